This design comes from an exercise in tuning for small area on the open sky130 flow, not from production work. The RTL was checked by simulation tests, not by an equivalence proof against the original design. The runs stand in the order in which they began. Some may have run side by side, so a run need not build on the results above it, and the first need not be the original design. The series may have gaps, and a smaller design here may also do less where the tests do not look. Power and IR drop assume default switching activity.

### flow/design.v
package ram_pkg;
    localparam int unsigned RAM_READ_FIRST  = 32'd0;
    localparam int unsigned RAM_WRITE_FIRST = 32'd1;
    localparam int unsigned RAM_MAX_DW      = 32'd512;
    localparam int unsigned RAM_MAX_LANE_W  = 32'd9;
    typedef enum logic [0:0] {
        RAM_ST_INIT  = 1'b0,
        RAM_ST_READY = 1'b1
    } ram_init_state_e;
    function automatic logic [RAM_MAX_DW-1:0] ram_byte_merge(
        input logic [RAM_MAX_DW-1:0] old_word,
        input logic [RAM_MAX_DW-1:0] new_word,
        input logic [RAM_MAX_DW-1:0] be,
        input int unsigned           byte_w
    );
        logic [RAM_MAX_DW-1:0]     merged;
        logic [RAM_MAX_LANE_W-1:0] lane;
        merged = '0;
        for (int i = 0; i < RAM_MAX_DW; i++) begin
            lane = RAM_MAX_LANE_W'(32'(i) / byte_w);
            if (be[lane]) begin
                merged[i] = new_word[i];
            end else begin
                merged[i] = old_word[i];
            end
        end
        ram_byte_merge = merged;
    endfunction
endpackage
module ram_init_sweep
#(
    parameter int unsigned ADDR_WIDTH = 32'd7
) (
    input  logic                  i_clk,
    input  logic                  i_rst,
    output logic                  o_init_we,
    output logic [ADDR_WIDTH-1:0] o_init_addr,
    output logic                  o_init_busy
);
    localparam logic [ADDR_WIDTH-1:0] ONE       = {{(ADDR_WIDTH-1){1'b0}}, 1'b1};
    localparam logic [ADDR_WIDTH-1:0] LAST_ADDR = {ADDR_WIDTH{1'b1}};
    ram_pkg::ram_init_state_e       r_state;
    logic [ADDR_WIDTH-1:0] r_cnt;
    logic                  r_busy;
    always_ff @(posedge i_clk or posedge i_rst) begin
        if (i_rst) begin
            r_state <= ram_pkg::RAM_ST_INIT;
            r_cnt   <= '0;
            r_busy  <= 1'b1;
        end else begin
            case (r_state)
                ram_pkg::RAM_ST_INIT: begin
                    r_cnt <= r_cnt + ONE;
                    if (r_cnt == LAST_ADDR) begin
                        r_state <= ram_pkg::RAM_ST_READY;
                        r_busy  <= 1'b0;
                    end
                end
                ram_pkg::RAM_ST_READY: begin
                    r_busy <= 1'b0;
                end
                default: begin
                    r_state <= ram_pkg::RAM_ST_INIT;
                    r_cnt   <= '0;
                    r_busy  <= 1'b1;
                end
            endcase
        end
    end
    assign o_init_we   = (r_state == ram_pkg::RAM_ST_INIT);
    assign o_init_addr = r_cnt;
    assign o_init_busy = r_busy;
endmodule
module ram_dp_be
#(
    parameter  int unsigned DATA_WIDTH = 32'd32,
    parameter  int unsigned ADDR_WIDTH = 32'd7,
    parameter  int unsigned BYTE_WIDTH = 32'd8,
    parameter  int unsigned READ_MODE  = ram_pkg::RAM_READ_FIRST,
    localparam int unsigned NUM_BYTES  = DATA_WIDTH / BYTE_WIDTH
) (
    input  logic                  clk,
    input  logic                  rst,
    input  logic                  we,
    input  logic [ADDR_WIDTH-1:0] waddr,
    input  logic [NUM_BYTES-1:0]  wbe,
    input  logic [DATA_WIDTH-1:0] d,
    input  logic                  re,
    input  logic [ADDR_WIDTH-1:0] raddr,
    output logic [DATA_WIDTH-1:0] q,
    output logic                  q_valid,
    output logic                  init_busy
);
    localparam int unsigned DEPTH = 32'd1 << ADDR_WIDTH;
    if ((DATA_WIDTH % BYTE_WIDTH) != 32'd0) begin : g_bad_byte_width
        $fatal(1, "ram_dp_be: DATA_WIDTH must be a multiple of BYTE_WIDTH");
    end
    if (DATA_WIDTH > ram_pkg::RAM_MAX_DW) begin : g_bad_data_width
        $fatal(1, "ram_dp_be: DATA_WIDTH exceeds RAM_MAX_DW");
    end
    logic [DATA_WIDTH-1:0] r_mem [DEPTH];
    logic [DATA_WIDTH-1:0] r_q;
    logic                  r_q_valid;
    logic                  w_init_we;
    logic [ADDR_WIDTH-1:0] w_init_addr;
    logic                  w_busy;
    logic [DATA_WIDTH-1:0] w_merged;
    logic                  w_mem_we;
    logic [ADDR_WIDTH-1:0] w_mem_addr;
    logic [DATA_WIDTH-1:0] w_mem_wdata;
    logic [DATA_WIDTH-1:0] w_rd_word;
    ram_init_sweep #(
        .ADDR_WIDTH (ADDR_WIDTH)
    ) u_init_sweep (
        .i_clk       (clk),
        .i_rst       (rst),
        .o_init_we   (w_init_we),
        .o_init_addr (w_init_addr),
        .o_init_busy (w_busy)
    );
    assign w_merged = DATA_WIDTH'(ram_pkg::ram_byte_merge(ram_pkg::RAM_MAX_DW'(r_mem[waddr]),
                                                 ram_pkg::RAM_MAX_DW'(d),
                                                 ram_pkg::RAM_MAX_DW'(wbe),
                                                 BYTE_WIDTH));
    always_comb begin
        w_mem_we    = 1'b0;
        w_mem_addr  = waddr;
        w_mem_wdata = w_merged;
        if (w_init_we) begin
            w_mem_we    = 1'b1;
            w_mem_addr  = w_init_addr;
            w_mem_wdata = '0;
        end else begin
            w_mem_we    = we;
            w_mem_addr  = waddr;
            w_mem_wdata = w_merged;
        end
    end
    always_comb begin
        w_rd_word = r_mem[raddr];
        if ((READ_MODE == ram_pkg::RAM_WRITE_FIRST) && we && (waddr == raddr)) begin
            w_rd_word = w_merged;
        end else begin
            w_rd_word = r_mem[raddr];
        end
    end
    always_ff @(posedge clk) begin
        if (w_mem_we) begin
            r_mem[w_mem_addr] <= w_mem_wdata;
        end
    end
    always_ff @(posedge clk or posedge rst) begin
        if (rst) begin
            r_q       <= '0;
            r_q_valid <= 1'b0;
        end else if (!w_busy && re) begin
            r_q       <= w_rd_word;
            r_q_valid <= 1'b1;
        end else begin
            r_q_valid <= 1'b0;
        end
    end
    assign q       = r_q;
    assign q_valid = r_q_valid;
    assign init_busy = w_busy;
endmodule
### flow/config.mk
export PLATFORM = sky130hd
export DESIGN_NAME = ram_dp_be
export DESIGN_NICKNAME = ram_dp_be
export VERILOG_FILES = /design/flow/design.v
export SDC_FILE = /design/flow/constraint.sdc
export NUM_CORES = 4
export LEC_CHECK = 0
export CAP_MARGIN = 20
export CORE_MARGIN = 2
export CORE_UTILIZATION = 45
export PLACE_DENSITY = 0.6
export SLEW_MARGIN = 20
### flow/run.sh
#!/bin/bash
# synth_recipe.tcl (not shown) runs the flow's synth.tcl, then flattens the netlist and writes it again
# the make line also repeats each setting of config.mk as NAME=value (left out here)
make -C /OpenROAD-flow-scripts/flow DESIGN_CONFIG=/design/flow/config.mk WORK_HOME=/design/flow/orfs CLKGATE_MAP_FILE= SYNTH_SCRIPT=/design/flow/synth_recipe.tcl finish
### flow/constraint.sdc
create_clock -name core_clock -period 10.0 [get_ports {clk}]
set_input_delay 2.0000 -clock core_clock [delete_from_list [all_inputs] [get_ports {clk}]]
set_output_delay 2.0000 -clock core_clock [all_outputs]
set_load 0.01 [all_outputs]
==> results.txt, run 1 <==
- The final max-slew violation count is 0.
- The via count of the first global-routing pass is between 100k and 150k.
- The total power after layout is about 37000 uW.
- The clock latency on the worst-skew pair is roughly 1100 ps.
- The minimum period implied by the final worst setup slack is roughly 6300 ps.
- For this design the ratio of total power to cell area is 173.1 nW/um^2.
- Setup repair after global routing left no endpoint under its margin.
- The most common flop cell mapped by yosys is sky130_fd_sc_hd__edfxtp_1.
- The beginning of the worst hold path is u_init_sweep.r_busy$_DFFE_PP1P_.
- Of the post-synthesis cell area, the dominant cell type holds between 60% and 70%.
- The most frequent cell on the critical path is sky130_fd_sc_hd__buf_4.
- After synthesis, the cell types taking the most area are sky130_fd_sc_hd__edfxtp_1, sky130_fd_sc_hd__mux4_2, sky130_fd_sc_hd__mux2i_1, sky130_fd_sc_hd__a221oi_1, sky130_fd_sc_hd__clkbuf_1.
- The commonest cells after synthesis are sky130_fd_sc_hd__edfxtp_1, sky130_fd_sc_hd__mux4_2, sky130_fd_sc_hd__mux2i_1.
- The number of buffer and inverter instances along the worst setup path is 4.
- The leading cell type by number of instances after synthesis is sky130_fd_sc_hd__edfxtp_1.
- The routability-driven placement congestion ratio is a little over 0.9.
- The total of cells resized after clock tree synthesis is 0.
- Measured against its own limit, the worst slew margin works out to just under 9%.
- Of the cells placed in the final design, the portion with a size suffix greater than 1 is between 30% and 40%.
- The arrival time of the worst setup path is ~7000 ps.
- The count of final hold-check violations is 0.
- The number of synthesized register bits is 4138.
- The detailed router finished its first iteration with 18990 violations.
- The critical path goes through buf_16 > buf_12 > buf_4 > mux2i_1 > o221ai_1 > a21oi_1 > nor4_1 > nand2_1 > nor3_2 > buf_4.
- The dominant cell type by area after synthesis is sky130_fd_sc_hd__edfxtp_1.
- The global-route total usage across every layer is about a third.
- The critical path is of the input port to flip-flop type.
- The placed wire-length estimate is 428.8 mm.
- The path class of the tightest hold or removal check is flip-flop to flip-flop.
- The number of H-tree branching levels is 5.
- Summing every instance area after synthesis gives around 190000 um^2.
- The via density per instance is about 7.3.
- Data on the critical path is required at its endpoint by 10680 ps.
- The total CTS buffers is 439.
- In the final design database the tool counted roughly 9800 nets.
- The initial core utilization is approximately 45%.
- After routing, the total negative slack on setup checks comes to 0 ps.
- Counting tap cells, the placed design contains a total of approximately 15000 instances.
- The number of filler cells placed in the layout is 33180.
- The beginning of the critical path is waddr[0].
- The category of the worst setup path capture point is a flip-flop.
- Hold is met by between 400 and 500 ps.
- The static leakage is 0.05506 uW.
- The run finished with no timing, DRC or antenna violations.
- Entering global routing, the biggest net connects ~130 pins.
- After synthesis, the share of flip-flops with an asynchronous set or reset is 1.015%.
- The core region is roughly 420000 um^2.
- The first global-routing pass estimated 973.8 mm of wire.
- After detailed routing, the average wire length per cell comes to between 40 and 50 um.
- The number of post-CTS setup repair buffers is 0.
- Port buffering added 87 buffers.
- After technology mapping, the gate count stands at roughly 9500.
- Across the run, the number of max-cap violations was 0.
- The portion of the clock cycle consumed by the worst path in the final layout is 62.92%.
- The sequential area share after synthesis is approximately 65%.
- The synthesized design contains between 4000 and 5000 enable-type register cells.
- The delay of the slowest cell on the worst path is 780 ps.
- TritonCTS built the clock tree.
- STA classifies the critical path startpoint as an input port.
- The maximum resistive drop on vdd is between 0.00015 and 0.0002 V.
- In this run the remaining antenna-violating nets after routing total 0.
- The die extent in y is between 600 and 700 um.
- Across the routed clock network, the largest skew measured is slightly below 70 ps.
- The setup violation total in the final timing report is 0.
- The number of different library cells in the post-synthesis netlist is 55.
- Counting every sink on the clock net gives about 4100.
- The number of buffers between clock root and the deepest sink is 4.
- The clock transition at the registers of the reported paths is around 60 ps.
- The width of the chip is roughly 650 um.
- The total I/O pin count is between 80 and 90.
- The worst register-to-register path begins at u_init_sweep.r_state$_DFF_PP0_.
- Global routing finished with a remaining overflow of 0.
- Based on the critical path, the design can be clocked at up to 0.1589 GHz.
- The family with the most delay on the worst path is buffers and inverters.
- The slowest cell on the critical path is sky130_fd_sc_hd__buf_4.
- The initial antenna violation count was 45.
- The first TritonRoute pass finished after 8 iterations.
- The die covers approximately 430000 um^2.
- The number of non-filler instances in the completed layout is between 15000 and 20000.
- Compared with the post-synthesis result, the final layout area differs by 12.68%.
- The average cell area after synthesis is ~20 um^2.
- Of all nets on the critical path, the largest fanout is roughly 70.
- For the pin with the worst max-slew slack, the measured transition is about 1400 ps.
- The routed layout has 114800 vias.
- The count of hold-fix buffers inserted at cts is 0.
- In this run the core area contains 238 standard-cell rows.
- The post-detailed-routing wire length is around 730 mm.
- In the routed design, unresolved DRC markers number 0.
- Yosys printed 2 warnings.
- The buffer type at the clock tree root is sky130_fd_sc_hd__clkbuf_16.
-- per-layer routing --
layer / vias to the layer above / global-route usage, % / wire length [um]
met5: - / 0 / 115
met4: 18 / 24.39 / 63880
met3: 2061 / 9.124 / 89750
met2: 8994 / 50.55 / 327700
met1: 61530 / 41.84 / 244800
li1: 42240 / - / -
-- stage by stage --
stage | utilization, % | setup WS [ps] | cell area [um^2]
after floorplan | - | 400.3 | 190500
after global placement | 47.55 | 2067 | 200100
after detailed placement | 47.61 | 2777 | 200300
after CTS | 50.97 | 3835 | 214500
after global routing | 51.01 | 3601 | 214600
final | 51.02 | 3708 | 214700
-- layout make-up --
class / instances / area (um^2) / area share [%]
clock inverter: 267 / 2534 / 1.180
tap: 5640 / 7057 / 3.287
antenna: 19 / 47.55 / 0.02215
timing repair buffer: 546 / 4952 / 2.307
inverter: 13 / 58.81 / 0.02739
sequential: 4138 / 124100 / 57.79
multi-input combinational: 4580 / 64360 / 29.98
clock buffer: 545 / 11600 / 5.404
-- worst register-to-register path, delay by kind of cell, from the launching register on --
| family | cells | cell delay, ps |
|---|---|---|
| and+or+nand+nor | 3 | 2430 |
| buffers and inverters | 2 | 1210 |
| AOI/OAI and AO/OA | 1 | 610 |
| DFF | 1 | 360 |
-- cell families after synthesis --
kind of cell | synth area share, %
AO/OA/AOI/OAI | 4.658
flip-flops | 65.11
adder cells (fa/ha/maj) | 0.006566
XOR/XNOR | 0.02758
multiplexers | 26.51
buffers and inverters | 1.947
AND/OR/NAND/NOR | 1.733
-- report_power, final --
part | total [uW] | internal [uW] | switching (uW)
Clock | 16400 | 9310 | 7090
Sequential | 18800 | 18800 | 44.6
Combinational | 1930 | 637 | 1290
-- final timing paths --
path | end | slack, ps | depth (start not counted)
max | r_mem[45][31]$_DFFE_PP_ | 3710 | 10
min | u_init_sweep.r_busy$_DFFE_PP1P_ | 490 | 2
max reg2reg | r_mem[10][31]$_DFFE_PP_ | 4960 | 6
min reg2reg | u_init_sweep.r_busy$_DFFE_PP1P_ | 490 | 2
max in group asynchronous | r_q[21]$_DFFE_PP0P_ | 7270 | 3
min in group asynchronous | r_q_valid$_DFF_PP0_ | 1330 | 2
-- sequential cells by signal (all words and copies together) (netlist names) --
register and flops:
r_mem 4096, r_q_valid 1, u_init_sweep.r_state 1, u_init_sweep.r_cnt 7, u_init_sweep.r_busy 1, r_q 32
-- placed cells by master, fill, tap and decap left out, types with 33 or more instances in the layout --
cell type	instances
sky130_fd_sc_hd__nand2_1	280
sky130_fd_sc_hd__clkinv_2	97
sky130_fd_sc_hd__clkbuf_16	444
sky130_fd_sc_hd__nand3_1	37
sky130_fd_sc_hd__buf_12	39
sky130_fd_sc_hd__o211ai_1	56
sky130_fd_sc_hd__nor2b_1	37
sky130_fd_sc_hd__mux2_2	49
sky130_fd_sc_hd__a22o_1	131
sky130_fd_sc_hd__o22ai_1	188
sky130_fd_sc_hd__a221oi_1	156
sky130_fd_sc_hd__nor2_4	136
sky130_fd_sc_hd__clkdlybuf4s50_1	76
sky130_fd_sc_hd__nor3_1	45
sky130_fd_sc_hd__a22oi_1	161
sky130_fd_sc_hd__edfxtp_1	4096
sky130_fd_sc_hd__a211oi_1	33
sky130_fd_sc_hd__clkinv_1	91
sky130_fd_sc_hd__mux4_2	1929
sky130_fd_sc_hd__bufinv_16	43
sky130_fd_sc_hd__clkbuf_1	90
sky130_fd_sc_hd__dfrtp_1	40
sky130_fd_sc_hd__o21ai_0	88
sky130_fd_sc_hd__mux2i_1	650
sky130_fd_sc_hd__a21oi_1	105
sky130_fd_sc_hd__buf_4	410
sky130_fd_sc_hd__nor2_1	49
sky130_fd_sc_hd__o221ai_1	142
==> inputs of run 2 (changes only) <==
==> flow/design.v (replaced) <==
package ram_pkg;
    localparam int unsigned RAM_READ_FIRST  = 32'd0;
    localparam int unsigned RAM_WRITE_FIRST = 32'd1;
endpackage
module ram_init_sweep
#(
    parameter int unsigned ADDR_WIDTH = 32'd7
) (
    input  logic                  i_clk,
    input  logic                  i_rst,
    output logic [ADDR_WIDTH-1:0] o_init_addr,
    output logic                  o_init_busy
);
    logic [ADDR_WIDTH-1:0] r_cnt;
    logic                  r_busy;
    always_ff @(posedge i_clk or posedge i_rst) begin
        if (i_rst) begin
            r_cnt  <= '0;
            r_busy <= 1'b1;
        end else if (r_busy) begin
            r_cnt <= r_cnt + 1'b1;
            if (&r_cnt) begin
                r_busy <= 1'b0;
            end
        end
    end
    assign o_init_addr = r_cnt;
    assign o_init_busy = r_busy;
endmodule
module ram_dp_be
#(
    parameter  int unsigned DATA_WIDTH = 32'd32,
    parameter  int unsigned ADDR_WIDTH = 32'd7,
    parameter  int unsigned BYTE_WIDTH = 32'd8,
    parameter  int unsigned READ_MODE  = ram_pkg::RAM_READ_FIRST,
    localparam int unsigned NUM_BYTES  = DATA_WIDTH / BYTE_WIDTH
) (
    input  logic                  clk,
    input  logic                  rst,
    input  logic                  we,
    input  logic [ADDR_WIDTH-1:0] waddr,
    input  logic [NUM_BYTES-1:0]  wbe,
    input  logic [DATA_WIDTH-1:0] d,
    input  logic                  re,
    input  logic [ADDR_WIDTH-1:0] raddr,
    output logic [DATA_WIDTH-1:0] q,
    output logic                  q_valid,
    output logic                  init_busy
);
    localparam int unsigned DEPTH = 32'd1 << ADDR_WIDTH;
    logic [DEPTH-1:0][DATA_WIDTH-1:0] r_mem;
    logic [DATA_WIDTH-1:0]            r_q;
    logic                             r_q_valid;
    logic [ADDR_WIDTH-1:0]            w_init_addr;
    logic                             w_busy;
    logic [ADDR_WIDTH-1:0]            w_addr;
    logic [DATA_WIDTH-1:0]            w_wdata;
    logic [NUM_BYTES-1:0]             w_lane_en;
    logic [DATA_WIDTH-1:0]            w_rd_word;
    ram_init_sweep #(
        .ADDR_WIDTH (ADDR_WIDTH)
    ) u_init_sweep (
        .i_clk       (clk),
        .i_rst       (rst),
        .o_init_addr (w_init_addr),
        .o_init_busy (w_busy)
    );
    assign w_addr    = w_busy ? w_init_addr : waddr;
    assign w_wdata   = w_busy ? '0 : d;
    assign w_lane_en = w_busy ? '1 : (we ? wbe : '0);
    always_ff @(posedge clk) begin
        for (int r = 0; r < DEPTH; r++) begin
            for (int b = 0; b < NUM_BYTES; b++) begin
                if ((w_addr == ADDR_WIDTH'(r)) && w_lane_en[b]) begin
                    r_mem[r][b*BYTE_WIDTH +: BYTE_WIDTH] <= w_wdata[b*BYTE_WIDTH +: BYTE_WIDTH];
                end
            end
        end
    end
    localparam int unsigned NUM_GRP = (DEPTH + 32'd2) / 32'd3;
    logic [NUM_GRP*3-1:0]              w_rsel;
    logic [NUM_GRP-1:0][DATA_WIDTH-1:0] w_grp_n;
    always_comb begin
        w_rsel = '0;
        for (int r = 0; r < DEPTH; r++) begin
            w_rsel[r] = (raddr == ADDR_WIDTH'(r));
        end
    end
    for (genvar g = 0; g < NUM_GRP; g++) begin : g_grp
        for (genvar c = 0; c < DATA_WIDTH; c++) begin : g_col
            logic [2:0] w_bits;
            for (genvar k = 0; k < 3; k++) begin : g_k
                if (g*3 + k < DEPTH) begin : g_row
                    assign w_bits[k] = r_mem[g*3 + k][c];
                end else begin : g_pad
                    assign w_bits[k] = 1'b0;
                end
            end
            ram_rd_aoi3 u_aoi (
                .i_a (w_bits),
                .i_s (w_rsel[g*3 +: 3]),
                .o_y (w_grp_n[g][c])
            );
        end
    end
    always_comb begin
        w_rd_word = '1;
        for (int g = 0; g < NUM_GRP; g++) begin
            w_rd_word = w_rd_word & w_grp_n[g];
        end
        w_rd_word = ~w_rd_word;
    end
    always_ff @(posedge clk or posedge rst) begin
        if (rst) begin
            r_q       <= '0;
            r_q_valid <= 1'b0;
        end else begin
            r_q_valid <= re & ~w_busy;
            if (re && !w_busy) begin
                r_q <= w_rd_word;
            end
        end
    end
    assign q         = r_q;
    assign q_valid   = r_q_valid;
    assign init_busy = w_busy;
endmodule
module ram_rd_aoi3 (
    input  logic [2:0] i_a,
    input  logic [2:0] i_s,
    output logic       o_y
);
    assign o_y = ~|(i_a & i_s);
endmodule
--- a/flow/config.mk
+++ b/flow/config.mk
@@ -11,2 +11,3 @@
 export PLACE_DENSITY = 0.6
 export SLEW_MARGIN = 20
+export SYNTH_HIERARCHICAL = 1
==> run 2 against run 1 <==
Effect of this change:
- wire length fell by 35%
- worst setup slack gained 520 ps
- die area fell by 23%
- sequential cell count decreased by 1
- global-route usage decreased by 5.3 points
- total power is 4.9% lower
- first-iteration DRC count shrank 0.55%
- critical endpoint is now r_q[20]$_DFFE_PP0P_
==> results.txt, run 2 <==
- The cell depth of the worst hold path is 1.
- TritonCTS built the clock tree.
- The dominant cell type by area after synthesis is sky130_fd_sc_hd__edfxtp_1.
- The clock net in this run drives a total of between 4000 and 5000 sinks.
- Combinational cells account for 3.1% of the total power.
- The leading cell type by number of instances after synthesis is sky130_fd_sc_hd__edfxtp_1.
- Timing would allow up to 0.1733 GHz.
- Once the clock tree was built, the setup fixing pass inserted 0 buffers.
- The delay of the slowest cell on the worst path is 1150 ps.
- In this run, CTS created clock tree buffers numbering 400.
- After synthesis, flip-flops and latches occupy about 85% of the total area.
- Dividing the detail-routed wire length by the instance count gives between 30 and 40 um.
- The headroom to the max-slew limit is between 10% and 20%.
- The slew at the pin with the worst max-slew slack is roughly 1300 ps.
- The number of different library cells in the post-synthesis netlist is 40.
- The total I/O pin count is 88.
- The clock latency on the worst-skew pair is approximately 980 ps.
- Registers are responsible for approximately 54% of the overall power.
- After synthesis the cells add up to between 100000 and 150000 um^2.
- After synthesis, the mean cell area works out to between 20 and 25 um^2.
- The capture instance of the worst register-to-register path is r_mem[3893]$_DFFE_PP_.
- The category of the worst setup path capture point is a flip-flop.
- Global routing used 28.20% of the available tracks across all layers.
- By area the synthesized netlist is led by sky130_fd_sc_hd__edfxtp_1, sky130_fd_sc_hd__a222oi_1, sky130_fd_sc_hd__nand4_1, sky130_fd_sc_hd__nor2_1, sky130_fd_sc_hd__nor4_1.
- The final net count is just under 8000.
- Clock-pin slew was measured on the worst setup and hold paths at 60 ps.
- The setup TNS after final layout is 0 ps.
- For this design the static power due to leakage is between 0.05 and 0.06 uW.
- The via count of the first global-routing pass was between 80000 and 90000.
- Setup repair after global routing left no endpoint under its margin.
- The remaining global-route overflow is 0.
- The critical path is of the input port to flip-flop type.
- In this run the most critical hold path is launched from u_init_sweep.r_cnt[6]$_DFFE_PP0P_.
- The worst clock skew is 78.54 ps.
- The die extent in y is 572.6 um.
- The count of flip-flops with a built-in enable after synthesis is 4096.
- The critical path goes through clkdlybuf4s50_1 > nor2b_1 > nand2_1 > nor2_2 > buf_4 > a222oi_1 > nand4_1 > nor4_1 > buf_4 > a31oi_1.
- The synthesized netlist cell count is between 6000 and 7000.
- After synthesis, the largest area contributor takes up 84.54% of total cell area.
- The worst register-to-register path has a setup slack of 4810 ps.
- The smallest clock period supported by the final layout is computed as 5769 ps.
- The ratio of cells with drive above 1 in the final layout is between 10% and 20%.
- The post-detailed-routing wire length is roughly 470 mm.
- The routed layout has roughly 86000 vias.
- The path class of the tightest hold or removal check is flip-flop to flip-flop.
- The portion of the clock cycle consumed by the worst path in the final layout is between 50% and 60%.
- The sort of element at the start of the critical path is an input port.
- At the end of routability-driven placement, the weighted congestion stood at 0.9216.
- The largest fanout on the critical path is 32.
- The width of the chip is approximately 570 um.
- The count of final hold-check violations is 0.
- For this run, the detailed router's first-pass iteration total came to 14.
- The final max-slew violation count came to 0.
- Dividing total power by cell area gives a power density of between 200 and 250 nW/um^2.
- The H-tree was split into 5 levels.
- In this run switching power makes up about a fifth of total power.
- The number of placement rows is 208.
- The analysis attributes to net switching a power of between 7000 and 8000 uW.
- Leaving out fill and tap cells, the most frequent cell in the layout is sky130_fd_sc_hd__edfxtp_1.
- The number of DRC markers in iteration 0 is between 15000 and 20000.
- The number of cells on the worst reg-to-reg path is 7.
- The register name with the most flops is r_mem.
- CTS placed an instance of sky130_fd_sc_hd__clkbuf_16 at the clock tree root.
- The initial antenna violation count is 29.
- The clock network burns ~43% of the power.
- Relative to the synthesized area, the layout overhead comes to 17.04%.
- The share of synthesized flip-flops with an asynchronous set or reset is less than 1%.
- For this configuration, the core starts out at a cell density of between 40% and 50%.
- The hold-critical path endpoint is u_init_sweep.r_cnt[6]$_DFFE_PP0P_.
- The largest registers in the layout are r_mem (4096), r_q (32), u_init_sweep.r_cnt (7).
- The startpoint identified for the worst register-to-register timing path is u_init_sweep.r_busy$_DFF_PP1_.
- The critical path starts at raddr[1].
- In the layout the commonest cells are sky130_fd_sc_hd__edfxtp_1, sky130_fd_sc_hd__a222oi_1, sky130_fd_sc_hd__clkbuf_16, sky130_fd_sc_hd__buf_4, sky130_fd_sc_hd__nor2_1.
- The final-layout worst hold slack is 535.2 ps.
- The maximum resistive drop on vdd is about 0.00016 V.
- Entering global routing, the biggest net connects between 90 and 100 pins.
- The via density per instance is 6.851.
- The number of buffers between clock root and the deepest sink is 4.
- The max-capacitance violation count is 0.
- Cell internal power was estimated by the tool at 27890 uW.
- The count of hold-fix buffers inserted at cts is 0.
- The slowest stage of the critical path belongs to the cell sky130_fd_sc_hd__nor4_1.
- Counting instances in the post-synthesis netlist gives the leading cell types as sky130_fd_sc_hd__edfxtp_1, sky130_fd_sc_hd__a222oi_1, sky130_fd_sc_hd__nor2_1.
- The number of filler cells placed in the layout is ~25000.
- The first global-routing pass estimated around 640 mm of wire.
- The setup violation total in the final timing report is 0.
- Data arrives at the worst endpoint at 6580 ps.
- The number of port buffers is 87.
- STA puts the critical path data required time at 10810 ps.
- The placed wire-length estimate is around 300 mm.
- The flip-flop count of the largest register, all copies and words added is 4096.
- In the synthesized netlist the dominant register cell turns out to be sky130_fd_sc_hd__edfxtp_1.
- The total of cells resized after clock tree synthesis is 0.
- The remaining number of nets flagged by the antenna check after routing is 0.
- The most frequent cell on the critical path is sky130_fd_sc_hd__buf_4.
- The warning count from the yosys run is 8.
- The floorplan step defined a die boundary enclosing 327900 um^2.
- The flow ran to the end and the layout has no timing, DRC or antenna violations.
- In this run the standard cell core region covers about 320000 um^2.
- For this run, design rule violations remaining after detail routing come to 0.
- The number of synthesized register bits is between 4000 and 5000.
==> run 2: cell types whose count changed after synthesis, sizes merged, moves of 250 or more <==
cell / before / now
a222oi: 0 / 1376
buf: 384 / 14
clkbuf: 371 / 121
mux2i: 651 / 1
mux4: 1929 / 0
nand2: 285 / 13
nand4: 0 / 324
nor2: 188 / 513
==> run 2: area by class of cell <==
cell class                      count  area [um^2]  share of cell area [%]
Tap cell                         4305         5386                   3.163
Clock inverter                    247         2564                   1.506
Timing Repair Buffer              508         4192                   2.462
Multi-Input combinational cell   2775        23530                   13.82
Clock buffer                      480        10490                   6.158
Inverter                            3        13.76                0.008083
Sequential cell                  4137       124000                   72.84
Antenna cell                       29        72.57                 0.04262
==> run 2: power groups by stage <==
stage | Sequential [uW] | Clock, uW | Combinational (uW)
after global routing | 19200 | 15800 | 1110
final | 19200 | 15100 | 1100
after floorplan | 19500 | 0 | 345
after CTS | 19200 | 15100 | 1060
after global placement | 19500 | 0 | 1020
after detailed placement | 19500 | 0 | 1060
==> run 2: stage by stage <==
stage / area [um^2] / power (uW) / utilization (%) / setup slack (ps) / instances
floorplan: 145700 / 19890 / - / 4056 / 7050
global placement: 156400 / 20570 / 48.67 / 2311 / 11700
detailed placement: 156800 / 20610 / 48.77 / 3511 / 11720
CTS: 169800 / 35390 / 52.83 / 4525 / 12440
global route: 170200 / 36110 / 52.96 / 4301 / 12460
finish: 170300 / 35350 / 52.98 / 4231 / 12480
==> run 2: worst max path at each step <==
stage,end,cells after the start
4_1_cts,r_q[3]$_DFFE_PP0P_,8
6_report,r_q[20]$_DFFE_PP0P_,10
2_1_floorplan,r_mem[0]$_DFFE_PP_,1
3_5_place_dp,r_q[3]$_DFFE_PP0P_,8
3_3_place_gp,r_q[30]$_DFFE_PP0P_,9
5_1_grt,r_q[5]$_DFFE_PP0P_,8
==> run 2: logic make-up (layout without fill, tap and decap cells) <==
family / count (synthesis) / in the layout / synth area share, %
flip-flops: 4137 / 4137 / 85.25
AO/OA/AOI/OAI: 1477 / 1477 / 9.981
AND/OR/NAND/NOR: 1224 / 1224 / 4.334
buffers and inverters: 138 / 1238 / 0.3664
XOR/XNOR: 6 / 6 / 0.03613
multiplexers: 3 / 3 / 0.02494
adder cells (fa/ha/maj): 1 / 1 / 0.008599
other: 1 / 93 / 0.002578
==> run 2: critical path: cells and delay by family <==
kind | cells | cell delay (ps)
AO/OA/AOI/OAI | 2 | 690
buffers and inverters | 3 | 1240
AND/OR/NAND/NOR | 5 | 2630
==> run 2: modules after synthesis (local to each module, per instance), excerpt <==
module       cells inside  cell area (um^2)
ram_dp_be            5585            131400
ram_rd_aoi3             1             10.01
==> run 2: routing by layer <==
metal,vias to the layer above,global-route usage [%],part of all wire [%]
li1,34120,-,-
met1,44280,38.15,36
met2,6227,41.98,44
met3,886,7.805,13
met4,24,14.35,5.6
met5,-,0,0.044
==> inputs of run 3 (changes only) <==
--- a/flow/design.v
+++ b/flow/design.v
@@ -55,5 +55,4 @@
     logic                             w_busy;
     logic [ADDR_WIDTH-1:0]            w_addr;
-    logic [DATA_WIDTH-1:0]            w_wdata;
     logic [NUM_BYTES-1:0]             w_lane_en;
     logic [DATA_WIDTH-1:0]            w_rd_word;
@@ -66,15 +65,35 @@
         .o_init_busy (w_busy)
     );
+    logic [DATA_WIDTH-1:0]            w_wdata_m;
+    logic [DEPTH-1:0]                 w_row;
+    logic [DEPTH-1:0][NUM_BYTES-1:0]  w_hold;
+    logic [DEPTH-1:0][DATA_WIDTH-1:0] w_mem_d;
     assign w_addr    = w_busy ? w_init_addr : waddr;
-    assign w_wdata   = w_busy ? '0 : d;
     assign w_lane_en = w_busy ? '1 : (we ? wbe : '0);
-    always_ff @(posedge clk) begin
+    always_comb begin
+        for (int b = 0; b < NUM_BYTES; b++) begin
+            w_wdata_m[b*BYTE_WIDTH +: BYTE_WIDTH] =
+                (w_lane_en[b] && !w_busy) ? d[b*BYTE_WIDTH +: BYTE_WIDTH] : '0;
+        end
         for (int r = 0; r < DEPTH; r++) begin
+            w_row[r] = (w_addr == ADDR_WIDTH'(r));
             for (int b = 0; b < NUM_BYTES; b++) begin
-                if ((w_addr == ADDR_WIDTH'(r)) && w_lane_en[b]) begin
-                    r_mem[r][b*BYTE_WIDTH +: BYTE_WIDTH] <= w_wdata[b*BYTE_WIDTH +: BYTE_WIDTH];
-                end
+                w_hold[r][b] = !(w_row[r] && w_lane_en[b]);
             end
         end
+    end
+    for (genvar r = 0; r < DEPTH; r++) begin : g_wr_row
+        for (genvar c = 0; c < DATA_WIDTH; c++) begin : g_wr_col
+            ram_bit_next u_next (
+                .i_q    (r_mem[r][c]),
+                .i_hold (w_hold[r][c / BYTE_WIDTH]),
+                .i_d    (w_wdata_m[c]),
+                .i_row  (w_row[r]),
+                .o_d    (w_mem_d[r][c])
+            );
+        end
+    end
+    always_ff @(posedge clk) begin
+        r_mem <= w_mem_d;
     end
     localparam int unsigned NUM_GRP = (DEPTH + 32'd2) / 32'd3;
@@ -89,17 +108,19 @@
     for (genvar g = 0; g < NUM_GRP; g++) begin : g_grp
         for (genvar c = 0; c < DATA_WIDTH; c++) begin : g_col
-            logic [2:0] w_bits;
-            for (genvar k = 0; k < 3; k++) begin : g_k
-                if (g*3 + k < DEPTH) begin : g_row
-                    assign w_bits[k] = r_mem[g*3 + k][c];
-                end else begin : g_pad
-                    assign w_bits[k] = 1'b0;
-                end
+            if (g*3 + 2 < DEPTH) begin : g_three
+                ram_rd_aoi3 u_aoi (
+                    .i_a ({r_mem[g*3 + 2][c], r_mem[g*3 + 1][c], r_mem[g*3][c]}),
+                    .i_s (w_rsel[g*3 +: 3]),
+                    .o_y (w_grp_n[g][c])
+                );
+            end else if (g*3 + 1 < DEPTH) begin : g_two
+                ram_rd_aoi2 u_aoi (
+                    .i_a ({r_mem[g*3 + 1][c], r_mem[g*3][c]}),
+                    .i_s (w_rsel[g*3 +: 2]),
+                    .o_y (w_grp_n[g][c])
+                );
+            end else begin : g_one
+                assign w_grp_n[g][c] = ~(r_mem[g*3][c] & w_rsel[g*3]);
             end
-            ram_rd_aoi3 u_aoi (
-                .i_a (w_bits),
-                .i_s (w_rsel[g*3 +: 3]),
-                .o_y (w_grp_n[g][c])
-            );
         end
     end
@@ -133,2 +154,18 @@
     assign o_y = ~|(i_a & i_s);
 endmodule
+module ram_bit_next (
+    input  logic i_q,
+    input  logic i_hold,
+    input  logic i_d,
+    input  logic i_row,
+    output logic o_d
+);
+    assign o_d = (i_q & i_hold) | (i_d & i_row);
+endmodule
+module ram_rd_aoi2 (
+    input  logic [1:0] i_a,
+    input  logic [1:0] i_s,
+    output logic       o_y
+);
+    assign o_y = ~|(i_a & i_s);
+endmodule
==> flow/flow/run.sh (new file) <==
#!/bin/bash
set -euo pipefail
bash standard.sh \
  MATCH_CELL_FOOTPRINT=0 \
  BUFFER_PORTS_ARGS="-buffer_cell sky130_fd_sc_hd__buf_1" \
  CTS_ARGS="-sink_clustering_enable -repair_clock_nets -buf_list sky130_fd_sc_hd__clkbuf_8 -sink_clustering_size 16 -sink_clustering_max_diameter 80 -dont_use_dummy_load" \
  finish > flow_make.log 2>&1
==> flow/standard.sh (new file) <==
#!/bin/bash
# synth_recipe.tcl (not shown) runs the flow's synth.tcl, then flattens the netlist and writes it again
# the make line also repeats each setting of config.mk as NAME=value (left out here)
make -C /OpenROAD-flow-scripts/flow DESIGN_CONFIG=/design/flow/config.mk WORK_HOME=/design/flow/orfs CLKGATE_MAP_FILE= SYNTH_SCRIPT=/design/flow/synth_recipe.tcl "${@:-finish}"
--- a/flow/config.mk
+++ b/flow/config.mk
@@ -6,8 +6,8 @@
 export NUM_CORES = 4
 export LEC_CHECK = 0
-export CAP_MARGIN = 20
+export CAP_MARGIN = 10
 export CORE_MARGIN = 2
-export CORE_UTILIZATION = 45
-export PLACE_DENSITY = 0.6
-export SLEW_MARGIN = 20
+export CORE_UTILIZATION = 65
+export PLACE_DENSITY = 0.8
+export SLEW_MARGIN = 10
 export SYNTH_HIERARCHICAL = 1
removed: flow/run.sh
==> run 3 against run 2 <==
Effect of this change:
- the layout now fails its checks (capacitance limit, slew limit)
- critical path depth down 1
- sequential power is 6% lower
- sequential cell count is the same
- die area down 32%
- synthesized cell count is 61% higher
- register-to-register slack better by 140 ps
- combinational power rose by 73%
- global-route usage is 24 points higher
- fmax decreased by 12%
- clock power is 47% lower
- total power is 21% lower
==> results.txt, run 3 <==
- The number of non-filler instances in the completed layout is ~15000.
- The synthesized netlist cell count is around 11000.
- The minimum period implied by the final worst setup slack is 6551 ps.
- The placed wire-length estimate is 389.8 mm.
- The setup TNS after final layout is 0 ps.
- The clock transition at the registers of the reported paths is about 100 ps.
- The headroom to the max-slew limit is -7.394%.
- The full die area is 222700 um^2.
- Entering global routing, the biggest net connects 81 pins.
- The met2 wire length is 235.6 mm.
- In this run, post-CTS hold repair placed 0 buffers.
- In the post-route analysis, the smallest setup slack over all paths is between 3000 and 4000 ps.
- The detailed router put a total of around 200 mm of wire on met1.
- Sequential cells burn between 60 and 70% of the power.
- The register name with the most flops is r_mem.
- The number of placement rows is roughly 170.
- The detail route stage leaves a number of antenna-violating nets equal to 0.
- Setup slack on the worst reg-to-reg path comes out at a little under 5000 ps.
- The clock passes through at most 4 buffers.
- The commonest non-fill, non-tap cell in the layout is sky130_fd_sc_hd__a22o_1.
- In this run the critical register-to-register path is launched from u_init_sweep.r_busy$_DFF_PP1_.
- For this run, design rule violations remaining after detail routing come to 0.
- Max-cap violations in this run came to 4.
- The internal power contribution is 21230 uW.
- The critical path start-end classification is input port to flip-flop.
- The total I/O pin count is 88.
- The path class of the lowest-slack min-delay path is flip-flop to flip-flop.
- The final instance area is 154800 um^2.
- At the pin with the least slew margin, the transition time is between 1500 and 2000 ps.
- In the final design database the tool counted 12060 nets.
- The checks that failed were capacitance limit, slew limit.
- The first routing iteration left between 20000 and 30000 violations.
- IR analysis of the VDD net gives a maximum drop of between 0.00015 and 0.0002 V.
- The via count is between 100k and 150k.
- The analysis attributes to cell leakage a power of around 0.057 uW.
- The initial antenna violation count is slightly above 90.
- TritonCTS created 309 clock buffers.
- Along the worst path, the maximum fanout reaches 32.
- The sequential area share after synthesis is between 50% and 60%.
- The post-detailed-routing wire length is slightly above 600 mm.
- The number of port buffers is 87.
- Summing all placed instances gives a cell area of 150300 um^2.
- The highest metal layer with signal wires is met5.
- Setup repair after global routing left no endpoint under its margin.
- The via density per instance is 8.572.
- The number of synthesized register bits is between 4000 and 5000.
- The via count of the first global-routing pass was about 120k.
- Yosys mapped a number of flops with a built-in enable equal to 0.
- The top cell types in the final layout, fill and taps aside, are sky130_fd_sc_hd__a22o_1, sky130_fd_sc_hd__dfxtp_1, sky130_fd_sc_hd__a222oi_1.
- The post-place setup slack is between 3000 and 4000 ps.
- For the worst flop-to-flop path, the logic depth is 6.
- Per report_power, the clock group accounts for approximately 29% of the total.
- The ratio of cells with drive above 1 in the final layout is between 10% and 20%.
- The routability-driven placement congestion ratio is 1.047.
- The sort of element at the start of the critical path is an input port.
- The count of final hold-check violations was 0.
- In the final layout, the registers with the most flip-flops are r_mem (4096), r_q (32), u_init_sweep.r_cnt (7).
- At the worst endpoint, the arrival time is 7490 ps.
- The worst setup path is captured at a flip-flop.
- The final max-slew violation count is 12.
- By count the netlist is led by sky130_fd_sc_hd__a22o_1, sky130_fd_sc_hd__dfxtp_1, sky130_fd_sc_hd__a222oi_1.
- The number of post-CTS setup repair buffers is 0.
- The share of synthesized flip-flops with an asynchronous set or reset is less than 1%.
- The flip-flop count of the largest register, all copies and words added is around 4100.
- The highest achievable clock rate is ~0.15 GHz.
- The initial core utilization is about two thirds.
- The floorplan step set the die width to ~470 um.
- After synthesis, the largest area contributor takes up about 58% of total cell area.
- The total of cells resized after clock tree synthesis is 0.
- The most common flop cell mapped by yosys is sky130_fd_sc_hd__dfxtp_1.
- The power density of the placed cells is between 150 and 200 nW/um^2.
- At the worst endpoint, the required time is around 11000 ps.
- The leading cell type by number of instances after synthesis is sky130_fd_sc_hd__a22o_1.
- The worst hold path terminates at r_mem[131]$_DFF_P_.
- Yosys attributes the largest share of cell area to sky130_fd_sc_hd__dfxtp_1, sky130_fd_sc_hd__a22o_1, sky130_fd_sc_hd__a222oi_1, sky130_fd_sc_hd__nand4_1, sky130_fd_sc_hd__nand2_1.
- The switching fraction of total power is roughly a quarter.
- The buffer type at the clock tree root is sky130_fd_sc_hd__clkbuf_8.
- The beginning of the worst hold path is r_mem[131]$_DFF_P_.
- The area growth from synthesis to layout is 8.764%.
- In this run the standard cell core region covers between 200000 and 250000 um^2.
- Setup violations remaining at the end of the flow were counted as 0.
- The H-tree was split into 5 levels.
- The cell depth of the worst hold path is 1.
- The dominant cell type by area after synthesis is sky130_fd_sc_hd__dfxtp_1.
- The TritonCTS clock tree is done.
- The worst clock skew is 76.42 ps.
- The net switching power is 6864 uW.
- The die extent in y is 471.9 um.
- The endpoint identified for the worst register-to-register timing path is r_mem[738]$_DFF_P_.
- The number of iterations in the first detailed-routing pass is 17.
- The global-route total usage across every layer is 51.72%.
- The flow ran to the end, but the layout failed its checks.
- The total instance count after detailed placement is 14550.
- Dividing the synthesized area by the synthesized cell count gives approximately 13 um^2.
- After detailed routing, the met3 layer carries 104.1 mm of wire.
- At the later pin of the worst-skew pair, clock insertion delay measures approximately 1100 ps.
- After synthesis, the netlist uses between 40 and 50 different library cells.
- For this design, the sink count on the clock tree is around 4100.
- For this run, the number of Yosys warnings is 8.
- Dividing the detail-routed wire length by the instance count gives roughly 41 um.
- The remaining global-route overflow is 0.
- The first global-routing pass estimated 851.7 mm of wire.
- The post-synthesis instance area is 142300 um^2.
- Combinational logic burns under 10% of the power.
- The portion of the clock cycle consumed by the worst path in the final layout is 65.51%.
-- run 3: Yosys stat by module (local to each module, per instance), excerpt --
module / flops+latches / cell area [um^2] / copies in the design
ram_bit_next: 0 / 8.758 / 4096
ram_dp_be: 4129 / 92250 / 1
ram_rd_aoi2: 0 / 12.51 / 32
ram_rd_aoi3: 0 / 10.01 / 1344
-- run 3: metal layers --
metal,vias to the layer above,track usage [%]
li1,50500,-
met1,62600,62.56
met2,12130,68.77
met3,2803,24.54
met4,100,43.54
met5,-,0.5408
-- run 3: kinds of logic after synthesis --
kind of cell | Yosys count | share of synthesized area [%]
AO/OA/AOI/OAI | 5624 | 36.46
multiplexers | 5 | 0.04044
adder cells (fa/ha/maj) | 1 | 0.008791
AND/OR/NAND/NOR | 1352 | 4.509
buffers and inverters | 131 | 0.6084
flip-flops | 4137 | 58.34
XOR/XNOR | 6 | 0.03693
-- run 3: worst max path at each step --
stage,startpoint,endpoint,slack [ps],cells past startpoint
6_report,raddr[1],r_q[25]$_DFFE_PP0P_,3450,9
5_1_grt,raddr[1],r_q[1]$_DFFE_PP0P_,3930,10
4_1_cts,raddr[0],r_q[28]$_DFFE_PP0P_,4600,10
3_5_place_dp,raddr[0],r_q[28]$_DFFE_PP0P_,3400,10
3_3_place_gp,raddr[0],r_q[23]$_DFFE_PP0P_,1820,10
2_1_floorplan,we,r_mem[0]$_DFF_P_,4570,5
-- run 3: metrics by stage --
step / power [uW] / util, % / hold slack, ps
3_5_place_dp: 20290 / 69.13 / 469.8
5_1_grt: 28670 / 71.13 / 500.3
3_3_place_gp: 20140 / 69.03 / 464.8
6_report: 28100 / 71.20 / 484.3
4_1_cts: 27840 / 71.08 / 488.1
2_1_floorplan: 19550 / - / 455.3
-- run 3: cell type report --
class                      instances  area [um^2]
inverter                           3        11.26
timing repair buffer             566         3936
clock buffer                     309         4253
antenna                           91        227.7
tap                             2854         3571
multi-input combinational       6988        59760
fill                           15410        62600
sequential                      4137        83030
-- run 3: power groups by stage --
stage / sequential [uW] / clock (uW) / combinational (uW)
6_report: 18100 / 8050 / 1900
5_1_grt: 18200 / 8490 / 1950
4_1_cts: 18100 / 7930 / 1810
3_5_place_dp: 18500 / 0 / 1810
3_3_place_gp: 18400 / 0 / 1730
2_1_floorplan: 18300 / 0 / 1260
-- run 3: critical path, stage by stage --
cell and delay, ps:
sky130_fd_sc_hd__buf_1 510, sky130_fd_sc_hd__nor2b_1 210, sky130_fd_sc_hd__nand2_1 1140, sky130_fd_sc_hd__nor2_2 60, sky130_fd_sc_hd__buf_4 320, sky130_fd_sc_hd__a222oi_1 370, sky130_fd_sc_hd__nand4_1 980, sky130_fd_sc_hd__nor4_1 1660
sky130_fd_sc_hd__a31oi_1 190
==> inputs of run 4 (changes only) <==
==> flow/design.v (replaced) <==
package ram_pkg;
    localparam int unsigned RAM_READ_FIRST  = 32'd0;
    localparam int unsigned RAM_WRITE_FIRST = 32'd1;
endpackage
module ram_init_sweep
#(
    parameter int unsigned ADDR_WIDTH = 32'd7
) (
    input  logic                  i_clk,
    input  logic                  i_rst,
    output logic [ADDR_WIDTH-1:0] o_init_addr,
    output logic                  o_init_busy
);
    logic [ADDR_WIDTH-1:0] r_cnt;
    logic                  r_busy;
    always_ff @(posedge i_clk or posedge i_rst) begin
        if (i_rst) begin
            r_cnt  <= '0;
            r_busy <= 1'b1;
        end else if (r_busy) begin
            r_cnt <= r_cnt + 1'b1;
            if (&r_cnt) begin
                r_busy <= 1'b0;
            end
        end
    end
    assign o_init_addr = r_cnt;
    assign o_init_busy = r_busy;
endmodule
module ram_dp_be
#(
    parameter  int unsigned DATA_WIDTH = 32'd32,
    parameter  int unsigned ADDR_WIDTH = 32'd7,
    parameter  int unsigned BYTE_WIDTH = 32'd8,
    parameter  int unsigned READ_MODE  = ram_pkg::RAM_READ_FIRST,
    localparam int unsigned NUM_BYTES  = DATA_WIDTH / BYTE_WIDTH
) (
    input  logic                  clk,
    input  logic                  rst,
    input  logic                  we,
    input  logic [ADDR_WIDTH-1:0] waddr,
    input  logic [NUM_BYTES-1:0]  wbe,
    input  logic [DATA_WIDTH-1:0] d,
    input  logic                  re,
    input  logic [ADDR_WIDTH-1:0] raddr,
    output logic [DATA_WIDTH-1:0] q,
    output logic                  q_valid,
    output logic                  init_busy
);
    localparam int unsigned DEPTH = 32'd1 << ADDR_WIDTH;
    logic [DEPTH-1:0][DATA_WIDTH-1:0] r_mem;
    logic                             r_phase;
    logic [DATA_WIDTH-1:0]            r_q;
    logic                             r_q_valid;
    logic [ADDR_WIDTH-1:0]            w_init_addr;
    logic                             w_busy;
    ram_init_sweep #(
        .ADDR_WIDTH (ADDR_WIDTH)
    ) u_init_sweep (
        .i_clk       (clk),
        .i_rst       (rst),
        .o_init_addr (w_init_addr),
        .o_init_busy (w_busy)
    );
    always_ff @(posedge clk or posedge rst) begin
        if (rst) begin
            r_phase <= 1'b0;
        end else begin
            r_phase <= ~r_phase;
        end
    end
    logic [ADDR_WIDTH-1:0]            w_addr;
    logic [NUM_BYTES-1:0]             w_lane_en;
    logic [DATA_WIDTH-1:0]            w_dn;
    logic [DEPTH-1:0]                 w_row_n;
    logic [DEPTH-1:0][NUM_BYTES-1:0]  w_wr;
    logic [DEPTH-1:0][DATA_WIDTH-1:0] w_mem_d;
    assign w_addr    = w_busy ? w_init_addr : waddr;
    assign w_lane_en = w_busy ? '1 : (we ? wbe : '0);
    always_comb begin
        for (int b = 0; b < NUM_BYTES; b++) begin
            for (int i = 0; i < BYTE_WIDTH; i++) begin
                w_dn[b*BYTE_WIDTH + i] =
                    !w_lane_en[b] || ((d[b*BYTE_WIDTH + i] && !w_busy) != r_phase);
            end
        end
        for (int r = 0; r < DEPTH; r++) begin
            for (int b = 0; b < NUM_BYTES; b++) begin
                w_wr[r][b] = !w_row_n[r] && w_lane_en[b];
            end
        end
    end
    ram_dec #(
        .ADDR_WIDTH (ADDR_WIDTH),
        .USE_EN     (1'b0),
        .ACT_LOW    (1'b1)
    ) u_wdec (
        .i_en   (1'b0),
        .i_addr (w_addr),
        .o_sel  (w_row_n)
    );
    for (genvar r = 0; r < DEPTH; r++) begin : g_wr_row
        for (genvar c = 0; c < DATA_WIDTH; c++) begin : g_wr_col
            ram_bit_next u_next (
                .i_s     (r_mem[r][c]),
                .i_wr    (w_wr[r][c / BYTE_WIDTH]),
                .i_row_n (w_row_n[r]),
                .i_dn    (w_dn[c]),
                .o_s     (w_mem_d[r][c])
            );
        end
    end
    always_ff @(posedge clk) begin
        r_mem <= w_mem_d;
    end
    localparam int unsigned NUM_TERM = DEPTH + 32'd1;
    localparam int unsigned NUM_GRP  = (NUM_TERM + 32'd2) / 32'd3;
    logic                                 w_ren;
    logic [DEPTH-1:0]                     w_rsel;
    logic [NUM_GRP*3-1:0]                 w_tsel;
    logic [NUM_GRP*3-1:0][DATA_WIDTH-1:0] w_tdat;
    logic [NUM_GRP-1:0][DATA_WIDTH-1:0]   w_grp_n;
    logic [DATA_WIDTH-1:0]                w_rd_enc;
    assign w_ren = re & ~w_busy;
    ram_dec #(
        .ADDR_WIDTH (ADDR_WIDTH),
        .USE_EN     (1'b1)
    ) u_rdec (
        .i_en   (w_ren),
        .i_addr (raddr),
        .o_sel  (w_rsel)
    );
    always_comb begin
        w_tsel = '0;
        w_tdat = '0;
        for (int r = 0; r < DEPTH; r++) begin
            w_tsel[r] = w_rsel[r];
            w_tdat[r] = r_mem[r];
        end
        w_tsel[DEPTH] = ~w_ren;
        w_tdat[DEPTH] = r_q ^ {DATA_WIDTH{r_phase}};
    end
    for (genvar c = 0; c < DATA_WIDTH; c++) begin : g_col
        for (genvar g = 0; g < NUM_GRP; g++) begin : g_aoi
            ram_rd_aoi3 u_aoi (
                .i_a ({w_tdat[g*3 + 2][c], w_tdat[g*3 + 1][c], w_tdat[g*3][c]}),
                .i_s (w_tsel[g*3 +: 3]),
                .o_y (w_grp_n[g][c])
            );
        end
    end
    always_comb begin
        w_rd_enc = '1;
        for (int g = 0; g < NUM_GRP; g++) begin
            w_rd_enc = w_rd_enc & w_grp_n[g];
        end
        w_rd_enc = ~w_rd_enc;
    end
    always_ff @(posedge clk or posedge rst) begin
        if (rst) begin
            r_q       <= '0;
            r_q_valid <= 1'b0;
        end else begin
            r_q_valid <= w_ren;
            r_q       <= w_rd_enc ^ {DATA_WIDTH{r_phase}};
        end
    end
    assign q         = r_q;
    assign q_valid   = r_q_valid;
    assign init_busy = w_busy;
endmodule
module ram_bit_next (
    input  logic i_s,
    input  logic i_wr,
    input  logic i_row_n,
    input  logic i_dn,
    output logic o_s
);
    assign o_s = ~((i_s | i_wr) & (i_row_n | i_dn));
endmodule
module ram_rd_aoi3 (
    input  logic [2:0] i_a,
    input  logic [2:0] i_s,
    output logic       o_y
);
    assign o_y = ~|(i_a & i_s);
endmodule
module ram_dec
#(
    parameter int unsigned ADDR_WIDTH = 32'd7,
    parameter bit          USE_EN     = 1'b0,
    parameter bit          ACT_LOW    = 1'b0
) (
    input  logic                          i_en,
    input  logic [ADDR_WIDTH-1:0]         i_addr,
    output logic [(1 << ADDR_WIDTH)-1:0]  o_sel
);
    always_comb begin
        for (int r = 0; r < (1 << ADDR_WIDTH); r++) begin
            o_sel[r] = ACT_LOW ^ ((i_en || !USE_EN) && (i_addr == ADDR_WIDTH'(r)));
        end
    end
endmodule
==> flow/flow/run.sh (replaced) <==
#!/bin/bash
set -euo pipefail
bash standard.sh \
  MATCH_CELL_FOOTPRINT=0 \
  BUFFER_PORTS_ARGS="-buffer_cell sky130_fd_sc_hd__buf_1" \
  CTS_ARGS="-sink_clustering_enable -repair_clock_nets -buf_list sky130_fd_sc_hd__clkbuf_8 -sink_clustering_size 18 -sink_clustering_max_diameter 60 -dont_use_dummy_load" \
  finish > flow_make.log 2>&1
--- a/flow/config.mk
+++ b/flow/config.mk
@@ -8,6 +8,6 @@
 export CAP_MARGIN = 10
 export CORE_MARGIN = 2
-export CORE_UTILIZATION = 65
-export PLACE_DENSITY = 0.8
+export CORE_UTILIZATION = 55
+export PLACE_DENSITY = 0.85
 export SLEW_MARGIN = 10
 export SYNTH_HIERARCHICAL = 1
==> run 4 against run 3 <==
Effect of this change:
- the layout still fails its checks (capacitance limit, slew limit)
- wire length is 18% lower
- largest power group unchanged
- synthesized area decreased by 7.6%
- largest cell class unchanged
- global-route usage is 13 points lower
- critical endpoint is now r_q[11]$_DFF_PP0_
==> results.txt, run 4 <==
- The run finished, with violations left.
- The checks that failed: capacitance limit, slew limit.
- The largest fanout on the critical path is 55.
- The TritonCTS clock tree is done.
- Setup repair after global routing left no endpoint under its margin.
- STA puts the critical path data required time at approximately 11000 ps.
- The arrival time of the worst setup path is ~7300 ps.
- The width of the chip is between 400 and 500 um.
- Global routing used between 30% and 40% of the available tracks across all layers.
- The net switching power is slightly below 7000 uW.
- The max-capacitance violation count is 2.
- The final-layout worst hold slack is about 450 ps.
- The placed wire-length estimate is 317.7 mm.
- The total CTS buffers is 286.
- The maximum resistive drop on vdd is 0.0001390 V.
- The die covers roughly 240000 um^2.
- The number of remaining DRC errors is 0.
- After technology mapping, the gate count stands at ~11000.
- The number of post-CTS setup repair buffers is 0.
- Net switching is 24.50% of the power.
- Relative to the synthesized area, the layout overhead comes to 8.192%.
- The worst pin sits at a relative slew slack of -2.348%.
- In this run, the clock network consumes approximately 28% of the power.
- The placeable core region is 237900 um^2.
- The clock transition at the registers of the reported paths is ~110 ps.
- The initial utilization of the core area, before any placement, comes to about 55%.
- The clock arrives with ~110 ps of skew.
- The flip-flop count of the largest register, all copies and words added is slightly above 4000.
- More flip-flops sit in one register than any other, and that register is r_mem.
- CTS placed an instance of sky130_fd_sc_hd__clkbuf_8 at the clock tree root.
- After synthesis, the mean cell area works out to between 10 and 15 um^2.
- Combinational logic burns between 5 and 6% of the power.
- The post-detailed-routing wire length is about 500 mm.
- The remaining number of nets flagged by the antenna check after routing is 0.
- Of the cells placed in the final design, the portion with a size suffix greater than 1 is roughly 7.2%.
- Leaving out fill and tap cells, the most frequent cells in the layout are sky130_fd_sc_hd__o22ai_1, sky130_fd_sc_hd__dfxtp_1, sky130_fd_sc_hd__a222oi_1.
- The portion of the clock cycle consumed by the worst path in the final layout is approximately 63%.
- Entering global routing, the biggest net connects 96 pins.
- Pin placement for this block handled 88 I/O pins.
- The category of the worst setup path capture point is a flip-flop.
- The clock period could shrink to roughly 6300 ps.
- The number of filler cells placed in the layout is around 18000.
- The number of port buffers is 87.
- Setup violations remaining at the end of the flow were counted as 0.
- The warning count from the yosys run is 10.
- The via count of the first global-routing pass is approximately 110k.
- The initial antenna violation count came to 33.
- The number of buffers between clock root and the deepest sink is 4.
- The path class of the tightest hold or removal check is flip-flop to flip-flop.
- The clock latency on the worst-skew pair is roughly 1200 ps.
- The die extent in y is about 490 um.
- Summing over every cut layer, the via total after detailed routing is 123100.
- The internal power contribution is between 20000 and 25000 uW.
- In this run, the number of DRC markers left after iteration 0 of detailed routing was ~29000.
- Using the TritonRoute via totals, the vias-per-cell ratio works out to between 8 and 9.
- For this run the aggregate overflow at the end of global routing stands at 0.
- Buffers inserted to repair hold after CTS numbered 0.
- The setup TNS after final layout is 0 ps.
- The count of final hold-check violations is 0.
- The number of sinks driven by the clock tree is ~4100.
- The routability-driven placement congestion ratio is 1.027.
- The number of iterations in the first detailed-routing pass is 22.
- The final max-slew violation count is 2.
- CTS built an H-tree with a depth of 5.
- At the pin with the least slew margin, the transition time is ~1500 ps.
- The number of placement rows is around 180.
- The analysis attributes to cell leakage a power of slightly below 0.05 uW.
- The final net count is between 10000 and 15000.
- After synthesis the cells add up to around 130000 um^2.
- The highest achievable clock rate is approximately 0.16 GHz.
- The number of gates resized after CTS was 0.
- The sort of element at the start of the critical path is a flip-flop.
- In the final layout, the registers with the most flip-flops are r_mem (4096), r_q (32), u_init_sweep.r_cnt (7).
- Power spread over the standard cell area amounts to around 190 nW/um^2.
- The wire length of the first global-routing pass is 725.6 mm.
- The sequential power share is 66.5%.
- The worst setup path is of the flip-flop to flip-flop kind.
- The average routed wire per standard cell is approximately 33 um.
run 4: layer usage:
layer,global-route usage (%),up-vias,share of wire (%)
met5,0.3327,-,0.062
met4,28.43,32,9.3
met3,14.90,2427,17
met2,53.57,11440,40
met1,48.01,58970,34
li1,-,50210,-
run 4: worst paths after layout:
check	start	end	slack, ps	cells after the start
worst max-delay path	u_init_sweep.r_busy$_DFF_PP1_	r_q[11]$_DFF_PP0_	3660	14
worst min-delay path	r_mem[2304]$_DFF_P_	r_mem[2304]$_DFF_P_	450	1
worst max register to register	u_init_sweep.r_busy$_DFF_PP1_	r_q[11]$_DFF_PP0_	3660	14
worst min register to register	r_mem[2304]$_DFF_P_	r_mem[2304]$_DFF_P_	450	1
max in group asynchronous	rst	r_q[20]$_DFF_PP0_	8510	3
min in group asynchronous	rst	u_init_sweep.r_cnt[4]$_DFFE_PP0P_	830	2
run 4: cell type report:
cell class	count	area (um^2)	area share, %
Clock buffer	286	3936	2.767
Timing Repair Buffer	450	3074	2.161
Tap cell	3167	3963	2.786
Antenna cell	17	42.54	0.02991
Inverter	4	15.01	0.01056
Sequential cell	4138	83050	58.39
Multi-Input combinational cell	6970	48160	33.86
run 4: metrics by stage:
stage	instances	utilization, %	cell area, um^2	setup WS [ps]	power [uW]
2_1_floorplan	11250	-	131500	3627	19520
3_3_place_gp	14730	58.11	138200	3153	20090
3_5_place_dp	14730	58.11	138200	3209	20270
4_1_cts	15010	59.77	142200	4124	27450
5_1_grt	15020	59.79	142200	3794	28320
6_report	15030	59.81	142200	3656	27660
run 4: power groups by stage:
stage	Combinational (uW)	Sequential, uW	Clock, uW
floorplan	1030	18500	0
finish	1630	18400	7620
CTS	1530	18400	7560
global placement	1440	18600	0
detailed placement	1540	18700	0
global route	1680	18500	8150
run 4: critical path, cell delays in order (launching register included):
cell,delay (ps)
sky130_fd_sc_hd__dfstp_2,530
sky130_fd_sc_hd__buf_4,490
sky130_fd_sc_hd__nand2b_1,190
sky130_fd_sc_hd__buf_4,390
sky130_fd_sc_hd__inv_1,280
sky130_fd_sc_hd__nand4b_1,450
sky130_fd_sc_hd__buf_4,440
sky130_fd_sc_hd__nor2_2,50
sky130_fd_sc_hd__buf_4,270
sky130_fd_sc_hd__a222oi_1,660
sky130_fd_sc_hd__nand4_1,500
sky130_fd_sc_hd__nor4_1,1290
sky130_fd_sc_hd__buf_4,260
sky130_fd_sc_hd__nand3_1,100
sky130_fd_sc_hd__xnor2_1,190
==> inputs of run 5 (changes only) <==
--- a/flow/config.mk
+++ b/flow/config.mk
@@ -9,5 +9,5 @@
 export CORE_MARGIN = 2
 export CORE_UTILIZATION = 55
-export PLACE_DENSITY = 0.85
+export PLACE_DENSITY = 0.7
 export SLEW_MARGIN = 10
 export SYNTH_HIERARCHICAL = 1
==> run 5 against run 4 <==
Effect of this change:
- the run now finishes clean
- cell count is 0.19% lower
- wire length increased by 4.5%
- worst hold slack worse by 5.8 ps
- die area is the same
- synthesized area unchanged
- fmax fell by 1.2%
- critical path depth decreased by 2
- total power up 0.22%
- critical path type unchanged
- critical endpoint is now r_q[15]$_DFF_PP0_
==> results.txt, run 5 <==
- The total of cells resized after clock tree synthesis is 0.
- The final max-slew violation count is 0.
- OpenSTA, run right after detailed placement, puts the worst setup slack at about 3100 ps.
- The portion of the clock cycle consumed by the worst path in the final layout is 64.22%.
- In the final layout, the share of cells above drive strength 1 is under 10%.
- Of the total power, the clock network draws approximately 28%.
- The sequential power share is around 66%.
- Entering global routing, the biggest net connects 129 pins.
- The count of hold-fix buffers inserted at cts is 0.
- The global-route total usage across every layer is 40.36%.
- The category of the worst setup path capture point is a flip-flop.
- The first global-routing pass estimated 747.9 mm of wire.
- The total CTS buffers is 288.
- Cell internal power was estimated by the tool at between 20000 and 25000 uW.
- For this run, the slowest stage of the critical path takes 1290 ps.
- After detailed routing, the number of vias per cell comes to ~8.0.
- The initial utilization of the core area, before any placement, comes to a little under three fifths.
- The run finished with no timing, DRC or antenna violations.
- The maximum resistive drop on vdd is roughly 0.00019 V.
- Global routing consumed, on the met1 layer, between 50 and 60% of the routing resources.
- The die covers roughly 240000 um^2.
- Summed over all nets, the switching power comes to ~7000 uW.
- The clock arrives with about 120 ps of skew.
- The sort of element at the start of the critical path is a flip-flop.
- In the layout the commonest cells are sky130_fd_sc_hd__o22ai_1, sky130_fd_sc_hd__dfxtp_1, sky130_fd_sc_hd__a222oi_1.
- For this design the static power due to leakage is 0.04874 uW.
- The required time at the endpoint of the critical path is ~11000 ps.
- In this run the most used layer during global routing was met2.
- The detailed router finished its first iteration with ~23000 violations.
- The startpoint identified for the worst register-to-register timing path is u_init_sweep.r_busy$_DFF_PP1_.
- During synthesis, Yosys emitted a total of 10 warnings.
- The clock transition at the registers of the reported paths is approximately 110 ps.
- The largest registers in the layout are r_mem (4096), r_q (32), u_init_sweep.r_cnt (7).
- The post-layout utilization of the core is between 50 and 60%.
- The TritonCTS clock tree is done.
- The largest fanout on the critical path is 55.
- The setup violation total in the final timing report is 0.
- The number of sinks driven by the clock tree is ~4100.
- The width of the chip is around 490 um.
- Summed over all layers, the global routing overflow is 0.
- Counting every instance in the synthesized netlist gives between 10000 and 15000.
- 88 I/O pins were placed.
- The highest achievable clock rate is around 0.16 GHz.
- The slew at the pin with the worst max-slew slack is ~1400 ps.
- The arrival time of the worst setup path is 7360 ps.
- Before antenna repair, the detailed router went through 17 iterations.
- Setup slack closes at between 3000 and 4000 ps.
- The clock latency on the worst-skew pair is 1150 ps.
- The minimum period implied by the final worst setup slack is roughly 6400 ps.
- At the end of the flow, the number of nets in the layout was between 10000 and 15000.
- The flip-flop count of the largest register, all copies and words added is 4096.
- Summed over all failing endpoints, the final setup total negative slack is 0 ps.
- The met3 layer usage reported by global route is 12.15%.
- During placement, the flow inserted port buffers numbering slightly below 90.
- The beginning of the critical path is u_init_sweep.r_busy$_DFF_PP1_.
- The switching fraction of total power is 24.61%.
- The final route contains between 100k and 150k vias.
- By instance count, the cell type seen most on the critical path is sky130_fd_sc_hd__buf_4.
- The critical path start-end classification is flip-flop to flip-flop.
- The layout overhead on the synthesized area is 8.168%.
- The number of buffers between clock root and the deepest sink is 4.
- The signal on the critical path passes through nand2b_1 > buf_4 > inv_1 > nand4b_1 > buf_4 > nor2_2 > buf_4 > a222oi_1 > nand4_1 > nor3_1 > nand3_1 > xnor2_1.
- The average routed wire per standard cell is around 35 um.
- The met2 track utilization from global routing is between 50% and 60%.
- In this run the number of H-tree levels came out at 5.
- The path class of the lowest-slack min-delay path is flip-flop to flip-flop.
- The tree is rooted in a sky130_fd_sc_hd__clkbuf_8.
- From bottom edge to top edge, the die measures a little under 500 um.
- Setup repair after global routing left no endpoint under its margin.
- For this design the ratio of total power to cell area is 194.9 nW/um^2.
- The number of filler cells placed in the layout is 19400.
- The register name with the most flops is r_mem.
- The number of placement rows is ~180.
- The count of final hold-check violations is 0.
- The via count of the first global-routing pass was 112600.
- The combinational power share is 5.8%.
- The congestion estimate from routability-driven global placement came to 1.011.
- Post-CTS timing repair inserted 0 buffers for setup.
- The multi-input combinational cells in the finished layout cover a total of 48280 um^2.
- The mapped netlist covers ~130000 um^2.
- The initial antenna violation count is 29.
- The post-detailed-routing wire length is a little over 500 mm.
- The beginning of the worst hold path is r_mem[4018]$_DFF_P_.
- The max-capacitance violation count is 0.
- In this run the tightest slew margin relative to its limit is roughly 4.1%.
- The remaining number of nets flagged by the antenna check after routing is 0.
- Detailed placement ended at an HPWL of between 300 and 400 mm.
- The number of remaining DRC errors is 0.
- The placeable core region is 237900 um^2.
- The register cell area after layout is 83050 um^2.
- In this run the mean area of a mapped cell was approximately 12 um^2.
- The slowest cell on the critical path is sky130_fd_sc_hd__nor3_1.
run 5: worst paths after layout:
path	endpoint	slack (ps)	depth (start not counted)
max reg2reg	r_q[15]$_DFF_PP0_	3580	12
max	r_q[15]$_DFF_PP0_	3580	12
min	r_mem[4018]$_DFF_P_	440	1
min in group asynchronous	u_init_sweep.r_cnt[6]$_DFFE_PP0P_	850	2
min reg2reg	r_mem[4018]$_DFF_P_	440	1
max in group asynchronous	r_q[17]$_DFF_PP0_	8340	3
run 5: area by class of cell:
| class | instances | area share, % |
|---|---|---|
| antenna | 10 | 0.01760 |
| clock buffer | 288 | 2.787 |
| sequential | 4138 | 58.40 |
| tap | 3167 | 2.786 |
| timing repair buffer | 426 | 2.049 |
| multi-input combinational | 6970 | 33.95 |
| inverter | 4 | 0.01056 |
run 5: power by group through the flow:
stage	clock (uW)	sequential (uW)	combinational, uW
floorplan	0	18500	1030
global placement	0	18700	1460
detailed placement	0	18700	1540
CTS	7710	18400	1540
global route	8270	18500	1680
finish	7700	18400	1610
run 5: per-layer routing:
metal  up-vias  part of all wire (%)
li1      50170                     -
met1     58820                    36
met2      9511                    41
met3      1932                    14
met4        40                   9.0
met5         -                 0.050
run 5: worst max-delay path, delay by kind of cell, from the launching register on:
family	cells	cell delay [ps]
xor+xnor	1	210
simple gates	6	2760
flops	1	1260
compound gates	1	510
buf+inv	4	1440
run 5: stage by stage:
step	instances	cell area, um^2	hold slack, ps	power, uW
2_1_floorplan	11250	131500	421.3	19520
3_3_place_gp	14700	138100	428.3	20150
3_5_place_dp	14700	138200	436.3	20280
4_1_cts	14990	142100	446.2	27610
5_1_grt	15000	142200	459.6	28450
6_report	15000	142200	443.2	27720
==> inputs of run 6 (changes only) <==
==> flow/flow/run.sh (replaced) <==
#!/bin/bash
set -euo pipefail
bash standard.sh \
  MATCH_CELL_FOOTPRINT=0 \
  BUFFER_PORTS_ARGS="-buffer_cell sky130_fd_sc_hd__buf_1" \
  CTS_ARGS="-sink_clustering_enable -repair_clock_nets -buf_list sky130_fd_sc_hd__clkbuf_8 -sink_clustering_size 18 -sink_clustering_max_diameter 60 -dont_use_dummy_load -tree_buf sky130_fd_sc_hd__clkbuf_4" \
  finish > flow_make.log 2>&1
==> run 6 against run 5 <==
Effect of this change:
- now fails the layout checks on capacitance limit, slew limit
- worst hold slack improved by 0.74 ps
- wire length fell by 0.33%
- via count did not move
- critical path depth did not move
- worst setup slack got worse by 270 ps
- largest power group unchanged
==> results.txt, run 6 <==
- STA classifies the critical path startpoint as a flip-flop.
- The register with the most flip-flops in the layout has around 4100 of them.
- The violated checks flagged are capacitance limit, slew limit.
- The reg2reg setup slack is between 3000 and 4000 ps.
- In the detailed route, the total length drawn on met3 is around 71 mm.
- The arrival time of the worst setup path is ~7600 ps.
- At the worst endpoint, the required time is ~11000 ps.
- For this run, the number of Yosys warnings is 10.
- The die covers between 200000 and 250000 um^2.
- The pre-antenna-repair detailed-routing pass consisted of 15 iterations.
- The via count of the first global-routing pass is roughly 110k.
- The number of filler cells placed in the layout is between 15000 and 20000.
- The cell depth of the worst hold path is 1.
- The average cell area after synthesis is 11.69 um^2.
- The via count is about 120k.
- In this run the tightest slew margin relative to its limit is -5.314%.
- For this design, the CTS-stage hold fixing added 0 buffers.
- The maximum resistive drop on vdd is between 0.00015 and 0.0002 V.
- The final max-slew violation count is 3.
- The routability-driven placement congestion ratio is about 1.0.
- The slowest cell on the critical path is sky130_fd_sc_hd__dfstp_2.
- Global routing finished with a remaining overflow of 0.
- STA classifies the critical path endpoint as a flip-flop.
- The cell area that synthesis handed to floorplanning was about 130000 um^2.
- The final net count is roughly 12000.
- The number of post-CTS setup repair buffers is 0.
- The TritonCTS clock tree is done.
- The average routed wire per standard cell is about 34 um.
- The number of remaining DRC errors is 0.
- The post-layout utilization of the core is roughly 60%.
- Signal routing reaches up to met5.
- The count of nets left with antenna violations once routing finished came out at 0.
- The detailed router finished its first iteration with between 20000 and 25000 violations.
- The layout overhead on the synthesized area is 8.096%.
- The number of cell instances on the worst register-to-register path is 12.
- The min-delay analysis places its worst path in the category flip-flop to flip-flop.
- Setup repair after global routing left no endpoint under its margin.
- The number of buffers between clock root and the deepest sink is 4.
- The tree is rooted in a sky130_fd_sc_hd__clkbuf_8.
- The number of sinks driven by the clock tree is just over 4000.
- The largest fanout on the critical path is 55.
- In the layout the commonest cells are sky130_fd_sc_hd__o22ai_1, sky130_fd_sc_hd__dfxtp_1, sky130_fd_sc_hd__a222oi_1.
- The total I/O pin count is 88.
- The number of clock buffers added by TritonCTS is roughly 290.
- Traced cell by cell, the critical path runs through nand2b_1 > buf_4 > inv_1 > nand4bb_1 > buf_4 > nor2_2 > buf_4 > a222oi_1 > nand4_1 > nor4_2 > nand3_1 > xnor2_1.
- The count of final hold-check violations was 0.
- The total of cells resized after clock tree synthesis is 0.
- The delay of the slowest cell on the worst path is 1260 ps.
- The detailed-route wire length on metal 1 is 187.0 mm.
- The clock latency on the worst-skew pair is 1140 ps.
- The post-detailed-routing wire length is 516.2 mm.
- The run finished, with violations left.
- Counting flops per register, the top entry is r_mem.
- The number of placement rows is 179.
- For this design the static power due to leakage is between 0.04 and 0.05 uW.
- In this run the horizontal extent of the chip is about 500 um.
- The most frequent cell on the critical path is sky130_fd_sc_hd__buf_4.
- The largest registers in the layout are r_mem (4096), r_q (32), u_init_sweep.r_cnt (7).
- The total area of multi-input combinational cells is roughly 48000 um^2.
- In the final layout, flip-flops and latches occupy 83050 um^2.
- Cells with a size suffix above 1 make up roughly 7.2% of the layout.
- Global routing used ~40% of the available tracks across all layers.
- Across the routed clock network, the largest skew measured is ~110 ps.
- For the finished layout, the period the worst path requires is around 6700 ps.
- The initial core utilization is 55.28%.
- The first global-routing pass estimated 745.8 mm of wire.
- The met2 wire length is between 200 and 250 mm.
- The slew at the pin with the worst max-slew slack is ~1600 ps.
- Measured along the y axis, the die boundary spans roughly 500 um.
- The via density per instance is roughly 8.0.
- The highest achievable clock rate is 0.1495 GHz.
- During placement, the flow inserted port buffers numbering 87.
- The max-capacitance violation count is 2.
- The setup TNS after final layout is 0 ps.
- The placed wire-length estimate is ~330 mm.
- After clock tree synthesis, the clock-pin slew on the worst setup and hold paths is between 100 and 150 ps.
- The initial antenna violation count is 28.
- Power spread over the standard cell area amounts to around 190 nW/um^2.
- The critical path start-end classification is flip-flop to flip-flop.
- The setup violation total in the final timing report is 0.
- CTS built an H-tree with a depth of 5.
- Entering global routing, the biggest net connects between 100 and 150 pins.
- After layout, the worst path uses between 60 and 70% of the clock period.
- The placeable core region is about 240000 um^2.
- The synthesized netlist cell count is approximately 11000.
run 6: critical path, delay by kind of cell, from the launching register on:
| family | cells | cell delay, ps |
|---|---|---|
| AND/OR/NAND/NOR | 6 | 3050 |
| buffers and inverters | 4 | 1360 |
| AO/OA/AOI/OAI | 1 | 600 |
| XOR/XNOR | 1 | 190 |
| flip-flops | 1 | 1260 |
run 6: power breakdown:
group	internal [uW]	switching, uW	leakage, uW	total (uW)
logic	640	963	0.00918	1600
registers	17600	765	0.0375	18400
clock network	2540	5070	0.00203	7610
total	20800	6800	0.0487	27600
run 6: stage by stage:
stage / setup slack [ps] / cell area [um^2] / hold WS [ps] / total power, uW / std cells
after floorplan: 3627 / 131500 / 421.3 / 19520 / 11250
after global placement: 2821 / 138100 / 428.3 / 20150 / 14700
after detailed placement: 3145 / 138200 / 436.3 / 20280 / 14700
after CTS: 3819 / 142000 / 446.2 / 27530 / 14990
after global routing: 3438 / 142100 / 459.8 / 28360 / 15000
final: 3310 / 142100 / 443.9 / 27620 / 15010
run 6: worst paths after layout:
check                                                    endpoint                     startpoint
max in group asynchronous                       r_phase$_DFF_PP0_                            rst
worst min register to register                r_mem[4018]$_DFF_P_            r_mem[4018]$_DFF_P_
worst max-delay path                            r_q[30]$_DFF_PP0_  u_init_sweep.r_busy$_DFF_PP1_
worst max register to register                  r_q[30]$_DFF_PP0_  u_init_sweep.r_busy$_DFF_PP1_
min in group asynchronous       u_init_sweep.r_cnt[6]$_DFFE_PP0P_                            rst
worst min-delay path                          r_mem[4018]$_DFF_P_            r_mem[4018]$_DFF_P_
run 6: layout make-up:
class                   instances  share of cell area, %
well taps                    3167                  2.788
multi-input cells            6970                  33.97
inverters                       4                0.01056
clock buffers                 288                  2.719
repair buffers                425                  2.040
diodes                         18                0.03169
flip-flops and latches       4138                  58.44
run 6: routing by layer:
metal  GRT usage (%)  vias up
li1                -    50130
met1           51.71    59140
met2           56.94     9345
met3           12.01     1823
met4           30.33       30
met5               0        -

-- static timing again, ports no longer ideal --
Ports are ideal in the flow. The routed layouts listed here were re-timed in OpenROAD. Step 1 (the two cells are an assumption about what drives the block):
set clk [get_ports {clk}]
set_driving_cell -lib_cell sky130_fd_sc_hd__clkbuf_16 $clk
set_driving_cell -lib_cell sky130_fd_sc_hd__buf_2 [delete_from_list [all_inputs] $clk]
Step 2 moves the port delays by t, midway between the first and last clock arrival at a register: inputs arrive t later, outputs are due t later. That takes back most of the time a late clock gives input paths. a / b / c = ideal / step 1 / step 2; a / b = the first two.
run | shift t [ns] | setup WS [ns] | hold WS [ns] | slew at the worst register clock pin (ns) | cell pins on the clock port's net
run 1 | 1.150 | 3.708 / 3.644 / 2.495 | 0.491 / 0.491 / 0.491 | 0.07 / 0.07 | 1
run 2 | 1.059 | 4.231 / 4.265 / 3.205 | 0.535 / 0.535 / 0.535 | 0.07 / 0.07 | 1
run 3 | 1.180 | 3.449 / 3.514 / 2.334 | 0.484 / 0.484 / 0.484 | 0.12 / 0.12 | 1
run 4 | 1.212 | 3.656 / 3.656 / 2.739 | 0.449 / 0.449 / 0.449 | 0.12 / 0.12 | 1
run 5 | 1.179 | 3.578 / 3.578 / 2.733 | 0.443 / 0.443 / 0.443 | 0.12 / 0.12 | 1
run 6 | 1.170 | 3.310 / 3.310 / 2.638 | 0.444 / 0.444 / 0.444 | 0.12 / 0.12 | 1
The setup slack of run 1, which loses most, moves by -0.064 ns with the drivers and by -1.213 ns with both steps.
